From an optimization exercise on the open Yosys and OpenROAD flow, aimed at small area, a short achievable clock period and few clock cycles per item; shortcuts taken in it are not production practice.
In this exercise RTL edits were held to simulation tests only and were not proved equivalent to the original.
Order is by start time. A run may have started before the one above it ended, and the first run may already hold edits.
Some runs may be left out. An edit can pass the tests and still lose a function that they never use.

[flow/design.v]
package nnPkg;
    localparam int DataWidth = 32;
    localparam int FracBits = 24;
    typedef logic signed [DataWidth-1:0] fixed_t;
    localparam fixed_t FixedMax = 32'sh7FFF_FFFF;
    localparam fixed_t FixedMin = 32'sh8000_0000;
    typedef logic [3:0] neuronIdx_t;
    localparam int AddrWidth = 9;
    typedef logic [AddrWidth-1:0] addr_t;
    localparam addr_t AddrWeightInBase = 9'd0;
    localparam addr_t AddrWeightOutBase = 9'd16;
    localparam addr_t AddrOffset = 9'd32;
    localparam addr_t AddrInput = 9'd33;
    localparam addr_t AddrResult = 9'd48;
    localparam addr_t AddrStatus = 9'd49;
    typedef struct packed {
        logic [DataWidth-4:0] reserved;
        logic busy;
        logic error;
        logic done;
    } statusWord_t;
    typedef struct packed {
        logic valid;
        neuronIdx_t idx;
        fixed_t value;
    } stageItem_t;
    localparam int PipeDepth = 4;
    localparam int NumSegments = 8;
    function automatic fixed_t pwlBreak(input int k);
        case (k)
            0: pwlBreak = 32'shFE00_0000;
            1: pwlBreak = 32'shFF00_0000;
            2: pwlBreak = 32'shFF80_0000;
            3: pwlBreak = 32'sh0000_0000;
            4: pwlBreak = 32'sh0080_0000;
            5: pwlBreak = 32'sh0100_0000;
            6: pwlBreak = 32'sh0200_0000;
            default: pwlBreak = FixedMax;
        endcase
    endfunction
    function automatic fixed_t pwlSlope(input int k);
        case (k)
            0: pwlSlope = 32'sh0000_0000;
            1: pwlSlope = 32'sh0038_0000;
            2: pwlSlope = 32'sh00A0_0000;
            3: pwlSlope = 32'sh00F0_0000;
            4: pwlSlope = 32'sh00F0_0000;
            5: pwlSlope = 32'sh00A0_0000;
            6: pwlSlope = 32'sh0038_0000;
            default: pwlSlope = 32'sh0000_0000;
        endcase
    endfunction
    function automatic fixed_t pwlIntercept(input int k);
        case (k)
            0: pwlIntercept = 32'shFF00_0000;
            1: pwlIntercept = 32'shFF70_0000;
            2: pwlIntercept = 32'shFFD8_0000;
            3: pwlIntercept = 32'sh0000_0000;
            4: pwlIntercept = 32'sh0000_0000;
            5: pwlIntercept = 32'sh0028_0000;
            6: pwlIntercept = 32'sh0090_0000;
            default: pwlIntercept = 32'sh0100_0000;
        endcase
    endfunction
    function automatic logic [DataWidth:0] satAdd(input fixed_t a, input fixed_t b);
        logic signed [DataWidth:0] sum;
        logic overflow;
        sum = {a[DataWidth-1], a} + {b[DataWidth-1], b};
        overflow = sum[DataWidth] != sum[DataWidth-1];
        if (!overflow) begin
            satAdd = {1'b0, sum[DataWidth-1:0]};
        end else begin
            satAdd = {1'b1, sum[DataWidth] ? FixedMin : FixedMax};
        end
    endfunction
endpackage
`timescale 1ns/1ns
module fixedMul (
    input  nnPkg::fixed_t a,
    input  nnPkg::fixed_t b,
    output nnPkg::fixed_t product,
    output logic overflow
);
    localparam int FullWidth = 2 * nnPkg::DataWidth;
    logic signed [FullWidth-1:0] full;
    logic signed [FullWidth-1:0] shifted;
    logic [FullWidth-nnPkg::DataWidth:0] upper;
    always_comb begin
        full = a * b;
        shifted = full >>> nnPkg::FracBits;
        upper = shifted[FullWidth-1:nnPkg::DataWidth-1];
    end
    always_comb begin
        overflow = !((&upper) || (~|upper));
        if (!overflow) begin
            product = shifted[nnPkg::DataWidth-1:0];
        end else if (shifted[FullWidth-1]) begin
            product = nnPkg::FixedMin;
        end else begin
            product = nnPkg::FixedMax;
        end
    end
endmodule
`timescale 1ns/1ns
module pwlActivation (
    input  nnPkg::fixed_t x,
    output nnPkg::fixed_t y,
    output logic overflow
);
    localparam int SegBits = $clog2(nnPkg::NumSegments);
    logic [SegBits-1:0] seg;
    nnPkg::fixed_t slope;
    nnPkg::fixed_t intercept;
    nnPkg::fixed_t scaled;
    logic mulOverflow;
    logic addOverflow;
    always_comb begin
        seg = SegBits'(nnPkg::NumSegments - 1);
        for (int k = nnPkg::NumSegments - 2; k >= 0; k--) begin
            if (x < nnPkg::pwlBreak(k)) begin
                seg = SegBits'(k);
            end
        end
        slope = nnPkg::pwlSlope(int'(seg));
        intercept = nnPkg::pwlIntercept(int'(seg));
    end
    fixedMul slopeMul_i (
        .a(slope),
        .b(x),
        .product(scaled),
        .overflow(mulOverflow)
    );
    always_comb begin
        {addOverflow, y} = nnPkg::satAdd(scaled, intercept);
        overflow = mulOverflow | addOverflow;
    end
endmodule
`timescale 1ns/1ns
module nnDatapath #(
    parameter int NumNeurons = 10
) (
    input  logic CLK,
    input  logic rst,
    input  logic accClear,
    input  nnPkg::stageItem_t issue,
    input  logic [NumNeurons-1:0][nnPkg::DataWidth-1:0] weightIn,
    input  logic [NumNeurons-1:0][nnPkg::DataWidth-1:0] weightOut,
    input  nnPkg::fixed_t offset,
    input  nnPkg::fixed_t inputX,
    output nnPkg::fixed_t result,
    output logic error
);
    nnPkg::stageItem_t s1;
    nnPkg::stageItem_t s2;
    nnPkg::stageItem_t s3;
    nnPkg::fixed_t hiddenSum;
    nnPkg::fixed_t hiddenAct;
    nnPkg::fixed_t weighted;
    nnPkg::fixed_t accNext;
    logic inOverflow;
    logic actOverflow;
    logic outOverflow;
    logic addOverflow;
    logic anyOverflow;
    fixedMul inMul_i (
        .a(weightIn[issue.idx]),
        .b(inputX),
        .product(hiddenSum),
        .overflow(inOverflow)
    );
    pwlActivation act_i (
        .x(s1.value),
        .y(hiddenAct),
        .overflow(actOverflow)
    );
    fixedMul outMul_i (
        .a(weightOut[s2.idx]),
        .b(s2.value),
        .product(weighted),
        .overflow(outOverflow)
    );
    always_comb begin
        {addOverflow, accNext} = nnPkg::satAdd(result, s3.value);
        anyOverflow = (inOverflow & issue.valid) | (actOverflow & s1.valid)
                    | (outOverflow & s2.valid) | (addOverflow & s3.valid);
    end
    always_ff @(posedge CLK) begin
        if (rst) begin
            s1 <= '0;
            s2 <= '0;
            s3 <= '0;
        end else begin
            s1 <= {issue.valid, issue.idx, hiddenSum};
            s2 <= {s1.valid, s1.idx, hiddenAct};
            s3 <= {s2.valid, s2.idx, weighted};
        end
    end
    always_ff @(posedge CLK) begin
        if (rst) begin
            result <= '0;
            error <= 1'b0;
        end else if (accClear) begin
            result <= offset;
            error <= 1'b0;
        end else begin
            if (s3.valid) begin
                result <= accNext;
            end
            error <= error | anyOverflow;
        end
    end
endmodule
`timescale 1ns/1ns
module nnSequencer #(
    parameter int NumNeurons = 10
) (
    input  logic CLK,
    input  logic rst,
    input  logic start,
    output nnPkg::stageItem_t issue,
    output logic accClear,
    output logic busy,
    output logic done
);
    localparam int DrainBits = $clog2(nnPkg::PipeDepth);
    localparam logic [DrainBits-1:0] DrainLast = DrainBits'(nnPkg::PipeDepth - 1);
    localparam nnPkg::neuronIdx_t LastNeuron = nnPkg::neuronIdx_t'(NumNeurons - 1);
    typedef enum logic [1:0] {
        Idle,
        Issue,
        Drain
    } state_t;
    state_t state;
    nnPkg::neuronIdx_t idxCnt;
    logic [DrainBits-1:0] drainCnt;
    always_ff @(posedge CLK) begin
        if (rst) begin
            state <= Idle;
            idxCnt <= '0;
            drainCnt <= '0;
            issue <= '0;
            accClear <= 1'b0;
            busy <= 1'b0;
            done <= 1'b0;
        end else begin
            accClear <= 1'b0;
            issue.valid <= 1'b0;
            issue.value <= '0;
            case (state)
                Idle: begin
                    if (start) begin
                        state <= Issue;
                        idxCnt <= '0;
                        accClear <= 1'b1;
                        busy <= 1'b1;
                        done <= 1'b0;
                    end
                end
                Issue: begin
                    issue.valid <= 1'b1;
                    issue.idx <= idxCnt;
                    idxCnt <= idxCnt + 1'b1;
                    if (idxCnt == LastNeuron) begin
                        state <= Drain;
                        drainCnt <= '0;
                    end
                end
                Drain: begin
                    drainCnt <= drainCnt + 1'b1;
                    if (drainCnt == DrainLast) begin
                        state <= Idle;
                        busy <= 1'b0;
                        done <= 1'b1;
                    end
                end
                default: state <= Idle;
            endcase
        end
    end
endmodule
`timescale 1ns/1ns
module nnRegisterFile #(
    parameter int NumNeurons = 10
) (
    input  logic CLK,
    input  logic rst,
    input  logic write,
    input  logic read,
    input  nnPkg::addr_t address,
    input  nnPkg::fixed_t writedata,
    input  logic busy,
    input  logic done,
    input  logic error,
    input  nnPkg::fixed_t result,
    output nnPkg::fixed_t readdata,
    output logic [NumNeurons-1:0][nnPkg::DataWidth-1:0] weightIn,
    output logic [NumNeurons-1:0][nnPkg::DataWidth-1:0] weightOut,
    output nnPkg::fixed_t offset,
    output nnPkg::fixed_t inputX,
    output logic start
);
    logic writeOk;
    nnPkg::statusWord_t status;
    assign writeOk = write && !busy && !start;
    always_ff @(posedge CLK) begin
        if (rst) begin
            for (int i = 0; i < NumNeurons; i++) begin
                weightIn[i] <= '0;
                weightOut[i] <= '0;
            end
            offset <= '0;
            inputX <= '0;
            start <= 1'b0;
        end else begin
            start <= writeOk && (address == nnPkg::AddrInput);
            if (writeOk) begin
                for (int i = 0; i < NumNeurons; i++) begin
                    if (address == nnPkg::addr_t'(nnPkg::AddrWeightInBase + i)) begin
                        weightIn[i] <= writedata;
                    end
                    if (address == nnPkg::addr_t'(nnPkg::AddrWeightOutBase + i)) begin
                        weightOut[i] <= writedata;
                    end
                end
                if (address == nnPkg::AddrOffset) begin
                    offset <= writedata;
                end
                if (address == nnPkg::AddrInput) begin
                    inputX <= writedata;
                end
            end
        end
    end
    always_comb begin
        status = '0;
        status.done = done && !start;
        status.error = error;
        status.busy = busy || start;
    end
    always_comb begin
        readdata = '0;
        if (read) begin
            case (address)
                nnPkg::AddrOffset: readdata = offset;
                nnPkg::AddrResult: readdata = result;
                nnPkg::AddrStatus: readdata = nnPkg::fixed_t'(status);
                default: readdata = '0;
            endcase
            for (int i = 0; i < NumNeurons; i++) begin
                if (address == nnPkg::addr_t'(nnPkg::AddrWeightInBase + i)) begin
                    readdata = weightIn[i];
                end
                if (address == nnPkg::addr_t'(nnPkg::AddrWeightOutBase + i)) begin
                    readdata = weightOut[i];
                end
            end
        end
    end
endmodule
`timescale 1ns/1ns
module nnTop #(
    parameter int NumNeurons = 10
) (
    input  logic CLK,
    input  logic rst,
    input  logic write,
    input  logic read,
    input  nnPkg::addr_t address,
    input  nnPkg::fixed_t writedata,
    output nnPkg::fixed_t readdata
);
    logic [NumNeurons-1:0][nnPkg::DataWidth-1:0] weightIn;
    logic [NumNeurons-1:0][nnPkg::DataWidth-1:0] weightOut;
    nnPkg::fixed_t offset;
    nnPkg::fixed_t inputX;
    logic start;
    logic busy;
    logic done;
    logic accClear;
    nnPkg::stageItem_t issue;
    nnPkg::fixed_t result;
    logic error;
    nnRegisterFile #(.NumNeurons(NumNeurons)) regFile_i (
        .CLK(CLK), .rst(rst), .write(write), .read(read),
        .address(address), .writedata(writedata),
        .busy(busy), .done(done), .error(error), .result(result),
        .readdata(readdata), .weightIn(weightIn), .weightOut(weightOut),
        .offset(offset), .inputX(inputX), .start(start)
    );
    nnSequencer #(.NumNeurons(NumNeurons)) seq_i (
        .CLK(CLK), .rst(rst), .start(start), .issue(issue),
        .accClear(accClear), .busy(busy), .done(done)
    );
    nnDatapath #(.NumNeurons(NumNeurons)) datapath_i (
        .CLK(CLK), .rst(rst), .accClear(accClear), .issue(issue),
        .weightIn(weightIn), .weightOut(weightOut),
        .offset(offset), .inputX(inputX),
        .result(result), .error(error)
    );
endmodule
[flow/constraint.sdc]
create_clock -name core_clock -period 12.5 [get_ports {CLK}]
set_input_delay 2.5000 -clock core_clock [delete_from_list [all_inputs] [get_ports {CLK}]]
set_output_delay 2.5000 -clock core_clock [all_outputs]
set_load 0.01 [all_outputs]
[flow/config.mk]
export PLATFORM = sky130hd
export DESIGN_NAME = nnTop
export DESIGN_NICKNAME = nnTop
export VERILOG_FILES = /design/flow/design.v
export SDC_FILE = /design/flow/constraint.sdc
export NUM_CORES = 4
export LEC_CHECK = 0
export CAP_MARGIN = 20
export CORE_MARGIN = 2
export CORE_UTILIZATION = 40
export SLEW_MARGIN = 20
[flow/run.sh]
#!/bin/bash
# synth_recipe.tcl (not shown) runs the flow's synth.tcl, then flattens the netlist and writes it again
# the make line also repeats each setting of config.mk as NAME=value (left out here)
make -C /OpenROAD-flow-scripts/flow DESIGN_CONFIG=/design/flow/config.mk WORK_HOME=/design/flow/orfs CLKGATE_MAP_FILE= SYNTH_SCRIPT=/design/flow/synth_recipe.tcl finish
==> run notes, run 1 <==
Post-synth EDFFs=0; first-pass GRT wire length=~660 mm; largest net degree at the start of global routing=between 200 and 250; RD Place Congestion=1.00; worst-path maximum fanout=6; Worst Min Path Start=datapath_i.s1[32]$_SDFF_PP0_; final hold slack=between 0.4 and 0.5 ns; FILL cells=about 30000; crit path launch=datapath_i.s1[27]$_SDFF_PP0_; synthesized area=122000 um^2; cell type with the highest aggregate area in the netlist=fa_1; WP data required=about 13 ns; period utilization=95.3%; DIE AREA=309000 um^2; async set-or-reset flop fraction in the synthesized netlist=0%; post-place setup slack=-0.144 ns; number of global-route vias before repair=102709; post-synth top area share=a little under two fifths; status=finished clean; Clock transition at path regs=about 0.060 ns; Final Instance Area=about 130000 um^2; GR Overflow Total=0; root buffer cell=clkbuf_16; CTS max path bufs=3; type of origin of the critical path=register; worst slew pin tran=approximately 1.4 ns; worst reg-to-reg path cell count=58; Die W=~560 um; share of layout cells above drive strength 1=around 8%; H-tree levels=3; area growth from synthesis to layout=8.75%; fin crit period=11.92 ns; Worst Hold Depth=1; slowest cell delay on critical path=0.52 ns; DR WL/cell=between 20 and 25 um; hold path endpoint=datapath_i.s2[32]$_SDFF_PP0_; CP max stage cell=or4b_4; Synth Flop Type=dfxtp_1; worst reg2reg endpoint=datapath_i.s2[4]$_SDFF_PP0_; row count=around 200; Final #Nets=approximately 17000; CP dominant cell by count=ha_1; skew final=between 0.1 and 0.15 ns; synth top area cells=fa_1, dfxtp_1, nand2_1; clk sinks=861; final hold viol count=0; total routed wirelength=between 400 and 500 mm; r2r startpoint=datapath_i.s1[27]$_SDFF_PP0_; die height=~560 um; Vias/cell=5.60; Max Freq=approximately 84 MHz; Core Region=303000 um^2; synth unique cells=96; Antenna Nets Post-Route=0; CTS Buf Count=96; I/O Buffers=76; DRC Markers=0; CP Data Arrival Time=12.63 ns; MaxCap Viol Count=0; nature of the critical path endpoint=register; Final HPWL DP=about 330 mm; Final Max Slew Viols=0; initial antenna violation count=20; number of warning messages in the yosys log=5; final setup fails=0; clock latency (worst-skew pair)=just over 0.8 ns; initial DRC count=10581; R2R setup slack=between 0.5 and 0.6 ns; syn nets=~17000; Via Count=roughly 100k; count leader, synth=nand2_1; GR Util All Layers=between 20 and 30%; Hold Crit Class=register to register; DR pass1 iterations=8; max_slew headroom=under 10%; Final Worst Setup Slack=about 0.58 ns; I/O Pins=77; Seq/Total Area, Yosys=14.1%; CTS tree=built; CTS hold repair buffers=0; Starting Density=40.3%; Post-synth top cells=nand2_1, inv_1, fa_1; Crit Path Class=register to register; Cells after Synth=approximately 14000; Post-DP Area=around 130000 um^2; #FFs+latches synth=861; Synth Area per Inst=about 8.5 um^2
-- what timing repair did --
| item | in CTS | in global routing |
|---|---|---|
| setup endpoints to repair | 29 | 33 |
| resized for setup | 6 | 70 |
| cloned | 0 | 6 |
| hold endpoints to repair | 0 | 0 |
| setup buffers | 0 | 20 |
| pin swaps | 0 | 39 |
-- flip-flops by register name, summed over array words and instances (netlist names), 2 cells and up --
name,cells
regFile_i.weightIn,320
regFile_i.offset,32
seq_i.state,2
regFile_i.inputX,32
datapath_i.result,32
seq_i.drainCnt,2
datapath_i.s1,37
seq_i.issue,5
datapath_i.s3,33
regFile_i.weightOut,320
seq_i.idxCnt,4
datapath_i.s2,37
-- per-layer routing --
metal	part of all wire, %	track usage, %
met4	5.8	13.4
met5	0.034	0
met2	43	42.9
met3	11	7.28
met1	40	37.7
-- cells in the final DEF, fill, tap and decap left out, types with 32 or more instances in the layout --
| cell | instances |
|---|---|
| a21oi_1 | 1032 |
| nand4_1 | 65 |
| o21ai_2 | 33 |
| a22o_1 | 42 |
| fa_1 | 2260 |
| nand2_1 | 3281 |
| o21bai_1 | 33 |
| a21boi_0 | 38 |
| mux2i_1 | 79 |
| or2_2 | 32 |
| mux2_2 | 42 |
| buf_4 | 428 |
| clkdlybuf4s50_1 | 72 |
| xor2_1 | 60 |
| and3_1 | 44 |
| xnor2_1 | 108 |
| mux4_2 | 124 |
| a221oi_1 | 113 |
| inv_1 | 2514 |
| a22oi_1 | 96 |
| a21o_1 | 135 |
| nand3_1 | 65 |
| nor3_1 | 71 |
| nand2b_1 | 39 |
| and2_1 | 535 |
| nor2_1 | 200 |
| o21ai_0 | 210 |
| dfxtp_1 | 833 |
| a31oi_1 | 33 |
| nor2b_1 | 70 |
| clkbuf_16 | 102 |
| o21a_1 | 48 |
| ha_1 | 611 |
-- how the worst max path moves through the flow --
stage,to
2_1_floorplan,datapath_i.s2[10]$_SDFF_PP0_
3_3_place_gp,datapath_i.s2[11]$_SDFF_PP0_
3_5_place_dp,datapath_i.s2[5]$_SDFF_PP0_
4_1_cts,datapath_i.s2[12]$_SDFF_PP0_
5_1_grt,datapath_i.s2[15]$_SDFF_PP0_
6_report,datapath_i.s2[4]$_SDFF_PP0_
-- layout make-up --
cell class | instances | area, um^2 | share of cell area (%)
clock buffer | 134 | 2770 | 2.09
clock inverter | 44 | 542 | 0.408
multi-input combinational | 10007 | 92800 | 70.0
sequential | 861 | 17300 | 13.0
timing repair buffer | 545 | 4760 | 3.59
inverter | 2517 | 9450 | 7.12
tap | 3978 | 4980 | 3.75
antenna | 11 | 27.5 | 0.0208
-- critical path, delay by kind of cell, from the launching register on --
| family | cells | cell delay [ns] |
|---|---|---|
| fa+ha+maj | 14 | 4.13 |
| compound gates | 20 | 3.83 |
| simple gates | 11 | 1.70 |
| buf+inv | 11 | 1.35 |
| flops | 1 | 0.35 |
| mux | 1 | 0.30 |
| xor+xnor | 1 | 0.15 |
-- kinds of logic after synthesis --
family | synth area share (%)
adder cells (fa/ha/maj) | 43.5
AO/OA/AOI/OAI | 10.9
multiplexers | 3.36
flip-flops | 14.1
buffers and inverters | 10.7
XOR/XNOR | 1.26
AND/OR/NAND/NOR | 16.2
-- through the flow --
| stage | TNS, ns | std cells | util (%) |
|---|---|---|---|
| 2_1_floorplan | 0 | 14314 | - |
| 3_3_place_gp | -0.514 | 17879 | 42.4 |
| 3_5_place_dp | -2.85 | 17880 | 42.5 |
| 4_1_cts | 0 | 18058 | 43.6 |
| 5_1_grt | -0.286 | 18087 | 43.8 |
| 6_report | 0 | 18097 | 43.8 |
Testbench counts, summed over its fixed seeds: cycles 9,216, evals 512.
Power of run 1 is not shown: the default activity estimate is doubtful for this run.
--- run 2: outline of the changes from run 1 ---
flow/design.v: 400 -> 3102 lines; modules unchanged: 0
  nnMulInTree: new, 1515 lines, shown in part
  nnMulOutTree: new, 1221 lines, not shown
  pwlActivation: edited, 33 -> 30 lines
  nnDatapath: edited, 74 -> 159 lines
  nnSequencer: edited, 67 -> 41 lines
  nnRegisterFile: edited, 78 -> 60 lines
  nnTop: edited, 40 -> 42 lines
  removed: fixedMul
  code outside the modules changed too, not shown
==> module nnMulInTree as of run 2, first 33 of 1515 lines <==
module nnMulInTree (
    input  logic [31:0] x,
    input  logic [15:0] wOne,
    input  logic [15:0] wTwo,
    input  logic [15:0] wNeg,
    output logic [63:0] pS,
    output logic [63:0] pC
);
    wire p0 = (wOne[0] & x[0]) ^ wNeg[0];
    wire p1 = ((wOne[0] & x[1]) | (wTwo[0] & x[0])) ^ wNeg[0];
    wire p2 = ((wOne[0] & x[2]) | (wTwo[0] & x[1])) ^ wNeg[0];
    wire p3 = ((wOne[0] & x[3]) | (wTwo[0] & x[2])) ^ wNeg[0];
    wire p4 = ((wOne[0] & x[4]) | (wTwo[0] & x[3])) ^ wNeg[0];
    wire p5 = ((wOne[0] & x[5]) | (wTwo[0] & x[4])) ^ wNeg[0];
    wire p6 = ((wOne[0] & x[6]) | (wTwo[0] & x[5])) ^ wNeg[0];
    wire p7 = ((wOne[0] & x[7]) | (wTwo[0] & x[6])) ^ wNeg[0];
    wire p8 = ((wOne[0] & x[8]) | (wTwo[0] & x[7])) ^ wNeg[0];
    wire p9 = ((wOne[0] & x[9]) | (wTwo[0] & x[8])) ^ wNeg[0];
    wire p10 = ((wOne[0] & x[10]) | (wTwo[0] & x[9])) ^ wNeg[0];
    wire p11 = ((wOne[0] & x[11]) | (wTwo[0] & x[10])) ^ wNeg[0];
    wire p12 = ((wOne[0] & x[12]) | (wTwo[0] & x[11])) ^ wNeg[0];
    wire p13 = ((wOne[0] & x[13]) | (wTwo[0] & x[12])) ^ wNeg[0];
    wire p14 = ((wOne[0] & x[14]) | (wTwo[0] & x[13])) ^ wNeg[0];
    wire p15 = ((wOne[0] & x[15]) | (wTwo[0] & x[14])) ^ wNeg[0];
    wire p16 = ((wOne[0] & x[16]) | (wTwo[0] & x[15])) ^ wNeg[0];
    wire p17 = ((wOne[0] & x[17]) | (wTwo[0] & x[16])) ^ wNeg[0];
    wire p18 = ((wOne[0] & x[18]) | (wTwo[0] & x[17])) ^ wNeg[0];
    wire p19 = ((wOne[0] & x[19]) | (wTwo[0] & x[18])) ^ wNeg[0];
    wire p20 = ((wOne[0] & x[20]) | (wTwo[0] & x[19])) ^ wNeg[0];
    wire p21 = ((wOne[0] & x[21]) | (wTwo[0] & x[20])) ^ wNeg[0];
    wire p22 = ((wOne[0] & x[22]) | (wTwo[0] & x[21])) ^ wNeg[0];
    wire p23 = ((wOne[0] & x[23]) | (wTwo[0] & x[22])) ^ wNeg[0];
    wire p24 = ((wOne[0] & x[24]) | (wTwo[0] & x[23])) ^ wNeg[0];
==> module pwlActivation as of run 2 <==
module pwlActivation (
    input  logic signed [nnPkg::ActInWidth-1:0] x,
    input  logic big,
    input  logic sign,
    output logic signed [nnPkg::ActWidth-1:0] y
);
    logic signed [30:0] xw;
    logic signed [30:0] outer;
    logic signed [30:0] middle;
    logic signed [30:0] inner;
    logic [2:0] top;
    always_comb begin
        xw = 31'(x);
        top = x[nnPkg::ActInWidth-1 -: 3];
        outer = (xw <<< 3) - xw + (x[nnPkg::ActInWidth-1] ? -nnPkg::OuterIntercept32
                                                          : nnPkg::OuterIntercept32);
        middle = (xw <<< 2) + xw + (x[nnPkg::ActInWidth-1] ? -nnPkg::MiddleIntercept8
                                                           : nnPkg::MiddleIntercept8);
        inner = (xw <<< 4) - xw;
        if (big) begin
            y = sign ? -26'sh100_0000 : 26'sh100_0000;
        end else begin
            case (top)
                3'b100, 3'b101, 3'b010, 3'b011: y = outer[30:5];
                3'b110, 3'b001: y = middle[28:3];
                default: y = inner[29:4];
            endcase
        end
    end
endmodule
==> module nnDatapath as of run 2 <==
module nnDatapath #(
    parameter int NumNeurons = 10
) (
    input  logic CLK,
    input  logic rst,
    input  logic busy,
    input  logic valid2,
    input  logic start,
    input  logic phase1,
    input  nnPkg::fixed_t writedata,
    input  logic [NumNeurons-1:0] selIn,
    input  logic [NumNeurons-1:0] selOut,
    input  logic [NumNeurons-1:0][nnPkg::DataWidth-1:0] weightIn,
    input  logic [NumNeurons-1:0][nnPkg::DataWidth-1:0] weightOut,
    input  nnPkg::fixed_t offset,
    output nnPkg::fixed_t result,
    output logic error
);
    localparam int AW = nnPkg::ActWidth;
    nnPkg::fixed_t xR;
    logic [15:0] wOne, wTwo, wNeg;
    nnPkg::fixed_t wOutR;
    logic wOutMinR;
    nnPkg::fixed_t wInNext;
    nnPkg::fixed_t wOutNext;
    always_comb begin
        wInNext = '0;
        wOutNext = '0;
        for (int i = 0; i < NumNeurons; i++) begin
            wInNext = wInNext | (weightIn[i] & {nnPkg::DataWidth{selIn[i]}});
            wOutNext = wOutNext | (weightOut[i] & {nnPkg::DataWidth{selOut[i]}});
        end
    end
    always_comb begin
        for (int j = 0; j < 16; j++) begin
            {wNeg[j], wTwo[j], wOne[j]} = nnPkg::boothEncode(
                {wInNext[2*j+1], wInNext[2*j], (j == 0) ? 1'b0 : wInNext[2*j-1]});
        end
    end
    always_ff @(posedge CLK) begin
        wOutR <= wOutNext;
        wOutMinR <= (wOutNext == nnPkg::FixedMin);
    end
    always_ff @(posedge CLK) begin
        if (start) begin
            xR <= writedata;
        end
    end
    nnPkg::fixed_t xOp;
    logic [63:0] pS, pC;
    logic [16:0] pLow;
    always_comb begin
        xOp = busy ? xR : writedata;
    end
    nnMulInTree inTree_i (
        .x(xOp), .wOne(wOne), .wTwo(wTwo), .wNeg(wNeg),
        .pS(pS), .pC(pC)
    );
    logic [63:16] pSR, pCR;
    logic pCarryR;
    always_comb begin
        pLow = {1'b0, pS[15:0]} + {1'b0, pC[15:0]};
    end
    always_ff @(posedge CLK) begin
        pSR <= pS[63:16];
        pCR <= pC[63:16];
        pCarryR <= pLow[16];
    end
    logic [48:0] pSum;
    logic [39:0] pHi;
    logic inOverflow;
    logic big;
    logic minusOne;
    logic signed [AW-1:0] hidden;
    always_comb begin
        pSum = {pSR, 1'b1} + {pCR, pCarryR};
        pHi = pSum[48:9];
        inOverflow = !((&pHi[39:31]) || !(|pHi[39:31]));
        big = !((&pHi[39:25]) || !(|pHi[39:25]));
        minusOne = big ? pHi[39]
                       : (pHi[25] && !(|pHi[24:3]) && !(pHi[2] && (pHi[1] || pHi[0])));
    end
    pwlActivation act_i (
        .x(pHi[AW-1:0]), .big(big), .sign(pHi[39]),
        .y(hidden)
    );
    logic [12:0] hOne, hTwo, hNeg;
    logic minusOneR;
    logic inOverflowR;
    logic [26:0] hExt;
    always_comb begin
        hExt = {hidden, 1'b0};
    end
    always_ff @(posedge CLK) begin
        for (int j = 0; j < 13; j++) begin
            hNeg[j] <= valid2 && hExt[2*j+2];
            hOne[j] <= valid2 && (hExt[2*j+1] != hExt[2*j]);
            hTwo[j] <= valid2 && (hExt[2*j+2] != hExt[2*j+1]) && (hExt[2*j+1] == hExt[2*j]);
        end
        minusOneR <= valid2 && minusOne;
        inOverflowR <= valid2 && inOverflow;
    end
    logic [32:0] accSumR, accCarryR;
    logic signed [32:0] accRaw;
    logic rawOverflow;
    nnPkg::fixed_t accSat;
    always_comb begin
        accRaw = accSumR + accCarryR;
        rawOverflow = accRaw[32] ^ accRaw[31];
        if (!rawOverflow) begin
            accSat = accRaw[31:0];
        end else if (accRaw[32]) begin
            accSat = nnPkg::FixedMin;
        end else begin
            accSat = nnPkg::FixedMax;
        end
        result = accSat;
    end
    logic outOverflow;
    nnPkg::fixed_t wEff;
    logic [57:0] sS, sC;
    always_comb begin
        outOverflow = minusOneR & wOutMinR;
        wEff = {wOutR[31:1], wOutR[0] | outOverflow};
    end
    nnMulOutTree outTree_i (
        .w(wEff), .hOne(hOne), .hTwo(hTwo), .hNeg(hNeg),
        .sS(sS), .sC(sC)
    );
    logic [33:0] addend;
    logic [33:0] csaSum, csaCarry;
    logic [24:0] sLow;
    always_comb begin
        addend = phase1 ? {{2{offset[31]}}, offset} : {{2{accSat[31]}}, accSat};
        csaSum = sS[57:24] ^ sC[57:24] ^ addend;
        csaCarry = (sS[57:24] & sC[57:24]) | (addend & (sS[57:24] ^ sC[57:24]));
        sLow = {1'b0, sS[23:0]} + {1'b0, sC[23:0]};
    end
    logic errorR;
    always_ff @(posedge CLK) begin
        if (rst) begin
            accSumR <= '0;
            accCarryR <= '0;
        end else begin
            accSumR <= csaSum[32:0];
            accCarryR <= {csaCarry[31:0], sLow[24]};
        end
    end
    always_ff @(posedge CLK) begin
        if (rst || phase1) begin
            errorR <= 1'b0;
        end else begin
            errorR <= errorR | rawOverflow | inOverflowR | outOverflow;
        end
    end
    always_comb begin
        error = errorR | rawOverflow;
    end
endmodule
==> module nnSequencer as of run 2 <==
module nnSequencer #(
    parameter int NumNeurons = 10
) (
    input  logic CLK,
    input  logic rst,
    input  logic start,
    output logic [NumNeurons-1:0] selIn,
    output logic [NumNeurons-1:0] selOut,
    output logic valid2,
    output logic phase1,
    output logic busy,
    output logic done
);
    logic [NumNeurons+1:1] phase;
    always_ff @(posedge CLK) begin
        if (rst) begin
            phase <= '0;
            busy <= 1'b0;
            done <= 1'b0;
        end else if (start) begin
            phase <= {{NumNeurons{1'b0}}, 1'b1};
            busy <= 1'b1;
            done <= 1'b0;
        end else begin
            phase <= {phase[NumNeurons:1], 1'b0};
            if (phase[NumNeurons+1]) begin
                busy <= 1'b0;
                done <= 1'b1;
            end
        end
    end
    always_comb begin
        selIn[0] = !busy;
        for (int i = 1; i < NumNeurons; i++) begin
            selIn[i] = phase[i];
        end
        selOut = phase[NumNeurons:1];
        valid2 = !rst && (|phase[NumNeurons:1]);
        phase1 = phase[1];
    end
endmodule
==> module nnRegisterFile as of run 2 <==
module nnRegisterFile #(
    parameter int NumNeurons = 10
) (
    input  logic CLK,
    input  logic rst,
    input  logic write,
    input  logic read,
    input  nnPkg::addr_t address,
    input  nnPkg::fixed_t writedata,
    input  logic busy,
    input  logic done,
    input  logic error,
    input  nnPkg::fixed_t result,
    output nnPkg::fixed_t readdata,
    output logic [NumNeurons-1:0][nnPkg::DataWidth-1:0] weightIn,
    output logic [NumNeurons-1:0][nnPkg::DataWidth-1:0] weightOut,
    output nnPkg::fixed_t offset,
    output logic start
);
    logic writeOk;
    nnPkg::statusWord_t status;
    nnPkg::fixed_t loadData;
    always_comb begin
        writeOk = write && !busy;
        start = writeOk && (address == nnPkg::AddrInput);
        loadData = writedata & {nnPkg::DataWidth{!rst}};
    end
    always_ff @(posedge CLK) begin
        for (int i = 0; i < NumNeurons; i++) begin
            if (rst || (writeOk && address == nnPkg::addr_t'(nnPkg::AddrWeightInBase + i))) begin
                weightIn[i] <= loadData;
            end
            if (rst || (writeOk && address == nnPkg::addr_t'(nnPkg::AddrWeightOutBase + i))) begin
                weightOut[i] <= loadData;
            end
        end
        if (rst || (writeOk && address == nnPkg::AddrOffset)) begin
            offset <= loadData;
        end
    end
    always_comb begin
        status = '0;
        status.done = done;
        status.error = error;
        status.busy = busy;
    end
    always_comb begin
        readdata = '0;
        for (int i = 0; i < NumNeurons; i++) begin
            readdata = readdata | (weightIn[i] & {nnPkg::DataWidth{
                read && address == nnPkg::addr_t'(nnPkg::AddrWeightInBase + i)}});
            readdata = readdata | (weightOut[i] & {nnPkg::DataWidth{
                read && address == nnPkg::addr_t'(nnPkg::AddrWeightOutBase + i)}});
        end
        readdata = readdata | (offset & {nnPkg::DataWidth{read && address == nnPkg::AddrOffset}});
        readdata = readdata | (result & {nnPkg::DataWidth{read && address == nnPkg::AddrResult}});
        readdata = readdata | (nnPkg::fixed_t'(status) & {nnPkg::DataWidth{
            read && address == nnPkg::AddrStatus}});
    end
endmodule
==> module nnTop as of run 2 <==
module nnTop #(
    parameter int NumNeurons = 10
) (
    input  logic CLK,
    input  logic rst,
    input  logic write,
    input  logic read,
    input  nnPkg::addr_t address,
    input  nnPkg::fixed_t writedata,
    output nnPkg::fixed_t readdata
);
    logic [NumNeurons-1:0][nnPkg::DataWidth-1:0] weightIn;
    logic [NumNeurons-1:0][nnPkg::DataWidth-1:0] weightOut;
    nnPkg::fixed_t offset;
    logic start;
    logic busy;
    logic done;
    logic valid2;
    logic phase1;
    logic [NumNeurons-1:0] selIn;
    logic [NumNeurons-1:0] selOut;
    nnPkg::fixed_t result;
    logic error;
    nnRegisterFile #(.NumNeurons(NumNeurons)) regFile_i (
        .CLK(CLK), .rst(rst), .write(write), .read(read),
        .address(address), .writedata(writedata),
        .busy(busy), .done(done), .error(error), .result(result),
        .readdata(readdata), .weightIn(weightIn), .weightOut(weightOut),
        .offset(offset), .start(start)
    );
    nnSequencer #(.NumNeurons(NumNeurons)) seq_i (
        .CLK(CLK), .rst(rst), .start(start),
        .selIn(selIn), .selOut(selOut),
        .valid2(valid2), .phase1(phase1), .busy(busy), .done(done)
    );
    nnDatapath #(.NumNeurons(NumNeurons)) datapath_i (
        .CLK(CLK), .rst(rst), .busy(busy), .valid2(valid2), .start(start), .phase1(phase1),
        .writedata(writedata), .selIn(selIn), .selOut(selOut),
        .weightIn(weightIn), .weightOut(weightOut), .offset(offset),
        .result(result), .error(error)
    );
endmodule
removed: flow/run.sh
==> flow/flow/run.sh (new file) <==
#!/bin/bash
set -euo pipefail
export BUFFER_PORTS_ARGS="-buffer_cell sky130_fd_sc_hd__buf_4"
export SETUP_SLACK_MARGIN=5.6
bash standard.sh > standard.log 2>&1
==> flow/standard.sh (new file) <==
#!/bin/bash
# synth_recipe.tcl (not shown) runs the flow's synth.tcl, then flattens the netlist and writes it again
# the make line also repeats each setting of config.mk as NAME=value (left out here)
make -C /OpenROAD-flow-scripts/flow DESIGN_CONFIG=/design/flow/config.mk WORK_HOME=/design/flow/orfs CLKGATE_MAP_FILE= SYNTH_SCRIPT=/design/flow/synth_recipe.tcl "${@:-finish}"
--- a/flow/config.mk
+++ b/flow/config.mk
@@ -9,3 +9,3 @@
 export CORE_MARGIN = 2
-export CORE_UTILIZATION = 40
+export CORE_UTILIZATION = 45
 export SLEW_MARGIN = 20
==> run 2 against run 1 <==
Sequential share of layout area rose by 16 points. Clock skew down 0.040 ns. Synthesized area fell by 32%. Critical endpoint is now readdata[27]. Design area shrank 31%. Setup slack better by 4.3 ns. Wire length decreased by 25%. Still clean on timing, DRC and antenna.
==> run notes, run 2 <==
Multi-input gate area=52500 um^2; MaxCap Viol Count=0; post-synthesis compound-gate area fraction=between 15 and 20%; post-synthesis xor/xnor area fraction=approximately 11%; Die W=between 400 and 500 um; Max Used Layer=met5; period utilization=61.2%; total routed wirelength=around 330 mm; final setup fails=0; Cells after Synth=about 7700; Starting Density=a little under half; die height=~430 um; skew final=0.0771 ns; async set-or-reset flop fraction in the synthesized netlist=0%; Via Count=67430; DR WL/cell=roughly 33 um; Crit Path Class=input pin to primary output; Final HPWL DP=206 mm; Hold Crit Class=register to register; H-tree levels=3; status=finished clean; DR pass1 iterations=10; fin crit period=between 7 and 8 ns; type of origin of the critical path=input pin; I/O Pins=77; initial DRC count=between 9000 and 10000; DRC Markers=0; Final Max Slew Viols=0; DIE AREA=approximately 190000 um^2; GR Util All Layers=roughly a third; worst slew pin tran=between 1 and 1.5 ns; row count=~160; #FFs+latches synth=between 900 and 1000; Synth Area per Inst=10.8 um^2; number of global-route vias before repair=68114; CTS max path bufs=3; Post-synth top cells=a22oi_1, xnor2_1, fa_1; final hold viol count=0; main combinational cell family by area after synthesis=adder cells; Antenna Nets Post-Route=0; CP Data Arrival Time=5.15 ns; nature of the critical path endpoint=primary output; mux share of post-synthesis cell area=between 1 and 1.5%; max_slew headroom=16.6%; most common cell after layout, fill and taps aside=a22oi_1; Top Registers=regFile_i.weightIn x320, regFile_i.weightOut x320; I/O Buffers=76; Adder-Cell Fraction of Synth Area=about a quarter; worst-path maximum fanout=32; Max Freq=about 130 MHz; routed wl met3=around 46 mm; synthesized area=approximately 83000 um^2; root buffer cell=clkbuf_16; Seq/Total Area, Yosys=about a third; synth top area cells=edfxtp_1, fa_1, a22oi_1; r2r startpoint=seq_i.phase[8]$_SDFF_PP0_; clk sinks=approximately 950; wire length on met1=~120 mm; post-synth top area share=between 20 and 30%; met2 WL=between 100 and 150 mm; Worst Min Path Start=seq_i.phase[11]$_SDFF_PP0_; Vias/cell=around 6.7; clock latency (worst-skew pair)=0.74 ns; number of warning messages in the yosys log=4; first-pass GRT wire length=471 mm; cell type with the highest aggregate area in the netlist=edfxtp_1; syn nets=a little under 9000; Core Region=183000 um^2; share of layout cells above drive strength 1=approximately 11%; largest net degree at the start of global routing=81; Reg area=between 20000 and 30000 um^2; simple-gate share of the synthesized area=under 10%; Synth Flop Type=edfxtp_1; crit path launch=read; WP data required=roughly 10 ns; Post-synth EDFFs=~700; area growth from synthesis to layout=9.37%; TNS Setup=0 ns; RSZ-0062 raised after global routing=yes; synth unique cells=between 100 and 150; CTS tree=built; CTS hold repair buffers=0; initial antenna violation count=15; count leader, synth=a22oi_1; FILL cells=16539; RD Place Congestion=~1; Clock transition at path regs=~0.06 ns; commonest non-fill, non-tap cells in the layout=a22oi_1, xnor2_1, fa_1, inv_1, edfxtp_1; CTS Buf Count=97; Final #Nets=around 8700; GR Overflow Total=0
run 2: path summary, 6_finish.rpt:
path	cells past startpoint	slack [ns]	endpoint
worst max register to register	19	5.64	datapath_i.pCR[35]$_DFF_P_
worst min-delay path	1	0.47	seq_i.done$_SDFFE_PP0P_
worst max-delay path	11	4.85	readdata[27]
worst min register to register	1	0.47	seq_i.done$_SDFFE_PP0P_
run 2: layout make-up:
cell class / instances / area share (%)
antenna: 5 / 0.0137
tap: 2464 / 3.39
inverter: 766 / 3.19
clock inverter: 49 / 0.602
multi-input combinational: 5313 / 57.7
clock buffer: 129 / 2.92
sequential: 953 / 28.7
timing repair buffer: 365 / 3.49
run 2: routing by layer:
metal	global-route usage, %	vias up
li1	-	27289
met3	11.6	1314
met4	18.4	22
met2	51.6	5222
met1	43.1	33583
met5	0	-
run 2: critical path, cell delays in order:
cell	delay [ns]
buf_4	0.12
nor2b_1	0.17
nand2_2	0.09
buf_12	0.17
nor2_4	0.04
buf_4	0.37
a222oi_1	0.55
nand3_1	0.14
nor3_1	0.54
o311ai_4	0.24
buf_4	0.20
run 2: timing repair:
item / CTS / global route
pin swaps: 48 / 26
gates resized for setup: 155 / 57
setup buffers: 32 / 20
cloned: 5 / 1
endpoints found under the setup margin: 95 / 82
run 2: logic make-up (layout without fill, tap and decap cells):
family | count (synthesis) | count (layout)
XOR/XNOR | 1050 | 1050
multiplexers | 115 | 115
AND/OR/NAND/NOR | 812 | 813
flip-flops | 953 | 953
AO/OA/AOI/OAI | 2171 | 2171
other | 0 | 5
buffers and inverters | 1461 | 1309
adder cells (fa/ha/maj) | 1164 | 1164
run 2: stage by stage:
step | cell area (um^2) | worst slack (ns) | hold slack [ns] | utilization (%) | instances
3_3_place_gp | 86300 | 4.01 | 0.446 | 47.0 | 9801
2_1_floorplan | 83300 | 5.61 | 0.419 | - | 7726
3_5_place_dp | 86300 | 4.00 | 0.449 | 47.0 | 9801
6_report | 91000 | 4.85 | 0.472 | 49.6 | 10044
5_1_grt | 91000 | 4.79 | 0.481 | 49.6 | 10041
4_1_cts | 90500 | 4.94 | 0.462 | 49.3 | 10016
Testbench counts for the RTL of run 2, summed over its fixed seeds: cycles 7,168, evals 512.
Power of run 2 is not shown: default switching activity piles up to over one toggle a cycle in this logic, so the estimate is an artifact.
==> inputs of run 3 (changes only) <==
--- a/flow/design.v
+++ b/flow/design.v
@@ -2808,2 +2808,3 @@
     input  logic [NumNeurons-1:0] selIn,
+    input  logic selInBus,
     input  logic [NumNeurons-1:0] selOut,
@@ -2823,3 +2824,3 @@
     always_comb begin
-        wInNext = '0;
+        wInNext = writedata & {nnPkg::DataWidth{selInBus}};
         wOutNext = '0;
@@ -2830,9 +2831,7 @@
     end
-    always_comb begin
+    always_ff @(posedge CLK) begin
         for (int j = 0; j < 16; j++) begin
-            {wNeg[j], wTwo[j], wOne[j]} = nnPkg::boothEncode(
+            {wNeg[j], wTwo[j], wOne[j]} <= nnPkg::boothEncode(
                 {wInNext[2*j+1], wInNext[2*j], (j == 0) ? 1'b0 : wInNext[2*j-1]});
         end
-    end
-    always_ff @(posedge CLK) begin
         wOutR <= wOutNext;
@@ -2963,3 +2962,5 @@
     input  logic start,
+    input  logic writeIn0,
     output logic [NumNeurons-1:0] selIn,
+    output logic selInBus,
     output logic [NumNeurons-1:0] selOut,
@@ -2989,5 +2990,8 @@
     always_comb begin
-        selIn[0] = !busy;
-        for (int i = 1; i < NumNeurons; i++) begin
-            selIn[i] = phase[i];
+        selInBus = !rst && !busy && writeIn0;
+        selIn = '0;
+        selIn[0] = !rst && !busy && !start && !writeIn0;
+        selIn[1] = !rst && start;
+        for (int i = 2; i < NumNeurons; i++) begin
+            selIn[i] = !rst && phase[i-1];
         end
@@ -3016,3 +3020,4 @@
     output nnPkg::fixed_t offset,
-    output logic start
+    output logic start,
+    output logic writeIn0
 );
@@ -3024,2 +3029,3 @@
         start = writeOk && (address == nnPkg::AddrInput);
+        writeIn0 = writeOk && (address == nnPkg::AddrWeightInBase);
         loadData = writedata & {nnPkg::DataWidth{!rst}};
@@ -3075,2 +3081,4 @@
     logic start;
+    logic writeIn0;
+    logic selInBus;
     logic busy;
@@ -3088,6 +3096,6 @@
         .readdata(readdata), .weightIn(weightIn), .weightOut(weightOut),
-        .offset(offset), .start(start)
+        .offset(offset), .start(start), .writeIn0(writeIn0)
     );
     nnSequencer #(.NumNeurons(NumNeurons)) seq_i (
-        .CLK(CLK), .rst(rst), .start(start),
+        .CLK(CLK), .rst(rst), .start(start), .writeIn0(writeIn0), .selInBus(selInBus),
         .selIn(selIn), .selOut(selOut),
@@ -3097,3 +3105,3 @@
         .CLK(CLK), .rst(rst), .busy(busy), .valid2(valid2), .start(start), .phase1(phase1),
-        .writedata(writedata), .selIn(selIn), .selOut(selOut),
+        .writedata(writedata), .selIn(selIn), .selInBus(selInBus), .selOut(selOut),
         .weightIn(weightIn), .weightOut(weightOut), .offset(offset),
==> flow/flow/run.sh (replaced) <==
#!/bin/bash
set -euo pipefail
export BUFFER_PORTS_ARGS="-buffer_cell sky130_fd_sc_hd__buf_4"
export SETUP_SLACK_MARGIN=5.3
bash standard.sh > standard.log 2>&1
==> run 3 against run 2 <==
Synthesized cell count increased by 3.7%. Sequential share of layout area is 0.40 points higher. Critical path type is now register to primary output. Still clean. First-iteration DRC count rose by 8.8%. Largest cell class unchanged. Highest routed layer unchanged.
==> run notes, run 3 <==
Via Count=approximately 70000; Core Region=188000 um^2; Starting Density=45.2%; DR WL/cell=roughly 34 um; Max Freq=132 MHz; Synth Flop Type=edfxtp_1; largest net degree at the start of global routing=59; final setup fails=0; I/O Pins=77; cell type with the highest aggregate area in the netlist=edfxtp_1; first-pass GRT wire length=502 mm; DR pass1 iterations=7; Top Registers=regFile_i.weightIn x320, regFile_i.weightOut x320; number of warning messages in the yosys log=4; DIE AREA=~190000 um^2; crit-path cells=ha_4 > a21o_1 > a21o_1 > a2111o_1 > a41o_1 > a221oi_4 > o21ai_2 > nand2_2 > a31oi_4 > a31o_4 > a21o_1 > a21oi_2 > xnor2_2 > ha_4 > buf_12 > nand2b_4 > buf_12 > buf_16 > o21ai_4 > a211o_1 > buf_6; Seq/Total Area, Yosys=around a third; initial DRC count=~11000; worst-path maximum fanout=7; count leader, synth=a22oi_1; Final Max Slew Viols=0; CTS tree=built; commonest non-fill, non-tap cells in the layout=a22oi_1, fa_1, inv_1, edfxtp_1, xnor2_1; clk sinks=1001; Antenna Nets Post-Route=0; Final HPWL DP=roughly 220 mm; final hold viol count=0; initial antenna violation count=17; Die W=approximately 440 um; period utilization=roughly three fifths; Clock transition at path regs=approximately 0.06 ns; GR Overflow Total=0; synth top area cells=edfxtp_1, fa_1, a22oi_1; syn nets=between 9000 and 10000; GR Util All Layers=between 30% and 40%; final hold slack=~0.46 ns; Cells after Synth=8011; row count=159; Post-synth EDFFs=between 700 and 800; skew final=between 0.08 and 0.09 ns; I/O Buffers=76; post-synth top area share=~25%; Final #Nets=between 8000 and 9000; root buffer cell=clkbuf_16; DRC Markers=0; CTS max path bufs=3; FILL cells=between 15000 and 20000; status=finished clean; Synth Area per Inst=10.6 um^2; area growth from synthesis to layout=9.86%; synth unique cells=93; Vias/cell=just under 7; Hold Crit Class=register to register; post-place setup slack=approximately 3.8 ns; CP max stage cell=a2111o_1; CP dominant cell by count=a21o_1; CTS Buf Count=around 110; share of layout cells above drive strength 1=approximately 11%; slowest cell delay on critical path=between 0.3 and 0.4 ns; type of origin of the critical path=register; #FFs+latches synth=between 1000 and 1500; most common cell after layout, fill and taps aside=a22oi_1; RD Place Congestion=0.947; Crit Path Class=register to primary output; fin crit period=about 7.6 ns; worst slew pin tran=1.23 ns; Final Worst Setup Slack=4.91 ns; Post-synth top cells=a22oi_1, fa_1, inv_1; nature of the critical path endpoint=primary output; number of global-route vias before repair=approximately 71000; MaxCap Viol Count=0; synthesized area=84800 um^2; WP data required=~10 ns; CTS hold repair buffers=0; clock latency (worst-skew pair)=0.75 ns; TNS Setup=0 ns; async set-or-reset flop fraction in the synthesized netlist=0%; total routed wirelength=351 mm; H-tree levels=3; RSZ-0062 raised after global routing=yes; R2R setup slack=approximately 5.7 ns; max_slew headroom=17.9%; CP Data Arrival Time=5.09 ns; die height=438 um
-- run 3: worst max-delay path: cells and delay by family, from the launching register on --
kind | cells | cell delay, ns
AO/OA/AOI/OAI | 12 | 2.56
XOR/XNOR | 1 | 0.16
adder cells (fa/ha/maj) | 2 | 0.48
buffers and inverters | 4 | 0.65
flip-flops | 1 | 0.33
AND/OR/NAND/NOR | 2 | 0.18
-- run 3: worst paths after layout --
| kind | startpoint | to | depth (start not counted) |
|---|---|---|---|
| worst max-delay path | datapath_i.accSumR[1]$_SDFF_PP0_ | readdata[12] | 21 |
| worst min-delay path | seq_i.phase[11]$_SDFF_PP0_ | seq_i.done$_SDFFE_PP0P_ | 1 |
| worst max register to register | datapath_i.pCR[19]$_DFF_P_ | datapath_i.hTwo[4]$_DFF_P_ | 19 |
| worst min register to register | seq_i.phase[11]$_SDFF_PP0_ | seq_i.done$_SDFFE_PP0P_ | 1 |
-- run 3: cells by family (layout without fill, tap and decap cells) --
group,Yosys count,count (layout),share of synthesized area (%)
xor gates and xnor gates,1079,1079,11.2
muxes,61,61,0.774
adders and majority gates,1159,1159,24.1
and+or+nand+nor,1049,1050,6.32
AOI/OAI and AO/OA,2181,2181,19.1
other,0,6,0
buffers and inverters,1481,1302,6.63
DFF,1001,1001,31.9
-- run 3: area by class of cell --
| cell class | count | area, um^2 | area share (%) |
|---|---|---|---|
| Clock buffer | 148 | 3150 | 3.38 |
| Antenna cell | 6 | 15.0 | 0.0161 |
| Sequential cell | 1001 | 27200 | 29.1 |
| Inverter | 757 | 2850 | 3.05 |
| Timing Repair Buffer | 343 | 3000 | 3.22 |
| Clock inverter | 54 | 599 | 0.643 |
| Tap cell | 2495 | 3120 | 3.35 |
| Multi-Input combinational cell | 5530 | 53300 | 57.2 |
-- run 3: metal layers --
metal	GRT usage (%)	share of wire, %	up-vias
li1	-	-	28108
met1	46.4	37	34666
met2	52.4	42	5643
met3	12.0	14	1440
met4	20.7	6.9	20
met5	0	0.12	-
-- run 3: metrics by stage --
step	area, um^2	cells	util [%]
floorplan	84800	8011	-
global placement	87700	10065	46.7
detailed placement	87700	10067	46.8
CTS	92500	10303	49.3
global route	93200	10332	49.7
finish	93200	10334	49.7
-- run 3: timing repair --
action / in CTS / in global routing
endpoints found under the setup margin: 35 / 46
gates resized for setup: 160 / 95
pin swaps: 43 / 51
gates cloned: 2 / 1
setup buffers: 32 / 23
Testbench counts for the RTL of run 3, summed over its fixed seeds: cycles 7,168, evals 512.
Power of run 3 is left out for the same reason.
==> inputs of run 4 (changes only) <==
--- a/flow/design.v
+++ b/flow/design.v
@@ -2898,3 +2898,9 @@
     end
-    logic [32:0] accSumR, accCarryR;
+    localparam int NB = 4;
+    function automatic int blockEnd(input int b);
+        blockEnd = (b == NB - 1) ? 33 : 8 * b + 8;
+    endfunction
+    logic [32:0] accPartR;
+    logic [NB-2:0] accGenR;
+    logic accCinR;
     logic signed [32:0] accRaw;
@@ -2902,5 +2908,26 @@
     nnPkg::fixed_t accSat;
+    logic [NB-1:0] blockCarry;
+    logic [NB-1:0] blockOnes;
+    logic topInc;
     always_comb begin
-        accRaw = accSumR + accCarryR;
-        rawOverflow = accRaw[32] ^ accRaw[31];
+        for (int b = 0; b < NB; b++) begin
+            blockOnes[b] = 1'b1;
+            for (int i = 8 * b; i < blockEnd(b); i++) begin
+                blockOnes[b] = blockOnes[b] & accPartR[i];
+            end
+        end
+        blockCarry[0] = accCinR;
+        for (int b = 1; b < NB; b++) begin
+            blockCarry[b] = accGenR[b-1] | (blockOnes[b-1] & blockCarry[b-1]);
+        end
+        for (int b = 0; b < NB; b++) begin
+            logic lowerOnes;
+            lowerOnes = 1'b1;
+            for (int i = 8 * b; i < blockEnd(b); i++) begin
+                accRaw[i] = accPartR[i] ^ (blockCarry[b] & lowerOnes);
+                lowerOnes = lowerOnes & accPartR[i];
+            end
+        end
+        topInc = blockCarry[NB-1] & (&accPartR[30:24]);
+        rawOverflow = topInc ? !accPartR[32] : (accPartR[32] ^ accPartR[31]);
         if (!rawOverflow) begin
@@ -2935,9 +2962,23 @@
     logic errorR;
+    logic [32:0] rowA, rowB;
+    logic [32:0] partSum;
+    logic [NB-2:0] partGen;
+    always_comb begin
+        rowA = csaSum[32:0];
+        rowB = {csaCarry[31:0], 1'b0};
+        partGen = '0;
+        {partGen[0], partSum[7:0]} = {1'b0, rowA[7:0]} + {1'b0, rowB[7:0]};
+        {partGen[1], partSum[15:8]} = {1'b0, rowA[15:8]} + {1'b0, rowB[15:8]};
+        {partGen[2], partSum[23:16]} = {1'b0, rowA[23:16]} + {1'b0, rowB[23:16]};
+        partSum[32:24] = rowA[32:24] + rowB[32:24];
+    end
     always_ff @(posedge CLK) begin
         if (rst) begin
-            accSumR <= '0;
-            accCarryR <= '0;
+            accPartR <= '0;
+            accGenR <= '0;
+            accCinR <= 1'b0;
         end else begin
-            accSumR <= csaSum[32:0];
-            accCarryR <= {csaCarry[31:0], sLow[24]};
+            accPartR <= partSum;
+            accGenR <= partGen;
+            accCinR <= sLow[24];
         end
--- a/flow/flow/run.sh
+++ b/flow/flow/run.sh
@@ -4,2 +4,12 @@
 export SETUP_SLACK_MARGIN=5.3
+R=$PWD/orfs/results/$FLOW_PLATFORM/nnTop/base
+bash standard.sh $R/1_2_yosys.v > synth.log 2>&1
+cp $R/1_2_yosys.v netlist_synth.v
+python3 flow/polarity.py netlist_synth.v netlist_polarity.v > polarity.log 2>&1
+if bash flow/check_equiv.sh netlist_synth.v netlist_polarity.v > equiv.log 2>&1; then
+  echo "equivalent: using the polarity netlist" >> polarity.log
+  cp netlist_polarity.v $R/1_2_yosys.v
+else
+  echo "not shown equivalent: keeping the synthesis netlist" >> polarity.log
+fi
 bash standard.sh > standard.log 2>&1
==> flow/flow/check_equiv.sh (new file) <==
#!/bin/bash
# check_equiv.sh before.v after.v : combinational equivalence of two gate
# netlists with the same registers (ABC cec, registers paired by name).
# Exit status 0 only when ABC reports them equivalent.
set -uo pipefail
Y=${YOSYS_BIN:-$FLOW_HOME/../tools/install/yosys/bin}
LIB=$FLOW_HOME/platforms/sky130hd/lib/sky130_fd_sc_hd__tt_025C_1v80.lib
for n in before after; do
  f=$1; [ $n = after ] && f=$2
  cat > eq_$n.ys <<EOT
read_liberty -ignore_miss_func $LIB
read_verilog $f
hierarchy -top $FLOW_TOP
flatten
techmap
opt_clean
dffunmap
write_blif -gates eq_$n.blif
EOT
  $Y/yosys -q eq_$n.ys || exit 1
done
$Y/yosys-abc -c "cec -n eq_before.blif eq_after.blif" > eq_cec.log 2>&1
grep -q "Networks are equivalent" eq_cec.log
==> flow/flow/polarity.py (new file) <==
#!/usr/bin/env python3
"""Inverter-polarity clean-up of a Yosys gate netlist (sky130hd).

A full adder with every input inverted gives both outputs inverted, and XOR2
and XNOR2 differ only by an output inversion. Synthesis leaves many inverters
between full adders; this picks, for every full adder and XOR/XNOR gate,
whether to use it in inverted form so that fewer inverters are needed, then
rewrites the netlist: old inverters are dropped and one inverter is added for
each net that some load still needs inverted. Registers, ports and every other
cell are kept as they are. Usage: polarity.py netlist.v [out.v]
"""
import re
import sys
from collections import defaultdict

P = 'sky130_fd_sc_hd__'
OUT_PINS = {'X', 'Y', 'Q', 'Q_N', 'SUM', 'COUT', 'HI', 'LO'}


def fmt(n):
    # escaped identifiers end at white space
    return n + ' ' if n.startswith('\\') else n


def main():
    src = sys.argv[1]
    dst = sys.argv[2] if len(sys.argv) > 2 else src
    text = open(src).read()
    if re.search(r'^\s*assign\b', text, re.M) or len(re.findall(r'^\s*module\b', text, re.M)) != 1:
        # only plain one-module cell netlists are handled; leave others as they are
        if dst != src:
            open(dst, 'w').write(text)
        print('polarity: netlist not handled, left unchanged')
        return
    # cell instances: type name ( .pin(net), ... );
    inst_re = re.compile(r'^(\s*)(' + P + r'\w+)\s+(\S+)\s*\((.*?)\);\s*$', re.S | re.M)
    pin_re = re.compile(r'\.(\w+)\(([^()]*)\)')
    cells = []
    spans = []
    for mm in inst_re.finditer(text):
        typ, name, body = mm.group(2), mm.group(3), mm.group(4)
        pins = [(p, n.strip()) for p, n in pin_re.findall(body)]
        cells.append({'typ': typ, 'name': name, 'pins': pins})
        spans.append((mm.start(), mm.end()))
    # ports
    header = text[:spans[0][0]]
    outputs = set()
    for mm in re.finditer(r'^\s*output\s+(?:\[(\d+):(\d+)\]\s*)?(\S+?)\s*;', header, re.M):
        if mm.group(1) is not None:
            hi, lo = int(mm.group(1)), int(mm.group(2))
            for i in range(min(hi, lo), max(hi, lo) + 1):
                outputs.add(f'{mm.group(3)}[{i}]')
        outputs.add(mm.group(3))
    driver = {}
    for ci, c in enumerate(cells):
        for p, n in c['pins']:
            if p in OUT_PINS:
                driver[n] = (ci, p)

    def is_inv(c):
        return c['typ'].startswith(P + 'inv_')

    def kind(c):
        t = c['typ'][len(P):]
        if t.startswith('fa_'):
            return 'fa'
        if t.startswith('xor2_') or t.startswith('xnor2_'):
            return 'x'
        return None

    # root of a net through inverter chains: (root, parity)
    root_cache = {}

    def root(n):
        if n in root_cache:
            return root_cache[n]
        par = 0
        cur = n
        seen = 0
        while cur in driver and is_inv(cells[driver[cur][0]]) and seen < 50:
            c = cells[driver[cur][0]]
            cur = dict(c['pins'])['A']
            par ^= 1
            seen += 1
        root_cache[n] = (cur, par)
        return cur, par

    # loads: every input pin of a non-inverter cell, and output ports
    loads = defaultdict(list)   # root -> list of (ci, pin, parity)
    for ci, c in enumerate(cells):
        if is_inv(c):
            continue
        for p, n in c['pins']:
            if p in OUT_PINS or n.startswith("1'") or n == '':
                continue
            r, par = root(n)
            loads[r].append((ci, p, par))
    port_nets = set()
    for n in outputs:
        if n in driver or n in root_cache or True:
            r, par = root(n)
            if n in driver:
                loads[r].append((-1, n, par))
                port_nets.add(r)
    # which inverter outputs are outputs ports themselves: keep those inverters
    keep_inv_outputs = set(n for n in outputs if n in driver and is_inv(cells[driver[n][0]]))

    flip = [0] * len(cells)
    flippable = [False] * len(cells)
    for ci, c in enumerate(cells):
        k = kind(c)
        if k:
            outs = [n for p, n in c['pins'] if p in OUT_PINS]
            if not any(n in port_nets or n in outputs for n in outs):
                flippable[ci] = True

    def g(ci, pin):
        # load expects inverted input: only full adders flip their inputs
        if ci < 0:
            return 0
        return flip[ci] if kind(cells[ci]) == 'fa' else 0

    def fdrv(r):
        if r in driver:
            return flip[driver[r][0]]
        return 0

    def cost_root(r):
        fd = fdrv(r)
        for ci, pin, par in loads.get(r, ()):
            if par ^ g(ci, pin) ^ fd:
                return 1
        return 0

    # roots touched by a cell
    touch = []
    for ci, c in enumerate(cells):
        rs = set()
        if flippable[ci]:
            for p, n in c['pins']:
                if n.startswith("1'"):
                    continue
                if p in OUT_PINS:
                    rs.add(n)
                elif kind(c) == 'fa':
                    rs.add(root(n)[0])
        touch.append(rs)

    before = sum(cost_root(r) for r in loads)
    # simulated annealing over the flips, then a greedy finish; fixed seed
    import random
    import math
    rng = random.Random(1)
    cand = [ci for ci in range(len(cells)) if flippable[ci]]
    cur = before
    best = cur
    best_flip = list(flip)
    steps = 400 * len(cand)
    for step in range(steps):
        temp = 0.6 * (1 - step / steps) + 0.01
        ci = cand[rng.randrange(len(cand))]
        rs = touch[ci]
        old = sum(cost_root(r) for r in rs)
        flip[ci] ^= 1
        new = sum(cost_root(r) for r in rs)
        d = new - old
        if d <= 0 or rng.random() < math.exp(-d / temp):
            cur += d
            if cur < best:
                best = cur
                best_flip = list(flip)
        else:
            flip[ci] ^= 1
    flip[:] = best_flip
    improved = True
    while improved:
        improved = False
        for ci in cand:
            rs = touch[ci]
            old = sum(cost_root(r) for r in rs)
            flip[ci] ^= 1
            if sum(cost_root(r) for r in rs) < old:
                improved = True
            else:
                flip[ci] ^= 1
    after = sum(cost_root(r) for r in loads)
    n_inv_old = sum(1 for c in cells if is_inv(c))

    # rewrite
    inv_net = {}
    new_cells_text = []
    counter = [0]

    def inv_of(r):
        if r not in inv_net:
            counter[0] += 1
            nm = f'_pol{counter[0]}_'
            inv_net[r] = nm
        return inv_net[r]

    def pin_net(ci, pin, n):
        if n.startswith("1'") or n == '':
            return n
        r, par = root(n)
        if par ^ g(ci, pin) ^ fdrv(r):
            return inv_of(r)
        return r

    out_lines = []
    last = 0
    for ci, (c, (s, e)) in enumerate(zip(cells, spans)):
        out_lines.append(text[last:s])
        last = e
        if is_inv(c):
            y = dict(c['pins'])['Y']
            if y in keep_inv_outputs:
                # an output port driven by an inverter: drive it from the root
                r, par = root(y)
                src_net = r if (par ^ fdrv(r)) == 0 else None
                if par ^ fdrv(r):
                    out_lines.append(f'  {P}inv_2 {c["name"]} (\n    .A({fmt(r)}),\n    .Y({fmt(y)})\n  );')
                else:
                    out_lines.append(f'  {P}buf_2 {c["name"]} (\n    .A({fmt(r)}),\n    .X({fmt(y)})\n  );')
            continue
        typ = c['typ']
        if kind(c) == 'x' and flip[ci]:
            typ = typ.replace('xnor2_', 'XOR2TMP_').replace('xor2_', 'xnor2_').replace('XOR2TMP_', 'xor2_')
        pins = []
        swapped = kind(c) == 'x' and flip[ci]
        for p, n in c['pins']:
            if p in OUT_PINS:
                if swapped:
                    # xor2 drives X, xnor2 drives Y
                    p = 'Y' if p == 'X' else 'X'
                pins.append((p, n))
            else:
                pins.append((p, pin_net(ci, p, n)))
        body = ',\n'.join(f'    .{p}({fmt(n)})' for p, n in pins)
        out_lines.append(f'  {typ} {c["name"]} (\n{body}\n  );')
    # output ports driven by non-inverter cells whose driver got flipped are
    # never flipped (flippable excludes them); ports behind inverters handled above
    tail = text[last:]
    decl = []
    for r, nm in inv_net.items():
        decl.append(f'  wire {nm};')
        decl.append(f'  {P}inv_1 {nm}inv (\n    .A({fmt(r)}),\n    .Y({nm})\n  );')
    # place new wires and inverters before endmodule
    idx = tail.rfind('endmodule')
    tail = tail[:idx] + '\n'.join(decl) + '\n' + tail[idx:]
    open(dst, 'w').write(''.join(out_lines) + tail)
    flips = sum(flip)
    print(f'polarity: {n_inv_old} inverters before, {len(inv_net)} after '
          f'(nets needing one: {before} -> {after}); {flips} cells flipped')


if __name__ == '__main__':
    main()
==> run 4 against run 3 <==
Still clean. Final cell count down 7.2%. Setup slack improved by 0.26 ns. Clock skew is 0.050 ns higher. Design area decreased by 3.5%. Core utilization is essentially flat. First-iteration DRC count up 2.8%. Worst hold slack better by 0.10 ns. Sequential cell count is 29 lower. Sequential share of layout area is 0.41 points higher. Register-to-register slack worse by 0.04 ns. Critical endpoint is now readdata[27]. Highest routed layer unchanged.
==> run notes, run 4 <==
slowest cell delay on critical path=0.45 ns; Finished Layout Cells=between 9000 and 10000; worst-path maximum fanout=32; crit-path cells=buf_6 > nor4_4 > buf_4 > nand3_4 > buf_12 > nor2_4 > buf_8 > a22o_1 > a221oi_1 > nand4_1 > nor3_4 > o21ai_1 > buf_4; Via Count=just under 70000; Final HPWL DP=a little over 200 mm; first-pass GRT wire length=481 mm; worst reg-to-reg path cell count=22; clk sinks=roughly 1000; CP dominant cell by count=buf_4; GR Util All Layers=between 30% and 40%; initial antenna violation count=16; crit path buf inv count=5; area growth from synthesis to layout=9.53%; Crit Path Class=input pin to primary output; DIE AREA=between 150000 and 200000 um^2; final hold viol count=0; final setup fails=0; nature of the critical path endpoint=primary output; Hold Crit Class=register to register; DRC Markers=0; synthesized area=a little over 80000 um^2; CTS Buf Count=approximately 110; type of origin of the critical path=input pin; root buffer cell=clkbuf_16; Vias/cell=around 7.1; largest net degree at the start of global routing=between 50 and 60; DR WL/cell=35.0 um; MaxCap Viol Count=0; die height=~430 um; fin crit period=7.34 ns; CTS max path bufs=3; TNS Setup=0 ns; CP Data Arrival Time=a little under 5 ns; clock latency (worst-skew pair)=~0.82 ns; syn nets=8593; placed cell count=between 9000 and 10000; I/O Pins=between 70 and 80; Max Freq=136 MHz; total routed wirelength=336 mm; GR Overflow Total=0; Core Region=181000 um^2; period utilization=about three fifths; CP max stage cell=nor3_4; I/O Buffers=76; row count=~160; RD Place Congestion=1.00; RSZ-0062 raised after global routing=yes; CTS tree=built; Antenna Nets Post-Route=0; Crit path max-delay family=simple AND/OR/NAND/NOR gates; worst slew pin tran=approximately 1.2 ns; commonest non-fill, non-tap cells in the layout=a22oi_1, fa_1, xnor2_1, edfxtp_1, ha_1; skew final=around 0.13 ns; number of warning messages in the yosys log=4; Starting Density=between 40 and 50%; Final Max Slew Viols=0; most common cell after layout, fill and taps aside=a22oi_1; Clock transition at path regs=about 0.060 ns; Synth Area per Inst=around 11 um^2; share of layout cells above drive strength 1=between 10% and 20%; DR pass1 iterations=10; Cells after Synth=7386; status=finished clean; CTS hold repair buffers=0; Top Registers=regFile_i.weightIn x320, regFile_i.weightOut x320; H-tree levels=3; initial DRC count=around 11000; Die W=431 um; Final #Nets=about 8300; WP data required=10.00 ns; Worst Hold Depth=2; number of global-route vias before repair=around 68000; max_slew headroom=21.2%; Levels on crit path=13
==> run 4: tightest hold or removal path, cell delays in order (launching register included) <==
cell,delay [ns]
edfxtp_1,0.38
a221oi_1,0.09
nand4_1,0.09
==> run 4: final timing paths <==
path / end / slack (ns) / from
worst max-delay path: readdata[27] / 5.16 / address[7]
worst min-delay path: datapath_i.wOutR[13]$_DFF_P_ / 0.57 / regFile_i.weightOut[237]$_DFFE_PP_
worst max register to register: datapath_i.hTwo[8]$_DFF_P_ / 5.70 / datapath_i.pSR[16]$_DFF_P_
worst min register to register: datapath_i.wOutR[13]$_DFF_P_ / 0.57 / regFile_i.weightOut[237]$_DFFE_PP_
==> run 4: routing by layer <==
layer / vias up / routed length (um) / global-route usage [%]
met5: - / 185 / 0.0520
met4: 14 / 21400 / 18.1
met3: 1468 / 47100 / 12.6
met2: 5585 / 143000 / 52.5
met1: 34047 / 124000 / 45.2
li1: 26799 / - / -
==> run 4: layout make-up <==
cell class	count	area, um^2
Tap cell	2370	2970
Inverter	233	875
Clock buffer	124	2710
Clock inverter	74	918
Timing Repair Buffer	340	3010
Fill cell	15911	91000
Antenna cell	11	27.5
Sequential cell	972	26600
Multi-Input combinational cell	5461	52800
==> run 4: repair_timing <==
action,4_1_cts,5_1_grt
gates cloned,4,4
setup endpoints to repair,32,46
gates resized for setup,115,103
pin swaps,31,34
setup buffers,23,22
==> run 4: stage by stage <==
| step | utilization, % | hold WS [ns] | worst slack (ns) | cell area [um^2] |
|---|---|---|---|---|
| after floorplan | - | 0.428 | 5.50 | 82100 |
| final | 49.7 | 0.565 | 5.16 | 89900 |
| after global routing | 49.7 | 0.588 | 5.14 | 89900 |
| after detailed placement | 46.9 | 0.554 | 3.49 | 84800 |
| after CTS | 49.3 | 0.563 | 5.15 | 89200 |
| after global placement | 46.9 | 0.515 | 3.52 | 84800 |
Testbench counts for the RTL of run 4, summed over its fixed seeds: cycles 7,168, evals 512.
Power of run 4 is not shown: the default activity estimate is doubtful for this run.
==> inputs of run 5 (changes only) <==
--- a/flow/design.v
+++ b/flow/design.v
@@ -3092,14 +3092,24 @@
     end
+    logic [15:0] lowSel;
+    logic groupIn, groupOut, groupOffset, groupStatus;
+    nnPkg::fixed_t wordIn, wordOut;
     always_comb begin
-        readdata = '0;
+        for (int k = 0; k < 16; k++) begin
+            lowSel[k] = address[3:0] == 4'(k);
+        end
+        groupIn = read && address[8:4] == 5'd0;
+        groupOut = read && address[8:4] == 5'd1;
+        groupOffset = read && address[8:4] == 5'd2;
+        groupStatus = read && address[8:4] == 5'd3;
+        wordIn = '0;
+        wordOut = '0;
         for (int i = 0; i < NumNeurons; i++) begin
-            readdata = readdata | (weightIn[i] & {nnPkg::DataWidth{
-                read && address == nnPkg::addr_t'(nnPkg::AddrWeightInBase + i)}});
-            readdata = readdata | (weightOut[i] & {nnPkg::DataWidth{
-                read && address == nnPkg::addr_t'(nnPkg::AddrWeightOutBase + i)}});
+            wordIn = wordIn | (weightIn[i] & {nnPkg::DataWidth{lowSel[i]}});
+            wordOut = wordOut | (weightOut[i] & {nnPkg::DataWidth{lowSel[i]}});
         end
-        readdata = readdata | (offset & {nnPkg::DataWidth{read && address == nnPkg::AddrOffset}});
-        readdata = readdata | (result & {nnPkg::DataWidth{read && address == nnPkg::AddrResult}});
-        readdata = readdata | (nnPkg::fixed_t'(status) & {nnPkg::DataWidth{
-            read && address == nnPkg::AddrStatus}});
+        readdata = (wordIn & {nnPkg::DataWidth{groupIn}})
+                 | (wordOut & {nnPkg::DataWidth{groupOut}})
+                 | (offset & {nnPkg::DataWidth{groupOffset && lowSel[0]}})
+                 | (result & {nnPkg::DataWidth{groupStatus && lowSel[0]}})
+                 | (nnPkg::fixed_t'(status) & {nnPkg::DataWidth{groupStatus && lowSel[1]}});
     end
==> run 5 against run 4 <==
Clock-buffer cell count increased by 13. Synthesized cell count decreased by 0.46%. Sequential cell count unchanged. Highest routed layer unchanged.
==> run notes, run 5 <==
status=finished clean; fin crit period=around 7.3 ns; CP Data Arrival Time=4.76 ns; Synth Area per Inst=11.2 um^2; total routed wirelength=321 mm; Cells after Synth=7352; syn nets=roughly 8600; CP dominant cell by count=buf_4; nature of the critical path endpoint=primary output; worst reg-to-reg path cell count=22; Final HPWL DP=around 200 mm; period utilization=roughly three fifths; GR Overflow Total=0; synthesized area=roughly 80000 um^2; TNS Setup=0 ns; slowest cell delay on critical path=0.51 ns; Antenna Nets Post-Route=0; I/O Buffers=76; first-pass GRT wire length=between 400 and 500 mm; met3 Use GR=about 11%; I/O Pins=77; row count=156; Multi-input gate area=53000 um^2; worst-path maximum fanout=4; clk sinks=972; MaxCap Viol Count=0; skew final=slightly below 0.08 ns; most common cell after layout, fill and taps aside=a22oi_1; CTS tree=built; share of layout cells above drive strength 1=11.0%; Crit Path Class=input pin to primary output; WP data required=10.00 ns; DR pass1 iterations=8; commonest non-fill, non-tap cells in the layout=a22oi_1, xnor2_1, fa_1, edfxtp_1, ha_1; Via Count=approximately 67000; Max Freq=around 140 MHz; Top Registers=regFile_i.weightIn x320, regFile_i.weightOut x320; Reg area=26600 um^2; area growth from synthesis to layout=9.90%; Vias/cell=7.01; Final #Nets=8279; H-tree levels=3; RD Place Congestion=0.978; GR Util met2=between 40% and 50%; Starting Density=45.3%; Hold Crit Class=register to register; DRC Markers=0; Clock transition at path regs=0.06 ns; number of warning messages in the yosys log=4; max_slew headroom=between 20% and 30%; worst slew pin tran=roughly 1.1 ns; Finished Layout Cells=9534; die height=about 430 um; initial antenna violation count=9; DIE AREA=between 150000 and 200000 um^2; root buffer cell=clkbuf_16; largest net degree at the start of global routing=59; Die W=431 um; Core Region=around 180000 um^2; placed cell count=9294; FILL cells=16025; final hold viol count=0; crit-path cells=buf_4 > or3_1 > or2_2 > nor4_4 > o21ai_1 > nand3_1 > buf_4; RSZ-0062 raised after global routing=yes; final setup fails=0; final hold slack=around 0.47 ns; GR Util All Layers=roughly a third; CTS Buf Count=roughly 100; DR WL/cell=around 34 um; GRT Max-Usage Layer=met2; Global Route met1 Usage=about 44%; Worst Hold Depth=1; CP max stage cell=nor4_4; type of origin of the critical path=input pin; number of global-route vias before repair=between 60000 and 70000; CTS max path bufs=3; Final Max Slew Viols=0; initial DRC count=between 9000 and 10000; clock latency (worst-skew pair)=about 0.75 ns
==> run 5: cell types whose count changed in the layout (fill, tap and decap cells not counted), moves of 36 or more <==
cell      before   now
a221oi_2      12    48
a22o_1       127   185
a22oi_1     1229  1140
a31oi_1       18    59
nand2_1      269   229
nand3_1       92    54
xnor2_1      789   879
xor2_1       310   219
==> run 5: timing repair <==
action / in CTS / in global routing
resized for setup: 147 / 79
pin swaps: 32 / 47
setup buffers: 16 / 9
hold buffers: 0 / 0
setup endpoints to repair: 32 / 36
gates cloned: 14 / 5
==> run 5: worst paths after layout <==
kind                         startpoint                          end  slack (ns)
max                          address[7]                  readdata[1]        5.24
min          seq_i.phase[11]$_SDFF_PP0_      seq_i.done$_SDFFE_PP0P_        0.47
min reg2reg  seq_i.phase[11]$_SDFF_PP0_      seq_i.done$_SDFFE_PP0P_        0.47
max reg2reg  datapath_i.pCR[18]$_DFF_P_  datapath_i.hTwo[12]$_DFF_P_        5.49
==> run 5: cell type report <==
type / count / area share, %
tap: 2370 / 3.29
timing repair buffer: 354 / 3.76
multi-input combinational: 5445 / 58.7
sequential: 972 / 29.4
clock inverter: 56 / 0.787
antenna: 3 / 0.00832
inverter: 197 / 0.819
clock buffer: 137 / 3.21
==> run 5: worst max-delay path, delay by kind of cell <==
family | cells | cell delay (ns)
compound gates | 1 | 0.36
buf+inv | 2 | 0.26
simple gates | 4 | 1.63
==> run 5: stage by stage <==
step,setup WS (ns),util [%],cell area [um^2]
2_1_floorplan,5.63,-,82100
3_3_place_gp,4.26,46.9,84900
3_5_place_dp,4.20,46.9,84900
4_1_cts,5.26,49.5,89600
5_1_grt,5.22,49.8,90300
6_report,5.24,49.8,90300
==> run 5: routing by layer <==
layer | up-vias | wire length, um
met2 | 5248 | 136000
met3 | 1236 | 45200
met5 | - | 175
met4 | 4 | 19700
met1 | 33480 | 120000
li1 | 26836 | -
Testbench counts for the RTL of run 5, summed over its fixed seeds: cycles 7,168, evals 512.
Power of run 5 is not shown: the default activity estimate is doubtful for this run.
==> inputs of run 6 (changes only) <==
--- a/flow/flow/run.sh
+++ b/flow/flow/run.sh
@@ -3,3 +3,3 @@
 export BUFFER_PORTS_ARGS="-buffer_cell sky130_fd_sc_hd__buf_4"
-export SETUP_SLACK_MARGIN=5.3
+export SETUP_SLACK_MARGIN=5.6
 R=$PWD/orfs/results/$FLOW_PLATFORM/nnTop/base
--- a/flow/config.mk
+++ b/flow/config.mk
@@ -9,3 +9,3 @@
 export CORE_MARGIN = 2
-export CORE_UTILIZATION = 45
+export CORE_UTILIZATION = 55
 export SLEW_MARGIN = 20
==> run 6 against run 5 <==
Sequential share of layout area down 0.38 points. Largest cell class unchanged. Maximum frequency up 1.6%. Global-route usage up 8.5 points. Register-to-register slack better by 0.26 ns. Wire length up 1.7%. Core utilization up 12 points. Sequential cell count unchanged. Final cell count down 4.1%. Still clean on timing, DRC and antenna. First-iteration DRC count up 6.9%. Via count up 1.2%.
==> run notes, run 6 <==
Starting Density=between 50 and 60%; first-pass GRT wire length=471 mm; Via Count=slightly below 70000; MaxCap Viol Count=0; TNS Setup=0 ns; routed wl met3=slightly below 50 mm; Final #Nets=approximately 8300; area growth from synthesis to layout=11.4%; Hold Crit Class=register to register; initial DRC count=between 9000 and 10000; clock latency (worst-skew pair)=just over 0.8 ns; total routed wirelength=between 300 and 400 mm; worst reg-to-reg path cell count=24; fin crit period=about 7 ns; I/O Pins=77; Final Max Slew Viols=0; row count=about 140; die height=~390 um; I/O Buffers=76; wire length on met1=~120 mm; Final HPWL DP=between 150 and 200 mm; share of layout cells above drive strength 1=12.6%; GR Util All Layers=42.2%; Finished Layout Cells=a little over 9000; max_slew headroom=roughly 14%; Synth Area per Inst=about 11 um^2; DR pass1 iterations=7; r2r startpoint=datapath_i.pSR[18]$_DFF_P_; final setup fails=0; root buffer cell=clkbuf_16; crit path launch=address[1]; Top Registers=regFile_i.weightIn x320, regFile_i.weightOut x320; Worst Min Path Start=seq_i.done$_SDFFE_PP0P_; post-place setup slack=around 4.4 ns; CTS Buf Count=104; placed cell count=roughly 9000; met2 WL=around 140 mm; syn nets=~8600; clk sinks=around 970; worst-path maximum fanout=9; status=finished clean; RD Place Congestion=0.965; commonest non-fill, non-tap cells in the layout=a22oi_1, xnor2_1, fa_1, edfxtp_1, ha_1; WP data required=10.00 ns; CP Data Arrival Time=about 4.7 ns; Max Freq=~140 MHz; Final Worst Setup Slack=5.35 ns; initial antenna violation count=7; Vias/cell=7.40; Core Region=around 150000 um^2; Clock transition at path regs=0.06 ns; type of origin of the critical path=input pin; DRC Markers=0; synthesized area=82100 um^2; number of warning messages in the yosys log=4; DIE AREA=152000 um^2; skew final=about 0.12 ns; CTS tree=built; worst slew pin tran=1.28 ns; number of global-route vias before repair=roughly 69000; period utilization=~57%; Die W=390 um; nature of the critical path endpoint=primary output; most common cell after layout, fill and taps aside=a22oi_1; hold path endpoint=seq_i.done$_SDFFE_PP0P_; largest net degree at the start of global routing=47; GR Overflow Total=0; CTS max path bufs=3; Worst Hold Depth=1; H-tree levels=3; Crit Path Class=input pin to primary output; R2R setup slack=between 5 and 6 ns; final hold viol count=0; Max Used Layer=met5; worst reg2reg endpoint=datapath_i.hTwo[12]$_DFF_P_; DR WL/cell=35.7 um; Cells after Synth=7352; RSZ-0062 raised after global routing=yes; Antenna Nets Post-Route=0
[run 6: metrics by stage]
step                util, %  area [um^2]  hold WS [ns]
finish                 61.8        91500         0.529
CTS                    61.3        90700         0.502
global placement       56.9        84300         0.464
detailed placement     57.0        84300         0.488
floorplan                 -        82100         0.428
global route           61.8        91500         0.513
[run 6: worst max-delay path by stage]
stage	end	slack, ns	depth (start not counted)
finish	readdata[6]	5.35	11
global route	readdata[6]	5.33	11
CTS	readdata[28]	5.42	9
detailed placement	readdata[10]	4.41	12
global placement	readdata[11]	4.44	12
floorplan	readdata[3]	5.63	8
[run 6: timing repair]
action                     in CTS  in global routing
pin swaps                      99                 67
setup buffers                  37                 21
hold buffers                    0                  0
gates resized for setup       260                 85
cloned                         32                  3
setup endpoints to repair      33                 44
[run 6: critical path, cell delays in order]
cell      delay, ns
buf_12         0.10
nand2b_4       0.18
nor3_4         0.07
buf_12         0.17
buf_16         0.19
buf_12         0.14
a22oi_1        0.29
a31oi_4        0.17
a211o_1        0.32
a211o_4        0.36
buf_6          0.14
[run 6: layout make-up]
cell class,count,area [um^2]
Antenna cell,1,2.50
Clock buffer,140,2960
Clock inverter,56,783
Fill cell,11848,56500
Inverter,197,739
Multi-Input combinational cell,5444,53700
Sequential cell,972,26600
Tap cell,1930,2410
Timing Repair Buffer,399,4360
[run 6: layer usage]
| metal | GRT usage, % | up-vias |
|---|---|---|
| li1 | - | 26920 |
| met4 | 21.4 | 12 |
| met5 | 0.0957 | - |
| met2 | 61.9 | 5637 |
| met3 | 14.6 | 1208 |
| met1 | 55.5 | 33814 |
Power of run 6 is not shown: the default activity estimate is doubtful for this run.
==> inputs of run 7 (changes only) <==
--- a/flow/flow/run.sh
+++ b/flow/flow/run.sh
@@ -1,5 +1,15 @@
 #!/bin/bash
+# The standard layout (standard.sh) with these changes:
+#  - after the standard synthesis, flow/polarity.py moves inverters between
+#    full adders into the adders' polarity (a full adder with all inputs
+#    inverted has both outputs inverted), which drops most of them; ABC's
+#    combinational equivalence check must pass or the netlist stays as it was;
+#  - port buffers are buf_4 rather than the default pick;
+#  - clock tree leaves take larger clusters of registers, with no dummy
+#    loads.
+# Each tool writes its full output to a log file here.
 set -euo pipefail
 export BUFFER_PORTS_ARGS="-buffer_cell sky130_fd_sc_hd__buf_4"
-export SETUP_SLACK_MARGIN=5.6
+export SETUP_SLACK_MARGIN=5.3
+export CTS_ARGS="-sink_clustering_enable -repair_clock_nets -sink_clustering_size 16 -sink_clustering_max_diameter 200 -dont_use_dummy_load"
 R=$PWD/orfs/results/$FLOW_PLATFORM/nnTop/base
--- a/flow/config.mk
+++ b/flow/config.mk
@@ -9,3 +9,3 @@
 export CORE_MARGIN = 2
-export CORE_UTILIZATION = 55
+export CORE_UTILIZATION = 45
 export SLEW_MARGIN = 20
==> run 7 against run 6 <==
Highest routed layer unchanged. Critical path type unchanged. Final cell count grew 3.0%. Maximum frequency shrank 2.1%. Die area grew 22%. Synthesized area is the same. Largest cell class unchanged.
==> run notes, run 7 <==
Clock transition at path regs=~0.070 ns; Final HPWL DP=roughly 200 mm; Core Region=181000 um^2; fin crit period=7.30 ns; commonest non-fill, non-tap cells in the layout=a22oi_1, xnor2_1, fa_1, edfxtp_1, ha_1; Hold Crit Class=register to register; GR Util All Layers=between 30 and 40%; RD Place Congestion=roughly 0.98; R2R setup slack=~5.5 ns; RSZ-0062 raised after global routing=yes; area growth from synthesis to layout=7.67%; worst-path maximum fanout=23; final setup fails=0; number of warning messages in the yosys log=4; row count=156; Die W=431 um; placed cell count=~9300; most common cell after layout, fill and taps aside=a22oi_1; Final #Nets=8251; CTS Buf Count=70; crit path buf inv count=4; DR WL/cell=roughly 34 um; clock latency (worst-skew pair)=0.71 ns; largest net degree at the start of global routing=between 50 and 60; clk sinks=around 970; Crit Path Class=input pin to primary output; worst slew pin tran=1.18 ns; DR pass1 iterations=7; CP max stage cell=a211oi_2; initial DRC count=9921; status=finished clean; I/O Buffers=76; share of layout cells above drive strength 1=about a tenth; period utilization=58.4%; worst reg-to-reg path cell count=22; GR Overflow Total=0; WP data required=~10 ns; Levels on crit path=11; syn nets=around 8600; worst reg2reg endpoint=datapath_i.hTwo[12]$_DFF_P_; initial antenna violation count=8; CTS tree=built; Final Max Slew Viols=0; CP Data Arrival Time=about 4.8 ns; Worst Min Path Start=seq_i.phase[11]$_SDFF_PP0_; slowest cell delay on critical path=0.42 ns; Via Count=between 60000 and 70000; CTS max path bufs=3; number of global-route vias before repair=67458; synthesized area=82100 um^2; DRC Markers=0; I/O Pins=77; DIE AREA=186000 um^2; Antenna Nets Post-Route=0; first-pass GRT wire length=463 mm; Cells after Synth=around 7400; Vias/cell=7.04; Top Registers=regFile_i.weightIn x320, regFile_i.weightOut x320; total routed wirelength=320 mm; worst setup path end=readdata[1]; H-tree levels=3; Max Freq=~140 MHz; crit-path cells=buf_6 > nand2b_4 > nor3_2 > buf_8 > buf_16 > a22o_1 > a221oi_1 > a31oi_1 > a211oi_2 > nand3_1 > buf_4; type of origin of the critical path=input pin; Synth Area per Inst=between 10 and 15 um^2; Starting Density=a little under half; CTS hold repair buffers=0; r2r startpoint=datapath_i.pCR[18]$_DFF_P_; die height=roughly 430 um; MaxCap Viol Count=0; FILL cells=~16000; max_slew headroom=a little over a fifth; Finished Layout Cells=9414; Crit path max-delay family=compound AO/OA/AOI/OAI gates; crit path launch=address[2]; TNS Setup=0 ns; skew final=between 0.1 and 0.15 ns; final hold viol count=0; root buffer cell=clkbuf_16; nature of the critical path endpoint=primary output
==> run 7: changes by cell type in the layout (fill, tap and decap cells not counted), sizes merged <==
cell | previous run | this run
bufinv | 11 | 0
bufbuf | 13 | 6
clkbuf | 146 | 77
nor2 | 180 | 181
clkinvlp | 4 | 0
inv | 204 | 196
clkinv | 34 | 1
diode | 1 | 2
buf | 380 | 345
==> run 7: repair_timing <==
action | 4_1_cts | 5_1_grt
gates resized for setup | 147 | 77
pin swaps | 32 | 32
setup endpoints to repair | 32 | 36
setup buffers | 16 | 12
gates cloned | 14 | 6
==> run 7: worst min-delay path by stage <==
stage / endpoint / cells after the start
final: seq_i.done$_SDFFE_PP0P_ / 1
after global routing: seq_i.done$_SDFFE_PP0P_ / 1
after CTS: seq_i.done$_SDFFE_PP0P_ / 1
after detailed placement: seq_i.done$_SDFFE_PP0P_ / 1
after global placement: seq_i.done$_SDFFE_PP0P_ / 1
after floorplan: seq_i.done$_SDFFE_PP0P_ / 1
==> run 7: cell type report <==
| class | count | area [um^2] | area share (%) |
|---|---|---|---|
| Multi-Input combinational cell | 5445 | 53000 | 59.9 |
| Sequential cell | 972 | 26600 | 30.0 |
| Timing Repair Buffer | 358 | 3440 | 3.89 |
| Tap cell | 2370 | 2970 | 3.35 |
| Clock buffer | 70 | 1750 | 1.98 |
| Inverter | 197 | 739 | 0.836 |
| Antenna cell | 2 | 5.00 | 0.00566 |
==> run 7: metrics by stage <==
step	setup WS [ns]	hold WS [ns]	cell area (um^2)	utilization, %
final	5.20	0.469	88400	48.8
after CTS	5.26	0.465	87800	48.5
after global placement	4.26	0.435	84900	46.9
after detailed placement	4.20	0.448	84900	46.9
after floorplan	5.63	0.428	82100	-
after global routing	5.17	0.484	88400	48.8
==> run 7: per-layer routing <==
metal	global-route usage [%]	share of wire [%]	vias up
met1	44.5	37	33205
met4	17.3	6.0	11
met2	49.7	43	5224
met3	10.2	14	1186
met5	0	0.028	-
li1	-	-	26678
==> run 7: worst register-to-register path, cell delays in order (launching register included) <==
cell and delay [ns]:
dfxtp_1 0.32, ha_1 0.41, a21o_1 0.32, a22o_1 0.35
a31oi_1 0.44, a21oi_1 0.13, nor2_1 0.19, xor2_1 0.39
inv_1 0.26, ha_1 0.33, ha_1 0.37, a21oi_1 0.28
o211ai_1 0.26, a32oi_1 0.29, nand2_1 0.14, a221o_1 0.39
a221oi_1 0.51, o31ai_1 0.24, xnor2_1 0.16, o221ai_1 0.34
nand3_1 0.21, or3b_1 0.42, a21oi_1 0.14
Power of run 7 is not shown: the default activity estimate is doubtful for this run.
==> inputs of run 8 (changes only) <==
--- a/flow/flow/run.sh
+++ b/flow/flow/run.sh
@@ -12,3 +12,3 @@
 export BUFFER_PORTS_ARGS="-buffer_cell sky130_fd_sc_hd__buf_4"
-export SETUP_SLACK_MARGIN=5.3
+export SETUP_SLACK_MARGIN=5.5
 export CTS_ARGS="-sink_clustering_enable -repair_clock_nets -sink_clustering_size 16 -sink_clustering_max_diameter 200 -dont_use_dummy_load"
--- a/flow/config.mk
+++ b/flow/config.mk
@@ -9,3 +9,3 @@
 export CORE_MARGIN = 2
-export CORE_UTILIZATION = 45
+export CORE_UTILIZATION = 50
 export SLEW_MARGIN = 20
==> run 8 against run 7 <==
Sequential cell count unchanged. Synthesized cell count did not move. Clock-buffer cell count rose by 1. Die area fell by 9.9%. Global-route usage increased by 4.3 points. Sequential share of layout area decreased by 0.32 points. Still clean. Core utilization increased by 6.1 points. Critical path depth fell by 1. Setup slack improved by 0.10 ns. Wire length is 1.6% higher.
==> run notes, run 8 <==
Final Instance Area=~89000 um^2; largest net degree at the start of global routing=60; Synth Area per Inst=~11 um^2; GR Util All Layers=between 30% and 40%; CP Data Arrival Time=about 4.7 ns; Antenna Nets Post-Route=0; die height=a little over 400 um; FILL cells=between 10000 and 15000; Via Count=between 60000 and 70000; Multi-input gate area=53500 um^2; DR pass1 iterations=7; number of global-route vias before repair=67360; clock latency (worst-skew pair)=around 0.7 ns; Core Region=roughly 160000 um^2; Final HPWL DP=about 200 mm; commonest non-fill, non-tap cells in the layout=a22oi_1, xnor2_1, fa_1, edfxtp_1, ha_1; share of layout cells above drive strength 1=11.3%; Vias/cell=roughly 7.2; DR WL/cell=~35 um; area growth from synthesis to layout=8.93%; Starting Density=between 50% and 60%; Post-DP Area=~84000 um^2; fin util=about 55%; Hold Crit Class=register to register; Max Freq=139 MHz; Crit Path Class=input pin to primary output; GR Overflow Total=0; synthesized area=approximately 82000 um^2; initial antenna violation count=11; root buffer cell=clkbuf_16; Cells after Synth=between 7000 and 8000; worst-path maximum fanout=47; total routed wirelength=325 mm; Die W=roughly 400 um; CTS tree=built; nature of the critical path endpoint=primary output; skew final=around 0.16 ns; I/O Buffers=between 70 and 80; Final Max Slew Viols=0; status=finished clean; Clock transition at path regs=around 0.07 ns; syn nets=approximately 8600; max_slew headroom=between 15 and 20%; RD Place Congestion=0.954; worst slew pin tran=around 1.3 ns; final hold viol count=0; TNS Setup=0 ns; most common cell after layout, fill and taps aside=a22oi_1; WP data required=10.00 ns; Reg area=approximately 27000 um^2; final setup fails=0; clk sinks=a little under 1000; DRC Markers=0; Final #Nets=8286; RSZ-0062 raised after global routing=yes; first-pass GRT wire length=roughly 470 mm; row count=148; MaxCap Viol Count=0; initial DRC count=around 9800; H-tree levels=3; CTS max path bufs=3; fin crit period=slightly above 7 ns; period utilization=between 50 and 60%; Top Registers=regFile_i.weightIn x320, regFile_i.weightOut x320; CTS Buf Count=71; DIE AREA=around 170000 um^2; number of warning messages in the yosys log=4; type of origin of the critical path=input pin; I/O Pins=77
[run 8: cell count changes in the layout (fill, tap and decap cells not counted), moves of 8 or more]
cell	change
a31oi_1	-16
dfxtp_1	-20
bufbuf_16	+10
a31oi_2	+11
a221oi_1	-38
buf_12	+15
buf_6	+8
diode_2	+9
dfxtp_2	+20
a221oi_2	+39
[run 8: worst paths after layout]
kind | endpoint | cells after the start | start | slack [ns]
hold reg to reg | seq_i.done$_SDFFE_PP0P_ | 1 | seq_i.done$_SDFFE_PP0P_ | 0.50
setup reg to reg | datapath_i.hTwo[11]$_DFF_P_ | 21 | datapath_i.pCR[18]$_DFF_P_ | 5.69
hold / removal | seq_i.done$_SDFFE_PP0P_ | 1 | seq_i.done$_SDFFE_PP0P_ | 0.50
setup / recovery | readdata[8] | 10 | address[1] | 5.30
[run 8: layer usage]
layer | vias up | GRT usage, % | part of all wire [%]
met5 | - | 0.115 | 0.0083
met4 | 4 | 18.3 | 5.8
met3 | 1167 | 13.2 | 15
met2 | 5515 | 55.2 | 42
met1 | 33555 | 50.2 | 37
li1 | 26754 | - | -
[run 8: repair_timing]
item / CTS / global route
endpoints found under the setup margin: 33 / 46
setup buffers: 48 / 23
hold buffers: 0 / 0
gates cloned: 32 / 4
resized for setup: 233 / 74
pin swaps: 84 / 53
[run 8: per-stage QoR]
step / worst slack (ns) / hold WS [ns] / cells
after CTS: 5.41 / 0.499 / 9223
after floorplan: 5.63 / 0.428 / 7352
after detailed placement: 4.17 / 0.481 / 9072
after global placement: 4.26 / 0.474 / 9072
after global routing: 5.31 / 0.522 / 9252
final: 5.30 / 0.502 / 9263
[run 8: area by class of cell]
cell class / instances / share of cell area [%]
Antenna cell: 11 / 0.0308
Inverter: 197 / 0.829
Tap cell: 2175 / 3.04
Timing Repair Buffer: 389 / 4.63
Sequential cell: 972 / 29.7
Clock buffer: 71 / 1.99
Multi-Input combinational cell: 5448 / 59.8
[run 8: critical path: stages]
cell      delay (ns)
buf_12          0.11
nand2b_4        0.20
nor3_4          0.07
buf_12          0.19
a22o_1          0.35
a221oi_4        0.27
a31oi_4         0.17
a211o_1         0.31
a211o_1         0.28
buf_6           0.14
Power of run 8 is not shown: the default activity estimate is doubtful for this run.
==> inputs of run 9 (changes only) <==
--- a/flow/flow/run.sh
+++ b/flow/flow/run.sh
@@ -12,3 +12,3 @@
 export BUFFER_PORTS_ARGS="-buffer_cell sky130_fd_sc_hd__buf_4"
-export SETUP_SLACK_MARGIN=5.5
+export SETUP_SLACK_MARGIN=5.3
 export CTS_ARGS="-sink_clustering_enable -repair_clock_nets -sink_clustering_size 16 -sink_clustering_max_diameter 200 -dont_use_dummy_load"
--- a/flow/config.mk
+++ b/flow/config.mk
@@ -9,3 +9,4 @@
 export CORE_MARGIN = 2
-export CORE_UTILIZATION = 50
+export CORE_UTILIZATION = 45
+export PLACE_DENSITY = 0.75
 export SLEW_MARGIN = 20
==> run 9 against run 8 <==
Clock skew decreased by 0.076 ns. Critical endpoint is now readdata[30]. Core utilization decreased by 6.4 points. First-iteration DRC count increased by 14%. Via count increased by 1.4%. Global-route usage decreased by 6.3 points. Critical path type unchanged.
==> run notes, run 9 <==
Hold Crit Class=register to register; root buffer cell=clkbuf_16; slowest cell delay on critical path=around 0.44 ns; most common cell after layout, fill and taps aside=a22oi_1; CTS Buf Count=70; Starting Density=a little under half; status=finished clean; R2R setup slack=5.66 ns; Final HPWL DP=~190 mm; Crit path max-delay family=compound AO/OA/AOI/OAI gates; DRC Markers=0; Via Count=slightly below 70000; synthesized area=between 80000 and 90000 um^2; period utilization=around three fifths; H-tree levels=3; RSZ-0062 raised after global routing=yes; Clock transition at path regs=~0.07 ns; Final Max Slew Viols=0; Vias/cell=slightly above 7; Antenna Nets Post-Route=0; Max Freq=roughly 140 MHz; Cells after Synth=between 7000 and 8000; initial antenna violation count=11; GR Util All Layers=between 30% and 40%; CP Data Arrival Time=4.82 ns; crit path launch=address[3]; type of origin of the critical path=input pin; I/O Buffers=76; RD Place Congestion=approximately 1; worst reg2reg endpoint=datapath_i.hTwo[11]$_DFF_P_; initial DRC count=roughly 11000; MaxCap Viol Count=0; total routed wirelength=303 mm; DIE AREA=~190000 um^2; max_slew headroom=19.9%; TNS Setup=0 ns; CP dominant cell by count=buf_12; fin crit period=roughly 7.3 ns; area growth from synthesis to layout=7.04%; worst-path maximum fanout=66; number of global-route vias before repair=about 70000; FILL cells=15681; share of layout cells above drive strength 1=approximately 9%; CTS max path bufs=3; CTS tree=built; Crit Path Class=input pin to primary output; GR Overflow Total=0; largest net degree at the start of global routing=67; Worst Hold Depth=1; final hold viol count=0; Synth Area per Inst=approximately 11 um^2; skew final=roughly 0.09 ns; syn nets=~8600; nature of the critical path endpoint=primary output; number of warning messages in the yosys log=4; die height=approximately 430 um; I/O Pins=77; CP max stage cell=a211oi_2; DR pass1 iterations=13; Die W=between 400 and 500 um; Final #Nets=between 8000 and 9000; crit path buf inv count=4; Core Region=181000 um^2; r2r startpoint=datapath_i.pCR[18]$_DFF_P_; crit-path cells=buf_6 > nand2b_4 > buf_12 > nor2_4 > buf_12 > a22o_1 > a221oi_2 > a31oi_1 > a211oi_2 > o21ai_0 > buf_4; commonest non-fill, non-tap cells in the layout=a22oi_1, xnor2_1, fa_1, edfxtp_1, ha_1; Top Registers=regFile_i.weightIn x320, regFile_i.weightOut x320; final setup fails=0; clock latency (worst-skew pair)=0.71 ns; WP data required=around 10 ns; worst slew pin tran=1.20 ns; first-pass GRT wire length=about 440 mm; worst reg-to-reg path cell count=21; worst setup path end=readdata[30]; row count=156; DR WL/cell=roughly 32 um; clk sinks=972; Levels on crit path=11
==> run 9: cell types whose count changed in the layout (fill, tap and decap cells not counted), moves of 10 or more <==
| cell | delta |
|---|---|
| a31oi_1 | +16 |
| a221oi_2 | -37 |
| bufbuf_16 | -12 |
| a221oi_1 | +39 |
| buf_4 | -35 |
| a21o_1 | +10 |
| buf_12 | -21 |
==> run 9: what timing repair did <==
| item | 4_1_cts | 5_1_grt |
|---|---|---|
| hold buffers | 0 | 0 |
| setup endpoints to repair | 32 | 37 |
| setup buffers | 7 | 7 |
| gates resized for setup | 93 | 105 |
| pin swaps | 16 | 32 |
| cloned | 11 | 6 |
==> run 9: area by class of cell <==
type	instances	area [um^2]	area share, %
Clock buffer	70	1750	1.99
Timing Repair Buffer	317	2970	3.38
Antenna cell	9	22.5	0.0256
Multi-Input combinational cell	5445	52900	60.2
Sequential cell	972	26600	30.2
Tap cell	2370	2970	3.37
Inverter	197	739	0.841
==> run 9: through the flow <==
stage | area (um^2) | std cells | setup WS [ns] | hold WS (ns) | utilization (%)
finish | 87900 | 9380 | 5.18 | 0.454 | 48.5
global route | 87900 | 9372 | 5.25 | 0.473 | 48.5
CTS | 87200 | 9356 | 5.26 | 0.447 | 48.1
detailed placement | 84700 | 9268 | 4.29 | 0.441 | 46.7
global placement | 84600 | 9266 | 4.34 | 0.437 | 46.7
floorplan | 82100 | 7352 | 5.63 | 0.428 | -
==> run 9: worst min path at each step <==
stage,from,end,slack [ns]
after detailed placement,seq_i.phase[11]$_SDFF_PP0_,seq_i.done$_SDFFE_PP0P_,0.44
final,seq_i.phase[11]$_SDFF_PP0_,seq_i.done$_SDFFE_PP0P_,0.45
after global routing,seq_i.phase[11]$_SDFF_PP0_,seq_i.done$_SDFFE_PP0P_,0.47
after floorplan,seq_i.phase[11]$_SDFF_PP0_,seq_i.done$_SDFFE_PP0P_,0.43
after global placement,seq_i.phase[11]$_SDFF_PP0_,seq_i.done$_SDFFE_PP0P_,0.44
after CTS,seq_i.phase[11]$_SDFF_PP0_,seq_i.done$_SDFFE_PP0P_,0.45
==> run 9: per-layer routing <==
| metal | global-route usage, % | up-vias | routed length (um) |
|---|---|---|---|
| met2 | 46.8 | 6645 | 128000 |
| met4 | 19.8 | 10 | 24000 |
| li1 | - | 26591 | - |
| met5 | 1.09 | - | 317 |
| met1 | 38.2 | 32868 | 101000 |
| met3 | 12.4 | 1803 | 49500 |
Power of run 9 is not shown: the default activity estimate is doubtful for this run.
==> inputs of run 10 (changes only) <==
--- a/flow/flow/run.sh
+++ b/flow/flow/run.sh
@@ -12,3 +12,3 @@
 export BUFFER_PORTS_ARGS="-buffer_cell sky130_fd_sc_hd__buf_4"
-export SETUP_SLACK_MARGIN=5.3
+export SETUP_SLACK_MARGIN=5.5
 export CTS_ARGS="-sink_clustering_enable -repair_clock_nets -sink_clustering_size 16 -sink_clustering_max_diameter 200 -dont_use_dummy_load"
--- a/flow/config.mk
+++ b/flow/config.mk
@@ -9,4 +9,4 @@
 export CORE_MARGIN = 2
-export CORE_UTILIZATION = 45
-export PLACE_DENSITY = 0.75
+export CORE_UTILIZATION = 50
+export PLACE_DENSITY = 0.7
 export SLEW_MARGIN = 20
==> run 10 against run 9 <==
Still clean. Sequential cell count is the same. Synthesized area is the same. Sequential share of layout area shrank 0.58 points. Final cell count shrank 1.1%. Clock-buffer cell count is the same. Synthesized cell count is the same. Clock skew shrank 0.0038 ns. Setup slack gained 0.073 ns. Largest cell class unchanged.
==> run notes, run 10 <==
Top Registers=regFile_i.weightIn x320, regFile_i.weightOut x320; Synth Area per Inst=11.2 um^2; FILL cells=roughly 14000; Worst Min Path Start=seq_i.phase[11]$_SDFF_PP0_; met3 Use GR=about 15%; share of layout cells above drive strength 1=a little under an eighth; max_slew headroom=16.5%; Cells after Synth=7352; CTS Buf Count=70; Clock transition at path regs=roughly 0.07 ns; MaxCap Viol Count=0; clock latency (worst-skew pair)=0.69 ns; syn nets=about 8600; GRT Max-Usage Layer=met2; R2R setup slack=around 5.6 ns; Global Route met1 Usage=roughly 45%; placed cell count=approximately 9100; Max Freq=~140 MHz; row count=148; synthesized area=a little over 80000 um^2; worst slew pin tran=roughly 1.2 ns; WP data required=~10 ns; r2r startpoint=datapath_i.pSR[18]$_DFF_P_; number of global-route vias before repair=around 70000; type of origin of the critical path=input pin; I/O Pins=77; post-place setup slack=4.28 ns; Crit Path Class=input pin to primary output; final setup fails=0; commonest non-fill, non-tap cells in the layout=a22oi_1, xnor2_1, fa_1, edfxtp_1, ha_1; total routed wirelength=315 mm; DR pass1 iterations=12; Final HPWL DP=approximately 190 mm; Reg area=26600 um^2; period utilization=approximately 58%; worst reg-to-reg path cell count=20; Final Worst Setup Slack=~5.3 ns; largest net degree at the start of global routing=60; Core Region=~160000 um^2; first-pass GRT wire length=~450 mm; GR Util met2=52.5%; area growth from synthesis to layout=9.11%; hold path endpoint=seq_i.done$_SDFFE_PP0P_; number of warning messages in the yosys log=4; Final Max Slew Viols=0; Starting Density=about half; skew final=0.0840 ns; final hold viol count=0; GR Overflow Total=0; GR Util All Layers=a little over a third; CTS max path bufs=3; clk sinks=roughly 970; root buffer cell=clkbuf_16; CP Data Arrival Time=roughly 4.8 ns; Finished Layout Cells=slightly above 9000; Multi-input gate area=between 50000 and 60000 um^2; DIE AREA=~170000 um^2; worst reg2reg endpoint=datapath_i.hTwo[12]$_DFF_P_; Via Count=68674; most common cell after layout, fill and taps aside=a22oi_1; TNS Setup=0 ns; RSZ-0062 raised after global routing=yes; CTS tree=built; initial antenna violation count=7; initial DRC count=around 11000; Hold Crit Class=register to register; DRC Markers=0; DR WL/cell=between 30 and 40 um; status=finished clean; RD Place Congestion=between 0.9 and 1; nature of the critical path endpoint=primary output; Vias/cell=7.40; die height=409 um; I/O Buffers=76; Worst Hold Depth=1; Antenna Nets Post-Route=0; worst-path maximum fanout=24; Final #Nets=slightly above 8000; fin crit period=7.25 ns; Die W=409 um; H-tree levels=3
[run 10: cell types whose count changed in the layout (fill, tap and decap cells not counted), sizes merged]
cell	change
buf	+90
clkbuf	+5
bufbuf	+4
diode	-4
[run 10: area by class of cell]
cell class,instances,share of cell area [%]
Antenna cell,5,0.0140
Clock buffer,70,1.95
Timing Repair Buffer,416,4.81
Tap cell,2175,3.04
Inverter,197,0.825
Multi-Input combinational cell,5445,59.7
Sequential cell,972,29.6
[run 10: worst max path at each step]
stage,start,endpoint,slack (ns),cells after the start
after global routing,address[3],readdata[17],5.29,13
after global placement,address[3],readdata[14],4.33,11
after detailed placement,address[3],readdata[21],4.28,11
after floorplan,address[7],readdata[3],5.63,8
after CTS,address[0],readdata[7],5.42,12
final,address[3],readdata[0],5.25,11
[run 10: through the flow]
step	area (um^2)	hold slack (ns)	util, %
3_5_place_dp	84500	0.486	51.8
6_report	89600	0.505	55.0
5_1_grt	89600	0.504	55.0
3_3_place_gp	84400	0.473	51.8
2_1_floorplan	82100	0.428	-
4_1_cts	88400	0.478	54.2
[run 10: per-layer routing]
| layer | share of wire, % | wire [um] | vias up |
|---|---|---|---|
| met5 | 0.18 | 551 | - |
| met2 | 42 | 132000 | 6691 |
| li1 | - | - | 26783 |
| met1 | 34 | 108000 | 33550 |
| met4 | 7.2 | 22500 | 12 |
| met3 | 17 | 52300 | 1638 |
[run 10: timing repair]
action,4_1_cts,5_1_grt
setup buffers,52,37
hold buffers,0,0
gates cloned,24,12
pin swaps,82,75
resized for setup,217,108
setup endpoints to repair,32,39
[run 10: critical path: stages]
cell,delay [ns]
buf_12,0.11
nand2b_4,0.19
buf_4,0.17
nor2_4,0.29
buf_6,0.43
a221oi_2,0.13
a31oi_1,0.30
a221o_1,0.19
nor3_1,0.06
o21ai_1,0.16
buf_4,0.18
Power of run 10 is not shown: the default activity estimate is doubtful for this run.

==> port drivers added, routing unchanged <==
The flow's constraints put no driver on any port. The routed layouts listed below were extracted and timed again, unchanged, in two steps.
Step 1 assumes that a clkbuf_16 drives the clock port and a buf_2 every other input.
Step 2, shift: input delay + t, output delay - t, t = (earliest + latest rising clock arrival at the registers) / 2. This alone moves slack from input paths to output paths.
Slacks: ideal / step 1 / step 2; pairs: ideal / step 1.
| run | t (ns) | slack for setup (ns) | clock arrival spread, ns |
|---|---|---|---|
| run 1 | 0.851 | 0.584 / 0.584 / 0.584 | 0.121 / 0.121 |
| run 2 | 0.784 | 4.846 / 4.825 / 4.825 | 0.077 / 0.077 |
| run 3 | 0.805 | 4.905 / 4.812 / 4.812 | 0.093 / 0.093 |
| run 4 | 0.839 | 5.164 / 5.114 / 5.114 | 0.135 / 0.134 |
| run 5 | 0.794 | 5.237 / 5.165 / 5.165 | 0.106 / 0.106 |
| run 6 | 0.838 | 5.350 / 5.285 / 5.223 | 0.129 / 0.129 |
| run 7 | 0.730 | 5.200 / 5.115 / 5.115 | 0.105 / 0.105 |
| run 8 | 0.717 | 5.303 / 5.231 / 5.208 | 0.164 / 0.164 |
| run 9 | 0.736 | 5.179 / 5.068 / 5.068 | 0.093 / 0.094 |
| run 10 | 0.732 | 5.252 / 5.206 / 5.206 | 0.098 / 0.098 |
After both steps setup and hold are still met in every run listed. For run 6, which loses most, drivers alone change the setup slack by -0.065 ns; drivers and shift together by -0.127 ns.
